Context: an optimization exercise on an open-source flow, tuned for small area. The choices shown serve that exercise and are no tape-out recipe. In this exercise RTL edits were held to simulation tests only and were not proved equivalent to the original. Order is by start time. A run may have started before the one above it ended, and the first run may already hold edits. Some runs may be left out. An edit can pass the tests and still lose a function that they never use. Power figures rest on the tool's default switching activity, not on a simulated workload.

[run.sh]
#!/bin/bash
# synth_recipe.tcl (not shown) runs the flow's synth.tcl, then flattens the netlist and writes it again
# the make line also repeats each setting of config.mk as NAME=value (left out here)
make -C /OpenROAD-flow-scripts/flow DESIGN_CONFIG=/design/flow/config.mk WORK_HOME=/design/flow/orfs CLKGATE_MAP_FILE= SYNTH_SCRIPT=/design/flow/synth_recipe.tcl finish
[config.mk]
export PLATFORM = sky130hd
export DESIGN_NAME = swin_decoder
export DESIGN_NICKNAME = swin_decoder
export VERILOG_FILES = /design/flow/design.v
export SDC_FILE = /design/flow/constraint.sdc
export NUM_CORES = 4
export LEC_CHECK = 0
export ABC_AREA = 1
export CAP_MARGIN = 20
export CORE_MARGIN = 2
export CORE_UTILIZATION = 65
export PLACE_DENSITY = 0.72
export SLEW_MARGIN = 20
[constraint.sdc]
create_clock -name core_clock -period 4.0 [get_ports {clk}]
set_input_delay 0.8000 -clock core_clock [delete_from_list [all_inputs] [get_ports {clk}]]
set_output_delay 0.8000 -clock core_clock [all_outputs]
set_load 0.01 [all_outputs]
[design.v]
`timescale 1ns/1ps
package swin_pkg;
   localparam int PIX_W       = 8;
   localparam int BEAT_PIX    = 16;
   localparam int BANK_PIX    = 8;
   localparam int NUM_BANKS   = 3;
   localparam int NUM_GROUPS  = 3;
   localparam int GROUP_PIX   = BANK_PIX * NUM_BANKS;   
   localparam int CONF_ADDR_W = 9;
   localparam int CONF_W      = 19;
   localparam int CYCLE_W     = 8;
   localparam int OFFSET_W    = 3;
   localparam int SPLIT_W     = CONF_W - 1 - CYCLE_W - NUM_BANKS - OFFSET_W;
   localparam int BANK_W      = BANK_PIX * PIX_W;        
   localparam int BEAT_W      = BEAT_PIX * PIX_W;        
   localparam int WORD_W      = GROUP_PIX * PIX_W;       
   typedef logic [BEAT_W-1:0]    pix_beat_t;
   typedef logic [WORD_W-1:0]    group_word_t;
   typedef logic [GROUP_PIX-1:0] group_mask_t;
   typedef enum logic [NUM_GROUPS-1:0] {
      GRP_0 = 3'b001,
      GRP_1 = 3'b010,
      GRP_2 = 3'b100
   } grp_t;
   typedef enum logic [NUM_BANKS-1:0] {
      SHUF_NONE = 3'b011,
      SHUF_ONE  = 3'b101,
      SHUF_TWO  = 3'b110
   } shuf_t;
   typedef struct packed {
      logic [SPLIT_W-1:0]   split;      
      logic                 addr_ret;
      logic [CYCLE_W-1:0]   cycle;
      logic [NUM_BANKS-1:0] order;
      logic [OFFSET_W-1:0]  offset;
   } conf_entry_t;
   typedef struct packed {
      logic [NUM_GROUPS-1:0] group_en;
      logic [NUM_BANKS-1:0]  addr_inc;
      group_mask_t           mask;
      group_word_t           data;
   } bram_wr_t;
endpackage
`timescale 1ns/1ps
module conf_sequencer (
   input  logic                   clk,
   input  logic                   rst_n,
   input  logic                   pix_vld,
   input  swin_pkg::pix_beat_t              pix_data,
   input  swin_pkg::conf_entry_t            conf_rd_data,
   output logic [swin_pkg::CONF_ADDR_W-1:0] conf_rd_addr,
   output logic                             vld_q,
   output logic [swin_pkg::NUM_GROUPS-1:0]  grp_q,
   output logic [swin_pkg::NUM_BANKS-1:0]   shuf_q,
   output logic [swin_pkg::OFFSET_W-1:0]    offset_q,
   output swin_pkg::pix_beat_t              pix_q
);
   logic [swin_pkg::CYCLE_W-1:0] beat_cnt;    
   logic                         line_start;
   assign line_start = pix_vld && (beat_cnt == '0);
   always_ff @(posedge clk or negedge rst_n) begin
      if (!rst_n) begin
         vld_q        <= 1'b0;
         beat_cnt     <= '0;
         grp_q        <= swin_pkg::GRP_2;   
         shuf_q       <= swin_pkg::SHUF_NONE;
         offset_q     <= '0;
         conf_rd_addr <= '0;
      end else begin
         vld_q <= pix_vld;
         if (line_start) begin
            beat_cnt <= conf_rd_data.cycle;
            grp_q    <= {grp_q[1:0], grp_q[2]};
            shuf_q   <= conf_rd_data.order;
            offset_q <= conf_rd_data.offset;
            if (conf_rd_data.addr_ret)
               conf_rd_addr <= '0;
            else
               conf_rd_addr <= conf_rd_addr + 1'b1;
         end else if (pix_vld) begin
            beat_cnt <= beat_cnt - 1'b1;
            shuf_q   <= {shuf_q[0], shuf_q[2:1]};   
         end
      end
   end
   always_ff @(posedge clk)
      pix_q <= pix_data;
endmodule
`timescale 1ns/1ps
module write_aligner (
   input  logic                             clk,
   input  logic                             rst_n,
   input  logic                             vld_q,
   input  logic [swin_pkg::NUM_GROUPS-1:0]  grp_q,
   input  logic [swin_pkg::NUM_BANKS-1:0]   shuf_q,
   input  logic [swin_pkg::OFFSET_W-1:0]    offset_q,
   input  swin_pkg::pix_beat_t              pix_q,
   output swin_pkg::bram_wr_t               bram_wr,
   output logic [swin_pkg::NUM_GROUPS-1:0]  rd_group_sel,
   output logic [swin_pkg::NUM_GROUPS-1:0]  en3,
   output logic [swin_pkg::NUM_BANKS-1:0]   inc3,
   output logic [swin_pkg::OFFSET_W-1:0]    off3,
   output swin_pkg::pix_beat_t              pix3
);
   localparam int BW = swin_pkg::BANK_W;
   logic [swin_pkg::NUM_GROUPS-1:0] en1, en2;
   logic [swin_pkg::NUM_BANKS-1:0]  inc1, inc2;
   logic [swin_pkg::OFFSET_W-1:0]   off1, off2;
   swin_pkg::pix_beat_t             pix1, pix2;
   always_ff @(posedge clk or negedge rst_n) begin
      if (!rst_n) begin
         en1  <= '0;
         inc1 <= '0;
         en2  <= '0;
         inc2 <= '0;
         en3  <= '0;
         inc3 <= '0;
      end else begin
         en1  <= vld_q ? grp_q : '0;
         inc1 <= vld_q ? shuf_q : '0;
         en2  <= en1;
         inc2 <= inc1;
         en3  <= en2;
         inc3 <= inc2;
      end
   end
   always_ff @(posedge clk) begin
      off1 <= offset_q;
      off2 <= off1;
      off3 <= off2;
      pix1 <= pix_q;
      pix2 <= pix1;
      pix3 <= pix2;
   end
   swin_pkg::group_word_t word;
   swin_pkg::group_mask_t msk;
   assign word = swin_pkg::group_word_t'(pix3) << {off3, 3'b000};
   assign msk  = swin_pkg::group_mask_t'(16'hffff) << off3;
   logic r0, r1, r2;
   assign r0 = ~inc3[2];
   assign r1 = ~inc3[1];
   assign r2 = ~inc3[0];
   swin_pkg::group_word_t data;
   swin_pkg::group_mask_t mask;
   assign data = ({3*BW{r0}} & word)
               | ({3*BW{r1}} & {word[2*BW-1:0], word[3*BW-1:2*BW]})
               | ({3*BW{r2}} & {word[BW-1:0],   word[3*BW-1:BW]});
   assign mask = ({24{r0}} & msk)
               | ({24{r1}} & {msk[15:0], msk[23:16]})
               | ({24{r2}} & {msk[7:0],  msk[23:8]});
   assign bram_wr      = {en3, inc3, mask, data};
   assign rd_group_sel = en3;
endmodule
`timescale 1ns/1ps
module line_assembler (
   input  logic                             clk,
   input  logic                             rst_n,
   input  logic [swin_pkg::NUM_GROUPS-1:0]  en3,
   input  logic [swin_pkg::NUM_BANKS-1:0]   inc3,
   input  logic [swin_pkg::OFFSET_W-1:0]    off3,
   input  swin_pkg::pix_beat_t              pix3,
   input  swin_pkg::group_word_t            rd_data_gp0,
   input  swin_pkg::group_word_t            rd_data_gp1,
   input  swin_pkg::group_word_t            rd_data_gp2,
   output swin_pkg::pix_beat_t              line_0,
   output swin_pkg::pix_beat_t              line_1,
   output swin_pkg::pix_beat_t              line_2,
   output logic                             line_vld
);
   localparam int BW = swin_pkg::BANK_W;
   localparam int WW = swin_pkg::WORD_W;
   logic                            v4, v5, v6;
   logic [swin_pkg::NUM_GROUPS-1:0] g4;
   logic [swin_pkg::NUM_BANKS-1:0]  i4;
   logic [swin_pkg::OFFSET_W-1:0]   o4;
   swin_pkg::pix_beat_t             pix4, pix5, pix6;
   swin_pkg::pix_beat_t             a5, b5, a6, b6;
   always_ff @(posedge clk or negedge rst_n) begin
      if (!rst_n) begin
         v4       <= 1'b0;
         v5       <= 1'b0;
         v6       <= 1'b0;
         line_vld <= 1'b0;
      end else begin
         v4       <= |en3;
         v5       <= v4;
         v6       <= v5;
         line_vld <= v6;
      end
   end
   swin_pkg::group_word_t ha, hb;
   assign ha = ({WW{g4[0]}} & rd_data_gp1) | ({WW{g4[1]}} & rd_data_gp2) | ({WW{g4[2]}} & rd_data_gp0);
   assign hb = ({WW{g4[0]}} & rd_data_gp2) | ({WW{g4[1]}} & rd_data_gp0) | ({WW{g4[2]}} & rd_data_gp1);
   logic r0, r1, r2;
   assign r0 = ~i4[2];
   assign r1 = ~i4[1];
   assign r2 = ~i4[0];
   swin_pkg::group_word_t ua, ub;
   assign ua = ({WW{r0}} & ha)
             | ({WW{r1}} & {ha[BW-1:0],   ha[3*BW-1:BW]})
             | ({WW{r2}} & {ha[2*BW-1:0], ha[3*BW-1:2*BW]});
   assign ub = ({WW{r0}} & hb)
             | ({WW{r1}} & {hb[BW-1:0],   hb[3*BW-1:BW]})
             | ({WW{r2}} & {hb[2*BW-1:0], hb[3*BW-1:2*BW]});
   swin_pkg::group_word_t sa, sb;
   assign sa = ua >> {o4, 3'b000};
   assign sb = ub >> {o4, 3'b000};
   always_ff @(posedge clk) begin
      g4   <= en3;
      i4   <= inc3;
      o4   <= off3;
      pix4 <= pix3;
      pix5 <= pix4;
      pix6 <= pix5;
      line_2 <= pix6;
      a5 <= sa[swin_pkg::BEAT_W-1:0];
      b5 <= sb[swin_pkg::BEAT_W-1:0];
      a6 <= a5;
      b6 <= b5;
      line_0 <= a6;
      line_1 <= b6;
   end
endmodule
`timescale 1ns/1ps
module swin_decoder (
   input  logic                   clk,
   input  logic                   rst_n,
   input  logic                   pix_vld,
   input  swin_pkg::pix_beat_t              pix_data,
   input  swin_pkg::conf_entry_t            conf_rd_data,
   output logic [swin_pkg::CONF_ADDR_W-1:0] conf_rd_addr,
   output swin_pkg::bram_wr_t               bram_wr,
   output swin_pkg::grp_t                   rd_group_sel,
   input  swin_pkg::group_word_t            rd_data_gp0,
   input  swin_pkg::group_word_t            rd_data_gp1,
   input  swin_pkg::group_word_t            rd_data_gp2,
   output swin_pkg::pix_beat_t              line_0,
   output swin_pkg::pix_beat_t              line_1,
   output swin_pkg::pix_beat_t              line_2,
   output logic                   line_vld
);
   logic                             vld_q;
   logic [swin_pkg::NUM_GROUPS-1:0]  grp_q;
   logic [swin_pkg::NUM_BANKS-1:0]   shuf_q;
   logic [swin_pkg::OFFSET_W-1:0]    offset_q;
   swin_pkg::pix_beat_t              pix_q;
   logic [swin_pkg::NUM_GROUPS-1:0]  en3;
   logic [swin_pkg::NUM_BANKS-1:0]   inc3;
   logic [swin_pkg::OFFSET_W-1:0]    off3;
   swin_pkg::pix_beat_t              pix3;
   logic [swin_pkg::NUM_GROUPS-1:0]  rd_sel;
   conf_sequencer conf_sequencer_i (
      .clk          (clk),
      .rst_n        (rst_n),
      .pix_vld      (pix_vld),
      .pix_data     (pix_data),
      .conf_rd_data (conf_rd_data),
      .conf_rd_addr (conf_rd_addr),
      .vld_q        (vld_q),
      .grp_q        (grp_q),
      .shuf_q       (shuf_q),
      .offset_q     (offset_q),
      .pix_q        (pix_q)
   );
   write_aligner write_aligner_i (
      .clk          (clk),
      .rst_n        (rst_n),
      .vld_q        (vld_q),
      .grp_q        (grp_q),
      .shuf_q       (shuf_q),
      .offset_q     (offset_q),
      .pix_q        (pix_q),
      .bram_wr      (bram_wr),
      .rd_group_sel (rd_sel),
      .en3          (en3),
      .inc3         (inc3),
      .off3         (off3),
      .pix3         (pix3)
   );
   assign rd_group_sel = swin_pkg::grp_t'(rd_sel);
   line_assembler line_assembler_i (
      .clk         (clk),
      .rst_n       (rst_n),
      .en3         (en3),
      .inc3        (inc3),
      .off3        (off3),
      .pix3        (pix3),
      .rd_data_gp0 (rd_data_gp0),
      .rd_data_gp1 (rd_data_gp1),
      .rd_data_gp2 (rd_data_gp2),
      .line_0      (line_0),
      .line_1      (line_1),
      .line_2      (line_2),
      .line_vld    (line_vld)
   );
endmodule
==> qor.yml, run 1 <==
synth:
  ys_ff_latch: 1859
  yosys_warnings: 3
  synth_fp_nets: 10200
  avgSynthCellArea_sq_um: 7.51
  syn-cell-area_sq_um: 71100
  yosysSeqAreaShare_pct: 52.7
  ys_types: 42
  synth_area_leaders: "dfxtp_1 (51%), nand2_1 (22%), nand3_1 (15%)"
  yosys.area.top_type: "dfxtp_1"
  synth_top_cell_area_share_pct: 51.0
  syn_inst: 9470
floorplanning:
  die_w_um: 335
  rows: 121
  die_h_um: 335
  initial_core_util_pct: 65.4
status:
  lastStage: "I/O pin placement"
  status: "aborted with a tool error"
  error: "[ERROR PPL-0024] Number of IO pins (1345) exceeds maximum number of available positions (1208). Increase the die perimeter from 1338.72um to 1829.20um."
[synth_stat cells, drive strengths merged]
cell / instances
nand2: 4246
nand3: 2134
dfxtp: 1810
buf: 438
o21ai: 218
clkbuf: 173
nand4: 119
nor2: 77
inv: 73
dfrtp: 46
o211ai: 26
mux2i: 24
or2: 23
a21oi: 21
and2: 13
xor2: 6
nor3: 4
clkinv: 3
dfstp: 3
ha: 2
nand3b: 2
o221ai: 2
xnor2: 2
a31oi: 1
o21a: 1
o22ai: 1
o31ai: 1
or3: 1
[kinds of logic after synthesis]
logic type	count (synthesis)	synth area share, %
flops	1859	52.7
fa+ha+maj	2	0.0352
buf+inv	687	5.26
simple gates	6619	39.5
compound gates	271	2.03
xor+xnor	8	0.0986
mux	24	0.338
==> run 2, diff against run 1 <==
==> flow/run.sh (new file) <==
#!/bin/bash
# The standard layout (standard.sh, standard synthesis unchanged) with two changes:
# port buffers use the smallest buffer cell, and CTS inserts no dummy loads.
set -euo pipefail
export BUFFER_PORTS_ARGS="-buffer_cell sky130_fd_sc_hd__buf_1"
export CTS_ARGS="-sink_clustering_enable -repair_clock_nets -dont_use_dummy_load"
bash standard.sh finish > standard_flow.log 2>&1
==> standard.sh (new file) <==
#!/bin/bash
# synth_recipe.tcl (not shown) runs the flow's synth.tcl, then flattens the netlist and writes it again
# the make line also repeats each setting of config.mk as NAME=value (left out here)
make -C /OpenROAD-flow-scripts/flow DESIGN_CONFIG=/design/flow/config.mk WORK_HOME=/design/flow/orfs CLKGATE_MAP_FILE= SYNTH_SCRIPT=/design/flow/synth_recipe.tcl "${@:-finish}"
--- a/config.mk
+++ b/config.mk
@@ -7,7 +7,6 @@
 export LEC_CHECK = 0
-export ABC_AREA = 1
 export CAP_MARGIN = 20
 export CORE_MARGIN = 2
-export CORE_UTILIZATION = 65
-export PLACE_DENSITY = 0.72
+export CORE_UTILIZATION = 60
+export PLACE_DENSITY = 0.7
 export SLEW_MARGIN = 20
removed: run.sh
==> qor.yml, run 2 <==
status:
  status: "aborted with a tool error"
  lastStage: "I/O pin placement"
  error: "[ERROR PPL-0024] Number of IO pins (1345) exceeds maximum number of available positions (1208). Increase the die perimeter from 1337.50um to 1829.20um."
synth:
  ys_types: 48  # +14%
  yosys_warnings: 3  # unchanged
  synth_fp_nets: 6606  # -35%
  syn-cell-area_sq_um: 65500  # -7.9%
  yosysMostFrequentCell: "dfxtp_1"
  async_reset_ff_share_pct: 2.64  # unchanged
  avgSynthCellArea_sq_um: 11.1  # +48%
  yosys.area.top_type: "dfxtp_1"
  synth_flop_cell: "dfxtp_1"
  synth_area_leaders: "dfxtp_1 (55%), a222oi_1 (5.9%), mux4_2 (5.5%)"
  yosysSeqAreaShare_pct: 57.2  # +4.5 points
  synth.top_cells.by_count: "dfxtp_1 (1810), nor2_1 (494), o22ai_1 (471)"
  synth_enable_flop_cells: 0  # unchanged
  synth_top_cell_area_share_pct: 55.3  # +4.4 points
  ys_ff_latch: 1859  # unchanged
  syn_inst: 5878  # -38%
floorplanning:
  die_h_um: 334  # about the same
  initial_core_util_pct: 60.3  # -5.1 points
  die_w_um: 334  # about the same
  rows: 121  # unchanged
==> run 2: logic make-up after synthesis <==
kind of cell / Yosys count / synth area share [%]
DFF: 1859 / 57.2
muxes: 434 / 9.72
and+or+nand+nor: 861 / 5.58
AOI/OAI and AO/OA: 2146 / 23.9
buffers and inverters: 576 / 3.54
adders and majority gates: 2 / 0.0382
==> run 3, diff against run 2 <==
--- a/design.v
+++ b/design.v
@@ -104,3 +104,2 @@
 );
-   localparam int BW = swin_pkg::BANK_W;
    logic [swin_pkg::NUM_GROUPS-1:0] en1, en2;
@@ -134,6 +133,8 @@
    end
-   swin_pkg::group_word_t word;
-   swin_pkg::group_mask_t msk;
-   assign word = swin_pkg::group_word_t'(pix3) << {off3, 3'b000};
-   assign msk  = swin_pkg::group_mask_t'(16'hffff) << off3;
+   localparam int PW = swin_pkg::PIX_W;
+   localparam int HW = swin_pkg::BEAT_W;
+   swin_pkg::pix_beat_t x1, x2, rot;
+   assign x1  = off3[0] ? {pix3[HW-1*PW-1:0], pix3[HW-1:HW-1*PW]} : pix3;
+   assign x2  = off3[1] ? {x1[HW-2*PW-1:0],   x1[HW-1:HW-2*PW]}   : x1;
+   assign rot = off3[2] ? {x2[HW-4*PW-1:0],   x2[HW-1:HW-4*PW]}   : x2;
    logic r0, r1, r2;
@@ -142,10 +143,19 @@
    assign r2 = ~inc3[0];
+   logic [2:0] src0, src1, src2;    
+   assign src0 = {r2, r1, r0};      
+   assign src1 = {r1, r0, r2};      
+   assign src2 = {r0, r2, r1};      
    swin_pkg::group_word_t data;
    swin_pkg::group_mask_t mask;
-   assign data = ({3*BW{r0}} & word)
-               | ({3*BW{r1}} & {word[2*BW-1:0], word[3*BW-1:2*BW]})
-               | ({3*BW{r2}} & {word[BW-1:0],   word[3*BW-1:BW]});
-   assign mask = ({24{r0}} & msk)
-               | ({24{r1}} & {msk[15:0], msk[23:16]})
-               | ({24{r2}} & {msk[7:0],  msk[23:8]});
+   always_comb begin
+      for (int b = 0; b < 3; b++) begin
+         for (int i = 0; i < 8; i++) begin
+            logic lo, hi;
+            lo = (src0[b] && (i >= off3)) || (src2[b] && (i < off3));
+            hi = src1[b];
+            mask[8*b+i] = lo | hi;
+            data[(8*b+i)*PW +: PW] = ({PW{lo}} & rot[i*PW +: PW]) | ({PW{hi}} & rot[(8+i)*PW +: PW]);
+         end
+      end
+   end
    assign bram_wr      = {en3, inc3, mask, data};
@@ -169,3 +179,2 @@
 );
-   localparam int BW = swin_pkg::BANK_W;
    localparam int WW = swin_pkg::WORD_W;
@@ -193,2 +202,4 @@
    assign hb = ({WW{g4[0]}} & rd_data_gp2) | ({WW{g4[1]}} & rd_data_gp0) | ({WW{g4[2]}} & rd_data_gp1);
+   localparam int PW = swin_pkg::PIX_W;
+   localparam int HW = swin_pkg::BEAT_W;
    logic r0, r1, r2;
@@ -197,12 +208,33 @@
    assign r2 = ~i4[0];
-   swin_pkg::group_word_t ua, ub;
-   assign ua = ({WW{r0}} & ha)
-             | ({WW{r1}} & {ha[BW-1:0],   ha[3*BW-1:BW]})
-             | ({WW{r2}} & {ha[2*BW-1:0], ha[3*BW-1:2*BW]});
-   assign ub = ({WW{r0}} & hb)
-             | ({WW{r1}} & {hb[BW-1:0],   hb[3*BW-1:BW]})
-             | ({WW{r2}} & {hb[2*BW-1:0], hb[3*BW-1:2*BW]});
-   swin_pkg::group_word_t sa, sb;
-   assign sa = ua >> {o4, 3'b000};
-   assign sb = ub >> {o4, 3'b000};
+   logic [2:0] sel_hi;                
+   logic [2:0] sel_lo [8];            
+   assign sel_hi = {r1, r0, r2};
+   always_comb begin
+      for (int j = 0; j < 8; j++)
+         sel_lo[j] = (j >= o4) ? {r2, r1, r0} : {r0, r2, r1};
+   end
+   swin_pkg::pix_beat_t ya, yb;
+   always_comb begin
+      for (int j = 0; j < 8; j++) begin
+         ya[j*PW +: PW] = ({PW{sel_lo[j][0]}} & ha[j*PW +: PW])
+                        | ({PW{sel_lo[j][1]}} & ha[(8+j)*PW +: PW])
+                        | ({PW{sel_lo[j][2]}} & ha[(16+j)*PW +: PW]);
+         yb[j*PW +: PW] = ({PW{sel_lo[j][0]}} & hb[j*PW +: PW])
+                        | ({PW{sel_lo[j][1]}} & hb[(8+j)*PW +: PW])
+                        | ({PW{sel_lo[j][2]}} & hb[(16+j)*PW +: PW]);
+         ya[(8+j)*PW +: PW] = ({PW{sel_hi[0]}} & ha[j*PW +: PW])
+                            | ({PW{sel_hi[1]}} & ha[(8+j)*PW +: PW])
+                            | ({PW{sel_hi[2]}} & ha[(16+j)*PW +: PW]);
+         yb[(8+j)*PW +: PW] = ({PW{sel_hi[0]}} & hb[j*PW +: PW])
+                            | ({PW{sel_hi[1]}} & hb[(8+j)*PW +: PW])
+                            | ({PW{sel_hi[2]}} & hb[(16+j)*PW +: PW]);
+      end
+   end
+   swin_pkg::pix_beat_t a1, a2, sa, b1, b2, sb;
+   assign a1 = o4[0] ? {ya[1*PW-1:0], ya[HW-1:1*PW]} : ya;
+   assign a2 = o4[1] ? {a1[2*PW-1:0], a1[HW-1:2*PW]} : a1;
+   assign sa = o4[2] ? {a2[4*PW-1:0], a2[HW-1:4*PW]} : a2;
+   assign b1 = o4[0] ? {yb[1*PW-1:0], yb[HW-1:1*PW]} : yb;
+   assign b2 = o4[1] ? {b1[2*PW-1:0], b1[HW-1:2*PW]} : b1;
+   assign sb = o4[2] ? {b2[4*PW-1:0], b2[HW-1:4*PW]} : b2;
    always_ff @(posedge clk) begin
@@ -215,4 +247,4 @@
       line_2 <= pix6;
-      a5 <= sa[swin_pkg::BEAT_W-1:0];
-      b5 <= sb[swin_pkg::BEAT_W-1:0];
+      a5 <= sa;
+      b5 <= sb;
       a6 <= a5;
==> flow/run.sh (replaced) <==
#!/bin/bash
# The standard layout (standard.sh, with the standard synthesis unchanged) with two
# changes: the port buffers use the smallest buffer cell, and CTS inserts no dummy loads.
set -euo pipefail
export BUFFER_PORTS_ARGS="-buffer_cell sky130_fd_sc_hd__buf_1"
export CTS_ARGS="-sink_clustering_enable -repair_clock_nets -dont_use_dummy_load"
bash standard.sh finish > standard_flow.log 2>&1
--- a/config.mk
+++ b/config.mk
@@ -8,5 +8,6 @@
 export CAP_MARGIN = 20
+export CORE_ASPECT_RATIO = 0.25
 export CORE_MARGIN = 2
-export CORE_UTILIZATION = 60
-export PLACE_DENSITY = 0.7
+export CORE_UTILIZATION = 44
+export PLACE_DENSITY = 0.6
 export SLEW_MARGIN = 20
==> qor.yml, run 3 <==
layout:
  final_area_sq_um: 74200
  area_growth_syn_to_layout_pct: 18.2
  layout_commonest_cell: "dfxtp_1"
  drive_gt1_share_pct: 14.7
  instances_no_fill: 8098
  final_cell_mix: "dfxtp_1 (1798), buf_1 (1339), a222oi_1 (400)"
  finalNetCount: 6843
  fill_cells: 12500
synth:
  ys_types: 55  # +15%
  syn_inst: 4786  # -19%
  synth.top_cells.by_count: "dfxtp_1 (1810), a222oi_1 (400), mux4_2 (384)"
  synth_top_cell_area_share_pct: 57.8  # +2.4 points
  syn-cell-area_sq_um: 62700  # -4.2%
  ys_ff_latch: 1859  # unchanged
  yosys_warnings: 4  # +1
  synth_fp_nets: 5514  # -17%
  synth_enable_flop_cells: 0  # unchanged
  async_reset_ff_share_pct: 2.64  # unchanged
  yosysMostFrequentCell: "dfxtp_1"
  synth_area_leaders: "dfxtp_1 (58%), mux4_2 (14%), a222oi_1 (6.4%)"
  synth_flop_cell: "dfxtp_1"
  yosysSeqAreaShare_pct: 59.7  # +2.5 points
  yosys.area.top_type: "dfxtp_1"
  avgSynthCellArea_sq_um: 13.1  # +18%
timing:
  fin_skew_ps: 106
  worst_slack_ps: -178
  maxSlewViolCount: 0
  final.period_utilization_pct: 104
  worstMarginPinSlew_ps: 1310
  hold_viol: 0
  holdWs_ps: 83.4
  setup_viol: 8
  rsz0062_at_grt: "no"
  fin_setup_tns_ps: -985
  post-route-min-period_ps: 4180
  slew_headroom_pct: 12.7
  max_freq_mhz: 239
critical_path:
  path_common_cell: "buf_4"
  cp_top_family: "multiplexers"
  crit_path_max_fanout: 32
  reg2reg_to: "line_assembler_i.b5[105]"
  crit_type: "flip-flop to flip-flop"
  r2r_slack_ps: -180
  critPathSlowestCell: "mux2i_1"
  end_kind: "flip-flop"
  path_cells: "a21oi_4 -> mux2i_1 -> buf_4 -> a222oi_1 -> buf_4 -> a21oi_1 -> mux4_2"
  crit_end: "line_assembler_i.b5[105]"
  required_ps: 4630
  critPathLaunch: "line_assembler_i.o4[2]"
  crit_cells: 7
  critPathArrivalTime_ps: 4800
  startpoint_type: "flip-flop"
  worst-path-buf-inv: 2
  worstRegToRegCells: 7
  critPathMaxStageDelay_ps: 1010
  r2r_start: "line_assembler_i.o4[2]"
global_route:
  grt_pass1_vias: 45500
  grt_usage_pct: 40.6
  grt-ovfl-total: 0
  grt_max_degree: 129
  grt_pass1_wl_um: 399000
  antenna_found_initial: 87
floorplanning:
  core_region_area_sq_um: 142000
  initial_core_util_pct: 44.3  # -16 points
  io_pins: 1345
  rows: 69  # -43%
  die_h_um: 193  # -42%
  die_w_um: 759  # +130%
  dieArea_sq_um: 146000
placement:
  post-place-cells: 7906
  dp_hpwl_um: 256000
  gp_congestion: 1.13
  portBuffers: 1340
  place_area_sq_um: 70800
cts:
  clkLatencyLatePin_ps: 790
  ctsHtreeMaxLevel: 3
  clockRootBuffer: "clkbuf_16"
  cts_max_path_buffers: 3
  cts_made_buffers: 119
  clk_pin_slew_worst_paths_ps: 80
  cts_tree: "done"
  cts_hold_buffers: 0
  cts_sinks: 1859
status:
  status: "finished with violations"
  so.violations: "setup timing"
route:
  wire_per_inst_um: 38.6
  final_antenna_net_count: 0
  route.vias.total: 53200
  drtPass1Iterations: 19
  first_iter_violations: 11300
  via_per_inst: 6.57
  drc: 0
  drt_wl_total_um: 313000
pwr:
  power_mw: 56.8
  ir_worst_vdd_mv: 0.464
  p_leak_nw: 27.2
  power.density_nw_per_um2: 766
min_path:
  min_from: "pix_data[114]"
  min_path_type: "input port to flip-flop"
job:
  cap_violations: 0
-- run 3: power breakdown --
| group | switching (mW) | internal, mW |
|---|---|---|
| registers | 1.66 | 22.0 |
| clock network | 5.85 | 5.22 |
| logic | 14.4 | 7.68 |
-- run 3: layout make-up --
| cell class | instances | area, sq um | area share [%] |
|---|---|---|---|
| Timing Repair Buffer | 1651 | 7680 | 10.4 |
| Antenna cell | 68 | 170 | 0.229 |
| Clock buffer | 119 | 2980 | 4.02 |
| Sequential cell | 1859 | 37500 | 50.6 |
| Multi-Input combinational cell | 2430 | 23200 | 31.3 |
| Inverter | 54 | 208 | 0.280 |
| Tap cell | 1917 | 2400 | 3.23 |
-- run 3: worst min-delay path by stage --
stage,end,cells past startpoint
6_report,conf_sequencer_i.pix_q[114],1
5_1_grt,conf_sequencer_i.pix_q[121],1
3_3_place_gp,write_aligner_i.pix3[115],0
4_1_cts,conf_sequencer_i.pix_q[114],1
3_5_place_dp,write_aligner_i.off3[1],0
2_1_floorplan,line_assembler_i.a6[0],0
-- run 3: timing repair --
| item | in CTS | in global routing |
|---|---|---|
| resized for setup | 6 | 14 |
| setup endpoints to repair | 68 | 53 |
| setup buffers | 2 | 3 |
-- run 3: metrics by stage --
| step | utilization (%) | setup slack [ps] |
|---|---|---|
| after CTS | 52.1 | 3.05 |
| after global routing | 52.3 | 44.2 |
| after floorplan | - | 1170 |
| final | 52.3 | -178 |
| after detailed placement | 50.0 | 398 |
| after global placement | 50.0 | 424 |
-- run 3: worst reg2reg max path, delay by kind of cell (launching register included) --
family / cells / cell delay (ps)
AOI/OAI and AO/OA: 3 / 1480
muxes: 2 / 1470
buffers and inverters: 2 / 630
DFF: 1 / 510
-- run 3: kinds of logic (layout without fill, tap and decap cells) --
logic type,Yosys count,after routing,synth area share (%)
mux,548,548,16.5
flops,1859,1859,59.7
fa+ha+maj,2,2,0.0399
compound gates,1251,1251,15.4
simple gates,629,629,4.86
buf+inv,497,1824,3.49
other cells,0,68,0
-- run 3: layer usage --
layer	vias to the layer above	wire length (um)	track usage, %
met2	3987	119000	51.9
met1	26900	132000	56.8
met5	-	1020	4.26
met3	666	50600	22.8
li1	21600	-	-
met4	52	9750	11.7
==> run 4, diff against run 3 <==
--- a/design.v
+++ b/design.v
@@ -100,8 +100,11 @@
    output logic [swin_pkg::NUM_GROUPS-1:0]  en3,
-   output logic [swin_pkg::NUM_BANKS-1:0]   inc3,
    output logic [swin_pkg::OFFSET_W-1:0]    off3,
+   output logic [23:0]                      lo3,
+   output logic [2:0]                       hi3,
    output swin_pkg::pix_beat_t              pix3
 );
+   localparam int PW = swin_pkg::PIX_W;
+   localparam int HW = swin_pkg::BEAT_W;
    logic [swin_pkg::NUM_GROUPS-1:0] en1, en2;
-   logic [swin_pkg::NUM_BANKS-1:0]  inc1, inc2;
+   logic [swin_pkg::NUM_BANKS-1:0]  inc1, inc2, inc3;
    logic [swin_pkg::OFFSET_W-1:0]   off1, off2;
@@ -125,2 +128,12 @@
    end
+   logic [2:0] r2h;       
+   logic [23:0] lo2;
+   logic [2:0]  hi2;
+   assign r2h = ~{inc2[0], inc2[1], inc2[2]};
+   assign hi2 = {r2h[1], r2h[0], r2h[2]};    
+   always_comb begin
+      for (int i = 0; i < 8; i++)
+         for (int b = 0; b < 3; b++)
+            lo2[3*i+b] = (i >= off2) ? r2h[b] : r2h[(b+1)%3];
+   end
    always_ff @(posedge clk) begin
@@ -129,2 +142,4 @@
       off3 <= off2;
+      lo3  <= lo2;
+      hi3  <= hi2;
       pix1 <= pix_q;
@@ -133,4 +148,2 @@
    end
-   localparam int PW = swin_pkg::PIX_W;
-   localparam int HW = swin_pkg::BEAT_W;
    swin_pkg::pix_beat_t x1, x2, rot;
@@ -139,10 +152,2 @@
    assign rot = off3[2] ? {x2[HW-4*PW-1:0],   x2[HW-1:HW-4*PW]}   : x2;
-   logic r0, r1, r2;
-   assign r0 = ~inc3[2];
-   assign r1 = ~inc3[1];
-   assign r2 = ~inc3[0];
-   logic [2:0] src0, src1, src2;    
-   assign src0 = {r2, r1, r0};      
-   assign src1 = {r1, r0, r2};      
-   assign src2 = {r0, r2, r1};      
    swin_pkg::group_word_t data;
@@ -152,7 +157,5 @@
          for (int i = 0; i < 8; i++) begin
-            logic lo, hi;
-            lo = (src0[b] && (i >= off3)) || (src2[b] && (i < off3));
-            hi = src1[b];
-            mask[8*b+i] = lo | hi;
-            data[(8*b+i)*PW +: PW] = ({PW{lo}} & rot[i*PW +: PW]) | ({PW{hi}} & rot[(8+i)*PW +: PW]);
+            mask[8*b+i] = lo3[3*i+b] | hi3[b];
+            data[(8*b+i)*PW +: PW] = ({PW{lo3[3*i+b]}} & rot[i*PW +: PW])
+                                   | ({PW{hi3[b]}}      & rot[(8+i)*PW +: PW]);
          end
@@ -168,4 +171,4 @@
    input  logic [swin_pkg::NUM_GROUPS-1:0]  en3,
-   input  logic [swin_pkg::NUM_BANKS-1:0]   inc3,
    input  logic [swin_pkg::OFFSET_W-1:0]    off3,
+   input  logic [2:0]                       hi3,
    input  swin_pkg::pix_beat_t              pix3,
@@ -182,3 +185,3 @@
    logic [swin_pkg::NUM_GROUPS-1:0] g4;
-   logic [swin_pkg::NUM_BANKS-1:0]  i4;
+   logic [2:0]                      hi4;
    logic [swin_pkg::OFFSET_W-1:0]   o4;
@@ -205,5 +208,5 @@
    logic r0, r1, r2;
-   assign r0 = ~i4[2];
-   assign r1 = ~i4[1];
-   assign r2 = ~i4[0];
+   assign r0 = hi4[1];
+   assign r1 = hi4[2];
+   assign r2 = hi4[0];
    logic [2:0] sel_hi;                
@@ -241,3 +244,3 @@
       g4   <= en3;
-      i4   <= inc3;
+      hi4  <= hi3;
       o4   <= off3;
@@ -279,3 +282,4 @@
    logic [swin_pkg::NUM_GROUPS-1:0]  en3;
-   logic [swin_pkg::NUM_BANKS-1:0]   inc3;
+   logic [23:0]                      lo3;
+   logic [2:0]                       hi3;
    logic [swin_pkg::OFFSET_W-1:0]    off3;
@@ -307,4 +311,5 @@
       .en3          (en3),
-      .inc3         (inc3),
       .off3         (off3),
+      .lo3          (lo3),
+      .hi3          (hi3),
       .pix3         (pix3)
@@ -316,4 +321,4 @@
       .en3         (en3),
-      .inc3        (inc3),
       .off3        (off3),
+      .hi3         (hi3),
       .pix3        (pix3),
==> flow/run.sh (replaced) <==
#!/bin/bash
# The standard layout (standard.sh, with the standard synthesis unchanged) with these
# changes: the port buffers use the smallest buffer cell, CTS uses clkbuf_8 and inserts no
# dummy loads, and global route's repair downsizes gates off the critical paths.
set -euo pipefail
export BUFFER_PORTS_ARGS="-buffer_cell sky130_fd_sc_hd__buf_1"
export CTS_ARGS="-sink_clustering_enable -repair_clock_nets -dont_use_dummy_load -buf_list sky130_fd_sc_hd__clkbuf_8"
export RECOVER_POWER=100
bash standard.sh finish > standard_flow.log 2>&1
--- a/config.mk
+++ b/config.mk
@@ -8,6 +8,6 @@
 export CAP_MARGIN = 20
-export CORE_ASPECT_RATIO = 0.25
+export CORE_ASPECT_RATIO = 0.4
 export CORE_MARGIN = 2
-export CORE_UTILIZATION = 44
-export PLACE_DENSITY = 0.6
+export CORE_UTILIZATION = 50
+export PLACE_DENSITY = 0.62
 export SLEW_MARGIN = 20
==> qor.yml, run 4 <==
timing:
  fin_skew_ps: 75.2  # -31.1 ps
  worstMarginPinSlew_ps: 1450  # +145 ps
  fin_setup_tns_ps: -1170  # -180 ps
  setup_viol: 17  # +9
  rsz0062_at_grt: "yes"
  maxSlewViolCount: 0  # unchanged
  final.period_utilization_pct: 104  # -0.32 points
  post-route-min-period_ps: 4170  # -12.9 ps
  slew_headroom_pct: 3.05  # -9.6 points
  max_freq_mhz: 240  # +0.31%
  hold_viol: 0  # unchanged
  worst_slack_ps: -165  # +12.9 ps
floorplanning:
  initial_core_util_pct: 50.7  # +6.4 points
  rows: 82  # +19%
  die_h_um: 230  # +19%
  io_pins: 1345  # unchanged
  die_w_um: 569  # -25%
  core_region_area_sq_um: 126000  # -11%
  dieArea_sq_um: 131000  # -11%
global_route:
  grt_pass1_wl_um: 365000  # -8.6%
  grt_max_degree: 106  # -18%
  grt_usage_pct: 40.0  # -0.61 points
  grt-ovfl-total: 0  # unchanged
  antenna_found_initial: 86  # -1.1%
  grt_pass1_vias: 47700  # +4.9%
route:
  drtPass1Iterations: 19  # unchanged
  route.vias.total: 53000  # -0.27%
  drt_wl_total_um: 274000  # -12%
  final_antenna_net_count: 0  # unchanged
  first_iter_violations: 11100  # -1.8%
  drc: 0  # unchanged
  wire_per_inst_um: 33.8  # -13%
  via_per_inst: 6.54  # -0.45%
pwr:
  combPwrFrac_pct: 33.6  # -5.3 points
  power_mw: 53.6  # -5.6%
  power.share.sequential_pct: 45.4  # +3.8 points
  switching_share_pct: 36.3  # -2.3 points
  ir_worst_vdd_mv: 0.452  # -2.5%
  p_int_mw: 34.1  # -2.1%
  power.density_nw_per_um2: 705  # -7.9%
  switchingPower_mw: 19.5  # -11%
  clockPowerShare_pct: 21.0  # +1.5 points
  p_leak_nw: 29.6  # +8.7%
status:
  so.violations: "setup timing"
  status: "finished with violations"
critical_path:
  r2r_slack_ps: -170  # about the same
  path_common_cell: "mux2i_1"
  critPathArrivalTime_ps: 4970  # +170 ps
  startpoint_type: "flip-flop"
  critPathLaunch: "line_assembler_i.o4[2]"
  required_ps: 4800  # +170 ps
  end_kind: "flip-flop"
  worstRegToRegCells: 6  # -1
  path_cells: "nand3_1 -> mux2i_1 -> clkbuf_1 -> a222oi_1 -> mux2i_1 -> mux4_2"
  crit_path_max_fanout: 32  # unchanged
  critPathMaxStageDelay_ps: 1060  # +50 ps
  crit_type: "flip-flop to flip-flop"
  reg2reg_to: "line_assembler_i.b5[34]"
  r2r_start: "line_assembler_i.o4[2]"
  critPathSlowestCell: "dfxtp_2"
  crit_end: "line_assembler_i.b5[34]"
layout:
  area_growth_syn_to_layout_pct: 19.2
  finalNetCount: 7080  # +3.5%
  postLayoutCoreUtil_pct: 60.4  # +8.1 points
  layout_commonest_cell: "dfxtp_1"
  drive_gt1_share_pct: 16.0  # +1.3 points
  final_cell_mix: "dfxtp_1 (1819), buf_1 (1315), a222oi_1 (444)"
  fill_cells: 10200  # -18%
cts:
  ctsHtreeMaxLevel: 4  # +1
  cts_made_buffers: 229  # +92%
  cts_tree: "done"
  clockRootBuffer: "clkbuf_8"
  cts_sinks: 1883  # +1.3%
  clkLatencyLatePin_ps: 930  # +140 ps
  cts_max_path_buffers: 4  # +1
  clk_pin_slew_worst_paths_ps: 60  # -20 ps
placement:
  dp_hpwl_um: 215000  # -16%
  portBuffers: 1340  # unchanged
  pre_cts_ws_ps: 639  # +241 ps
  gp_congestion: 1.08  # -4.3%
synth:
  yosys_warnings: 4  # unchanged
  synth_flop_cell: "dfxtp_1"
  synth.top_cells.by_count: "dfxtp_1 (1834), a222oi_1 (444), mux4_2 (384)"
  syn_inst: 4824  # +0.79%
  synth_top_cell_area_share_pct: 57.5  # -0.22 points
  synth_enable_flop_cells: 0  # unchanged
  avgSynthCellArea_sq_um: 13.2  # +0.91%
  yosysSeqAreaShare_pct: 59.5  # -0.25 points
  syn-cell-area_sq_um: 63800  # +1.7%
  synth_area_leaders: "dfxtp_1 (58%), mux4_2 (14%), a222oi_1 (7.0%)"
  ys_ff_latch: 1883  # +1.3%
  yosysMostFrequentCell: "dfxtp_1"
  ys_types: 56  # +1.8%
  synth_fp_nets: 5552  # +0.69%
  yosys.area.top_type: "dfxtp_1"
  async_reset_ff_share_pct: 2.60  # -0.034 points
min_path:
  min_path_type: "input port to flip-flop"
job:
  cap_violations: 0  # unchanged
==> run 4: cell count changes in the layout (fill, tap and decap cells not counted), moves of 118 or more <==
cell / previous run / this run
a21oi_1: 140 / 260
a22o_1: 0 / 192
clkbuf_16: 119 / 1
clkbuf_8: 0 / 229
dlygate4sd3_1: 0 / 122
o22ai_1: 353 / 132
==> run 4: layer usage <==
metal  part of all wire [%]  vias to the layer above  track usage, %  routed length (um)
met5                   0.17                        -            1.20                 459
met4                    4.5                       38            16.4               12300
met3                     14                      725            15.6               38400
met2                     43                     4219            58.1              117000
met1                     39                    26300            53.1              106000
li1                       -                    21800               -                   -
==> run 4: what timing repair did <==
action,CTS,global route
hold endpoints to repair,141,1
setup buffers,3,1
gates cloned,0,1
resized for setup,0,2
setup endpoints to repair,164,12
hold buffers,121,1
==> run 4: stage by stage <==
| step | hold slack, ps | std cells | cell area, sq um |
|---|---|---|---|
| finish | 71.3 | 8112 | 76000 |
| global route | 7.05 | 8061 | 75900 |
| CTS | 3.06 | 8027 | 75900 |
| detailed placement | 312 | 7674 | 71500 |
| global placement | 310 | 7674 | 71500 |
| floorplan | 310 | 4824 | 63800 |
==> run 4: critical path, delay by kind of cell (launching register included) <==
family | cells | cell delay [ps]
AO/OA/AOI/OAI | 1 | 290
AND/OR/NAND/NOR | 1 | 370
flip-flops | 1 | 1060
multiplexers | 3 | 1830
buffers and inverters | 1 | 460
==> run 4: power groups by stage <==
stage / sequential, mW / combinational (mW) / clock, mW
after floorplan: 23.3 / 10.8 / 0
after global placement: 24.7 / 17.1 / 0
after detailed placement: 24.7 / 17.2 / 0
after CTS: 24.3 / 17.5 / 11.4
after global routing: 24.4 / 18.5 / 12.2
final: 24.3 / 18.0 / 11.3
==> run 4: logic make-up (layout without fill, tap and decap cells) <==
kind of cell,count (synthesis),in the layout,synth area share [%]
AOI/OAI and AO/OA,1210,1210,15.1
buffers and inverters,556,2082,3.51
other,0,82,0
and+or+nand+nor,513,513,3.75
muxes,660,660,18.1
DFF,1883,1883,59.5
adders and majority gates,2,2,0.0392
==> run 4: final cells by class <==
type	instances	area (sq um)	share of cell area (%)
multi-input combinational	2385	23600	31.1
sequential	1883	38000	50.0
tap	1680	2100	2.76
antenna	82	205	0.270
clock buffer	229	3150	4.15
timing repair buffer	1732	8470	11.1
inverter	121	474	0.624
==> run 4: worst min-delay path by stage <==
stage	startpoint	cells after the start	end	slack, ps
floorplan	line_assembler_i.a5[0]	0	line_assembler_i.a6[0]	310
global placement	line_assembler_i.pix4[9]	0	line_assembler_i.pix5[9]	310
detailed placement	line_assembler_i.pix6[97]	0	line_assembler_i.line_2[97]	310
CTS	pix_data[46]	1	conf_sequencer_i.pix_q[46]	3
global route	pix_data[47]	1	conf_sequencer_i.pix_q[47]	7
finish	pix_data[47]	1	conf_sequencer_i.pix_q[47]	70
==> run 5, diff against run 4 <==
--- a/design.v
+++ b/design.v
@@ -235,9 +235,10 @@
    end
+   logic [swin_pkg::OFFSET_W-1:0] o5;
    swin_pkg::pix_beat_t a1, a2, sa, b1, b2, sb;
-   assign a1 = o4[0] ? {ya[1*PW-1:0], ya[HW-1:1*PW]} : ya;
-   assign a2 = o4[1] ? {a1[2*PW-1:0], a1[HW-1:2*PW]} : a1;
-   assign sa = o4[2] ? {a2[4*PW-1:0], a2[HW-1:4*PW]} : a2;
-   assign b1 = o4[0] ? {yb[1*PW-1:0], yb[HW-1:1*PW]} : yb;
-   assign b2 = o4[1] ? {b1[2*PW-1:0], b1[HW-1:2*PW]} : b1;
-   assign sb = o4[2] ? {b2[4*PW-1:0], b2[HW-1:4*PW]} : b2;
+   assign a1 = o5[0] ? {a5[1*PW-1:0], a5[HW-1:1*PW]} : a5;
+   assign a2 = o5[1] ? {a1[2*PW-1:0], a1[HW-1:2*PW]} : a1;
+   assign sa = o5[2] ? {a2[4*PW-1:0], a2[HW-1:4*PW]} : a2;
+   assign b1 = o5[0] ? {b5[1*PW-1:0], b5[HW-1:1*PW]} : b5;
+   assign b2 = o5[1] ? {b1[2*PW-1:0], b1[HW-1:2*PW]} : b1;
+   assign sb = o5[2] ? {b2[4*PW-1:0], b2[HW-1:4*PW]} : b2;
    always_ff @(posedge clk) begin
@@ -246,2 +247,3 @@
       o4   <= off3;
+      o5   <= o4;
       pix4 <= pix3;
@@ -250,6 +252,6 @@
       line_2 <= pix6;
-      a5 <= sa;
-      b5 <= sb;
-      a6 <= a5;
-      b6 <= b5;
+      a5 <= ya;
+      b5 <= yb;
+      a6 <= sa;
+      b6 <= sb;
       line_0 <= a6;
==> flow/run.sh (replaced) <==
#!/bin/bash
# The standard layout (standard.sh, with the standard synthesis unchanged) with two
# changes: the port buffers use the smallest buffer cell, and CTS inserts no dummy loads.
set -euo pipefail
export BUFFER_PORTS_ARGS="-buffer_cell sky130_fd_sc_hd__buf_1"
export CTS_ARGS="-sink_clustering_enable -repair_clock_nets -dont_use_dummy_load"
bash standard.sh finish > standard_flow.log 2>&1
--- a/config.mk
+++ b/config.mk
@@ -8,6 +8,7 @@
 export CAP_MARGIN = 20
-export CORE_ASPECT_RATIO = 0.4
+export CORE_ASPECT_RATIO = 0.25
 export CORE_MARGIN = 2
-export CORE_UTILIZATION = 50
-export PLACE_DENSITY = 0.62
+export CORE_UTILIZATION = 44
+export PLACE_DENSITY = 0.6
+export SETUP_SLACK_MARGIN = 0.15
 export SLEW_MARGIN = 20
==> qor.yml, run 5 <==
status:
  status: "no timing/DRC/antenna violations"
layout:
  finalNetCount: 7356  # +3.9%
  seqCellArea_sq_um: 38100  # +0.18%
  area_growth_syn_to_layout_pct: 18.3
  instances_no_fill: 8725  # +7.6%
  multi_input_area_sq_um: 23600  # about the same
  fill_cells: 13000  # +28%
  final_cell_mix: "dfxtp_1 (1822), buf_1 (1339), nand2_1 (788)"
  postLayoutCoreUtil_pct: 52.9  # -7.5 points
  drive_gt1_share_pct: 16.2  # +0.21 points
  layout_commonest_cell: "dfxtp_1"
job:
  cap_violations: 0  # unchanged
route:
  final_antenna_net_count: 0  # unchanged
  drc: 0  # unchanged
  drt_wl_total_um: 310000  # +13%
  first_iter_violations: 9510  # -14%
  via_per_inst: 6.14  # -6.1%
  route.vias.total: 53500  # +0.95%
  drtPass1Iterations: 13  # -6
  wire_per_inst_um: 35.6  # +5.3%
synth:
  ys_ff_latch: 1886  # +0.16%
  yosysSeqAreaShare_pct: 59.3  # -0.12 points
  async_reset_ff_share_pct: 2.60  # -0.0041 points
  synth_fp_nets: 6113  # +10%
  synth.top_cells.by_count: "dfxtp_1 (1837), nand2_1 (789), mux2_2 (397)"
  avgSynthCellArea_sq_um: 11.9  # -10%
  synth_area_leaders: "dfxtp_1 (57%), mux4_2 (9.0%), mux2_2 (7.0%)"
  yosys.area.top_type: "dfxtp_1"
  ys_types: 49  # -13%
  synth_flop_cell: "dfxtp_1"
  syn-cell-area_sq_um: 64000  # +0.36%
  yosysMostFrequentCell: "dfxtp_1"
  yosys_warnings: 4  # unchanged
  synth_enable_flop_cells: 0  # unchanged
  synth_top_cell_area_share_pct: 57.4  # -0.11 points
  syn_inst: 5385  # +12%
global_route:
  grt_pass1_wl_um: 406000  # +11%
  grt_usage_pct: 39.7  # -0.21 points
  grt-ovfl-total: 0  # unchanged
  grt_pass1_vias: 47200  # -1.2%
  grt_max_degree: 104  # -1.9%
  antenna_found_initial: 214  # +150%
cts:
  ctsHtreeMaxLevel: 4  # unchanged
  cts_sinks: 1886  # +0.16%
  clkLatencyLatePin_ps: 820  # -110 ps
  clockRootBuffer: "clkbuf_16"
  clk_pin_slew_worst_paths_ps: 80  # +20 ps
  cts_max_path_buffers: 4  # unchanged
  cts_hold_buffers: 0  # -100%
  cts_made_buffers: 140  # -39%
  cts_tree: "done"
critical_path:
  crit_path_max_fanout: 64  # +100%
  path_cells: "nand2_8 -> buf_4 -> o22ai_1 -> nor2_1 -> a22o_1 -> buf_1"
  critPathArrivalTime_ps: 3070  # -1900 ps
  critPathMaxStageDelay_ps: 430  # -630 ps
  worst-path-buf-inv: 2  # +1
  required_ps: 3200  # -1600 ps
  critPathSlowestCell: "dfxtp_4"
  end_kind: "primary output"
  crit_type: "flip-flop to primary output"
  startpoint_type: "flip-flop"
  cp_top_family: "simple AND/OR/NAND/NOR gates"
timing:
  setup_viol: 0  # -17
  fin_skew_ps: 102  # +26.4 ps
  final.period_utilization_pct: 96.8  # -7.3 points
  worstMarginPinSlew_ps: 1360  # -99.0 ps
  rsz0062_at_grt: "yes"
  maxSlewViolCount: 0  # unchanged
  max_freq_mhz: 258  # +7.5%
  slew_headroom_pct: 9.65  # +6.6 points
  post-route-min-period_ps: 3870  # -292 ps
  hold_viol: 0  # unchanged
  holdWs_ps: 58.9  # -12.4 ps
  fin_setup_tns_ps: 0  # +1170 ps
placement:
  post-place-cells: 8417  # +9.7%
  gp_congestion: 1.21  # +12%
  dp_hpwl_um: 251000  # +16%
  portBuffers: 1340  # unchanged
pwr:
  p_leak_nw: 31.5  # +6.5%
  power.density_nw_per_um2: 652  # -7.5%
  clockPowerShare_pct: 25.5  # +4.5 points
  p_int_mw: 31.3  # -8.1%
  ir_worst_vdd_mv: 0.472  # +4.4%
  power.share.sequential_pct: 43.2  # -2.2 points
  combPwrFrac_pct: 31.3  # -2.3 points
  switching_share_pct: 36.5  # +0.17 points
  switchingPower_mw: 18.0  # -7.5%
floorplanning:
  rows: 69  # -16%
  core_region_area_sq_um: 143000  # +14%
  io_pins: 1345  # unchanged
  initial_core_util_pct: 44.7  # -5.9 points
  die_h_um: 195  # -15%
  dieArea_sq_um: 149000  # +14%
  die_w_um: 767  # +35%
min_path:
  min_path_type: "input port to flip-flop"
==> run 5: cell types whose count changed after synthesis, sizes merged, moves of 38 or more <==
cell / change
a21oi: -246
a21o: -49
mux2: +263
nor2: -38
mux2i: -120
a222oi: -189
nor3: -87
buf: -70
nand2: +676
o22ai: +124
a22oi: +327
mux4: -128
clkbuf: +53
inv: +143
==> run 5: final timing paths <==
check                                        start                          endpoint  slack, ps  cells past startpoint
setup / recovery           write_aligner_i.off3[2]                      bram_wr[101]        130                      6
hold reg to reg            line_assembler_i.a6[10]       line_assembler_i.line_0[10]        280                      0
min in group asynchronous                    rst_n            conf_sequencer_i.vld_q        180                      1
hold / removal                        pix_data[89]        conf_sequencer_i.pix_q[89]         60                      1
max in group asynchronous                    rst_n  conf_sequencer_i.conf_rd_addr[4]       3000                      2
setup reg to reg            line_assembler_i.o4[2]           line_assembler_i.a5[10]        920                      5
==> run 5: cell families after synthesis <==
| logic type | synth area share (%) |
|---|---|
| flops | 59.3 |
| compound gates | 14.0 |
| simple gates | 6.22 |
| buf+inv | 4.03 |
| mux | 16.3 |
| fa+ha+maj | 0.0391 |
| xor+xnor | 0.0137 |
==> run 5: per-layer routing <==
layer | routed length [um] | vias up | global-route usage (%)
met4 | 11800 | 72 | 13.8
met1 | 132000 | 26800 | 55.7
met2 | 124000 | 3782 | 54.1
met5 | 458 | - | 0
li1 | - | 22300 | -
met3 | 42600 | 642 | 17.4
==> run 5: final cells by class <==
type	instances	area share (%)
Antenna cell	147	0.486
Tap cell	1952	3.22
Clock buffer	140	4.63
Sequential cell	1886	50.3
Multi-Input combinational cell	2821	31.2
Inverter	263	1.30
Timing Repair Buffer	1516	8.89
==> run 5: through the flow <==
step | setup WS, ps | total power, mW | area, sq um
finish | 127 | 49.4 | 75700
global route | 134 | 50.8 | 75600
floorplan | 1360 | 29.8 | 64000
global placement | 701 | 36.1 | 71500
detailed placement | 676 | 36.3 | 71500
CTS | 152 | 49.0 | 75300
==> run 5: what timing repair did <==
action	4_1_cts	5_1_grt
setup endpoints to repair	158	37
gates resized for setup	44	3
pin swaps	1	0
gates cloned	4	0
setup buffers	12	2
==> run 5: power groups by stage <==
stage / logic (mW) / registers [mW] / clock network (mW)
floorplan: 9.45 / 20.3 / 0
global placement: 14.5 / 21.7 / 0
detailed placement: 14.6 / 21.7 / 0
CTS: 15.0 / 21.3 / 12.7
global route: 15.9 / 21.4 / 13.5
finish: 15.4 / 21.3 / 12.6
==> run 6, diff against run 5 <==
--- a/design.v
+++ b/design.v
@@ -202,5 +202,5 @@
    end
-   swin_pkg::group_word_t ha, hb;
-   assign ha = ({WW{g4[0]}} & rd_data_gp1) | ({WW{g4[1]}} & rd_data_gp2) | ({WW{g4[2]}} & rd_data_gp0);
-   assign hb = ({WW{g4[0]}} & rd_data_gp2) | ({WW{g4[1]}} & rd_data_gp0) | ({WW{g4[2]}} & rd_data_gp1);
+   swin_pkg::group_word_t hna, hnb;
+   assign hna = ~(({WW{g4[0]}} & rd_data_gp1) | ({WW{g4[1]}} & rd_data_gp2) | ({WW{g4[2]}} & rd_data_gp0));
+   assign hnb = ~(({WW{g4[0]}} & rd_data_gp2) | ({WW{g4[1]}} & rd_data_gp0) | ({WW{g4[2]}} & rd_data_gp1));
    localparam int PW = swin_pkg::PIX_W;
@@ -221,14 +221,14 @@
       for (int j = 0; j < 8; j++) begin
-         ya[j*PW +: PW] = ({PW{sel_lo[j][0]}} & ha[j*PW +: PW])
-                        | ({PW{sel_lo[j][1]}} & ha[(8+j)*PW +: PW])
-                        | ({PW{sel_lo[j][2]}} & ha[(16+j)*PW +: PW]);
-         yb[j*PW +: PW] = ({PW{sel_lo[j][0]}} & hb[j*PW +: PW])
-                        | ({PW{sel_lo[j][1]}} & hb[(8+j)*PW +: PW])
-                        | ({PW{sel_lo[j][2]}} & hb[(16+j)*PW +: PW]);
-         ya[(8+j)*PW +: PW] = ({PW{sel_hi[0]}} & ha[j*PW +: PW])
-                            | ({PW{sel_hi[1]}} & ha[(8+j)*PW +: PW])
-                            | ({PW{sel_hi[2]}} & ha[(16+j)*PW +: PW]);
-         yb[(8+j)*PW +: PW] = ({PW{sel_hi[0]}} & hb[j*PW +: PW])
-                            | ({PW{sel_hi[1]}} & hb[(8+j)*PW +: PW])
-                            | ({PW{sel_hi[2]}} & hb[(16+j)*PW +: PW]);
+         ya[j*PW +: PW] = ~(({PW{sel_lo[j][0]}} & hna[j*PW +: PW])
+                          | ({PW{sel_lo[j][1]}} & hna[(8+j)*PW +: PW])
+                          | ({PW{sel_lo[j][2]}} & hna[(16+j)*PW +: PW]));
+         yb[j*PW +: PW] = ~(({PW{sel_lo[j][0]}} & hnb[j*PW +: PW])
+                          | ({PW{sel_lo[j][1]}} & hnb[(8+j)*PW +: PW])
+                          | ({PW{sel_lo[j][2]}} & hnb[(16+j)*PW +: PW]));
+         ya[(8+j)*PW +: PW] = ~(({PW{sel_hi[0]}} & hna[j*PW +: PW])
+                              | ({PW{sel_hi[1]}} & hna[(8+j)*PW +: PW])
+                              | ({PW{sel_hi[2]}} & hna[(16+j)*PW +: PW]));
+         yb[(8+j)*PW +: PW] = ~(({PW{sel_hi[0]}} & hnb[j*PW +: PW])
+                              | ({PW{sel_hi[1]}} & hnb[(8+j)*PW +: PW])
+                              | ({PW{sel_hi[2]}} & hnb[(16+j)*PW +: PW]));
       end
==> qor.yml, run 6 <==
synth:
  synth_fp_nets: 5350  # -12%
  yosysSeqAreaShare_pct: 61.0  # +1.7 points
  ys_ff_latch: 1886  # unchanged
  synth_top_cell_area_share_pct: 59.1  # +1.6 points
  yosys_warnings: 4  # unchanged
  avgSynthCellArea_sq_um: 13.5  # +13%
  syn-cell-area_sq_um: 62300  # -2.8%
  synth.top_cells.by_count: "dfxtp_1 (1837), a22o_1 (396), mux2_2 (396)"
  yosysMostFrequentCell: "dfxtp_1"
  synth_area_leaders: "dfxtp_1 (59%), mux4_2 (9.3%), mux2_2 (7.2%)"
  async_reset_ff_share_pct: 2.60  # unchanged
  synth_enable_flop_cells: 0  # unchanged
  yosys.area.top_type: "dfxtp_1"
  ys_types: 48  # -2.0%
  synth_flop_cell: "dfxtp_1"
  syn_inst: 4622  # -14%
critical_path:
  cp_top_family: "simple AND/OR/NAND/NOR gates"
  required_ps: 3200  # about the same
  critPathArrivalTime_ps: 3040  # -30 ps
  crit_path_max_fanout: 48  # -25%
  crit_type: "flip-flop to primary output"
  worst-path-buf-inv: 2  # unchanged
  startpoint_type: "flip-flop"
  critPathSlowestCell: "dfxtp_2"
  critPathMaxStageDelay_ps: 510  # +80 ps
  path_cells: "nand2b_4 -> buf_12 -> o22ai_1 -> nor2_1 -> a22o_1 -> buf_1"
  end_kind: "primary output"
timing:
  post-route-min-period_ps: 3840  # -32.9 ps
  max_freq_mhz: 260  # +0.86%
  rsz0062_at_grt: "yes"
  hold_viol: 0  # unchanged
  holdWs_ps: 71.8  # +12.9 ps
  worstMarginPinSlew_ps: 1410  # +58.4 ps
  fin_skew_ps: 89.8  # -11.8 ps
  slew_headroom_pct: 5.76  # -3.9 points
  setup_viol: 0  # unchanged
  maxSlewViolCount: 0  # unchanged
  fin_setup_tns_ps: 0  # unchanged
  final.period_utilization_pct: 96.0  # -0.82 points
placement:
  portBuffers: 1340  # unchanged
  dp_hpwl_um: 240000  # -4.3%
  gp_congestion: 1.11  # -7.9%
floorplanning:
  core_region_area_sq_um: 139000  # -2.8%
  die_h_um: 192  # -1.4%
  dieArea_sq_um: 145000  # -2.7%
  die_w_um: 756  # -1.4%
  io_pins: 1345  # unchanged
  initial_core_util_pct: 44.8  # about the same
  rows: 68  # -1.4%
pwr:
  p_int_mw: 34.9  # +11%
  ir_worst_vdd_mv: 0.415  # -12%
  power.density_nw_per_um2: 755  # +16%
  clockPowerShare_pct: 22.6  # -2.9 points
  power_mw: 55.5  # +12%
  switching_share_pct: 37.1  # +0.58 points
  p_leak_nw: 27.1  # -14%
  switchingPower_mw: 20.6  # +14%
  power.share.sequential_pct: 43.5  # +0.3 points
  combPwrFrac_pct: 33.9  # +2.6 points
route:
  drt_wl_total_um: 299000  # -3.6%
  first_iter_violations: 11000  # +16%
  via_per_inst: 6.51  # +6.1%
  final_antenna_net_count: 0  # unchanged
  drc: 0  # unchanged
  drtPass1Iterations: 21  # +8
  wire_per_inst_um: 38.2  # +7.4%
  route.vias.total: 51000  # -4.8%
cts:
  cts_max_path_buffers: 4  # unchanged
  ctsHtreeMaxLevel: 4  # unchanged
  cts_hold_buffers: 0  # unchanged
  clkLatencyLatePin_ps: 820  # about the same
  cts_tree: "done"
  cts_made_buffers: 140  # unchanged
  cts_sinks: 1886  # unchanged
  clockRootBuffer: "clkbuf_16"
  clk_pin_slew_worst_paths_ps: 70  # about the same
layout:
  finalNetCount: 6571  # -11%
  final_cell_mix: "dfxtp_1 (1822), buf_1 (1339), mux2_2 (396), a22o_1 (396), a222oi_1 (391)"
  layout_commonest_cell: "dfxtp_1"
  area_growth_syn_to_layout_pct: 18.0
  fill_cells: 12400  # -4.8%
  drive_gt1_share_pct: 17.6  # +1.4 points
global_route:
  grt_usage_pct: 39.0  # -0.71 points
  grt_pass1_wl_um: 383000  # -5.6%
  antenna_found_initial: 136  # -36%
  grt_max_degree: 139  # +34%
  grt-ovfl-total: 0  # unchanged
  grt_pass1_vias: 42900  # -9.0%
job:
  cap_violations: 0  # unchanged
min_path:
  min_path_type: "input port to flip-flop"
status:
  status: "no timing/DRC/antenna violations"
run 6: layout make-up:
type	count	area (sq um)	share of cell area, %
Sequential cell	1886	38100	51.8
Multi-Input combinational cell	2306	22700	30.9
Timing Repair Buffer	1495	6590	8.97
Clock buffer	140	3500	4.77
Tap cell	1890	2360	3.22
Antenna cell	98	245	0.334
Inverter	14	52.6	0.0715
run 6: path summary, 6_finish.rpt:
check	cells past startpoint	slack (ps)	end	startpoint
max in group asynchronous	2	3390	conf_sequencer_i.offset_q[2]	rst_n
setup reg to reg	6	280	line_assembler_i.a5[32]	line_assembler_i.o4[0]
setup / recovery	6	160	bram_wr[141]	write_aligner_i.off3[2]
hold / removal	1	70	conf_sequencer_i.pix_q[121]	pix_data[121]
hold reg to reg	0	240	line_assembler_i.pix6[1]	line_assembler_i.pix5[1]
min in group asynchronous	2	120	line_assembler_i.v6	rst_n
run 6: repair_timing:
action | in CTS | in global routing
setup buffers | 1 | 7
cloned | 0 | 1
hold endpoints to repair | 0 | 0
endpoints found under the setup margin | 70 | 93
gates resized for setup | 13 | 14
run 6: power groups by stage:
stage / logic (mW) / clock network (mW) / registers, mW
5_1_grt: 19.3 / 13.5 / 24.3
2_1_floorplan: 11.0 / 0 / 23.1
6_report: 18.8 / 12.5 / 24.2
3_5_place_dp: 17.9 / 0 / 24.5
4_1_cts: 18.1 / 12.7 / 24.1
3_3_place_gp: 17.8 / 0 / 24.4
run 6: per-stage QoR:
stage                     setup slack [ps]  area, sq um  std cells  utilization (%)
after floorplan                       1570        62300       4622                -
after global placement                 714        69600       7581             50.0
after detailed placement               707        69600       7581             50.0
after CTS                              136        73100       7722             52.6
after global routing                   128        73300       7757             52.7
final                                  160        73500       7829             52.8
run 6: cells by family (layout without fill, tap and decap cells):
family | Yosys count | count (layout) | share of synthesized area [%]
flip-flops | 1886 | 1886 | 61.0
AO/OA/AOI/OAI | 1323 | 1323 | 17.0
multiplexers | 678 | 678 | 16.8
buffers and inverters | 431 | 1649 | 2.74
AND/OR/NAND/NOR | 301 | 302 | 2.32
adder cells (fa/ha/maj) | 2 | 2 | 0.0402
XOR/XNOR | 1 | 1 | 0.0141
other | 0 | 98 | 0
run 6: routing by layer:
layer  track usage (%)  share of wire (%)  up-vias
met5              1.72               0.25        -
li1                  -                  -    20700
met1              56.5                 44    26000
met3              21.7                 15      560
met2              49.9                 38     3731
met4              7.06                2.1       68
run 6: worst reg2reg max path, delay by kind of cell (launching register included):
family / cells / cell delay, ps
flops: 1 / 500
mux: 1 / 710
compound gates: 2 / 1650
buf+inv: 3 / 810
==> run 7, diff against run 6 <==
==> flow/run.sh (replaced) <==
#!/bin/bash
# The standard layout (standard.sh, with the standard synthesis unchanged) with two
# changes: the port buffers use the smallest buffer cell, and CTS inserts no dummy loads and
# clusters up to 25 sinks per leaf buffer.
set -euo pipefail
export BUFFER_PORTS_ARGS="-buffer_cell sky130_fd_sc_hd__buf_1"
export CTS_ARGS="-sink_clustering_enable -repair_clock_nets -dont_use_dummy_load -sink_clustering_size 25 -sink_clustering_max_diameter 60"
bash standard.sh finish > standard_flow.log 2>&1
==> qor.yml, run 7 <==
pwr:
  power.density_nw_per_um2: 728  # -3.6%
  switching_share_pct: 38.0  # +0.91 points
  clockPowerShare_pct: 18.3  # -4.3 points
  combPwrFrac_pct: 35.7  # +1.8 points
  power.share.sequential_pct: 46.0  # +2.5 points
  switchingPower_mw: 20.0  # -3.0%
  ir_worst_vdd_mv: 0.394  # -5.3%
  p_leak_nw: 26.4  # -2.6%
  p_int_mw: 32.6  # -6.7%
global_route:
  grt_max_degree: 139  # unchanged
  grt_pass1_vias: 42300  # -1.4%
  grt_usage_pct: 38.7  # -0.33 points
  antenna_found_initial: 144  # +5.9%
  grt-ovfl-total: 0  # unchanged
  grt_pass1_wl_um: 380000  # -0.89%
synth:
  async_reset_ff_share_pct: 2.60  # unchanged
  avgSynthCellArea_sq_um: 13.5  # unchanged
  syn_inst: 4622  # unchanged
  synth_flop_cell: "dfxtp_1"
  ys_types: 48  # unchanged
  yosysMostFrequentCell: "dfxtp_1"
  yosys.area.top_type: "dfxtp_1"
  synth.top_cells.by_count: "dfxtp_1 (1837), a22o_1 (396), mux2_2 (396)"
  yosys_warnings: 4  # unchanged
  syn-cell-area_sq_um: 62300  # unchanged
  synth_top_cell_area_share_pct: 59.1  # unchanged
  synth_area_leaders: "dfxtp_1 (59%), mux4_2 (9.3%), mux2_2 (7.2%)"
  synth_fp_nets: 5350  # unchanged
  yosysSeqAreaShare_pct: 61.0  # unchanged
  ys_ff_latch: 1886  # unchanged
  synth_enable_flop_cells: 0  # unchanged
critical_path:
  required_ps: 3200  # about the same
  critPathMaxStageDelay_ps: 510  # about the same
  end_kind: "primary output"
  path_cells: "nand2b_4 -> buf_4 -> o22ai_1 -> nor2_1 -> a22o_1 -> buf_1"
  critPathSlowestCell: "dfxtp_2"
  r2r_slack_ps: 290  # about the same
  reg2reg_to: "line_assembler_i.a5[32]"
  r2r_start: "line_assembler_i.o4[0]"
  crit_path_max_fanout: 32  # -33%
  crit_type: "flip-flop to primary output"
  startpoint_type: "flip-flop"
  critPathArrivalTime_ps: 2990  # -50 ps
  worstRegToRegCells: 6  # unchanged
status:
  status: "no timing/DRC/antenna violations"
layout:
  seqCellArea_sq_um: 38100  # unchanged
  finalNetCount: 6510  # -0.93%
  fill_cells: 12500  # +0.69%
  drive_gt1_share_pct: 16.6  # -0.94 points
  area_growth_syn_to_layout_pct: 15.9
  final_cell_mix: "dfxtp_1 (1822), buf_1 (1339), mux2_2 (396), a22o_1 (396), a222oi_1 (391)"
  layout_commonest_cell: "dfxtp_1"
  multi_input_area_sq_um: 22700  # about the same
timing:
  worst_slack_ps: 214  # +54.1 ps
  final.period_utilization_pct: 94.7  # -1.4 points
  max_freq_mhz: 264  # +1.4%
  slew_headroom_pct: 12.8  # +7.0 points
  rsz0062_at_grt: "no"
  maxSlewViolCount: 0  # unchanged
  setup_viol: 0  # unchanged
  worstMarginPinSlew_ps: 1310  # -105 ps
  fin_skew_ps: 65.4  # -24.4 ps
  post-route-min-period_ps: 3790  # -54.1 ps
  hold_viol: 0  # unchanged
  fin_setup_tns_ps: 0  # unchanged
cts:
  cts_made_buffers: 87  # -38%
  cts_tree: "done"
  clockRootBuffer: "clkbuf_16"
  clk_pin_slew_worst_paths_ps: 100  # +30 ps
  ctsHtreeMaxLevel: 3  # -1
  cts_sinks: 1886  # unchanged
  clkLatencyLatePin_ps: 700  # -120 ps
  cts_max_path_buffers: 3  # -1
floorplanning:
  die_h_um: 192  # unchanged
  io_pins: 1345  # unchanged
  dieArea_sq_um: 145000  # unchanged
  die_w_um: 756  # unchanged
  initial_core_util_pct: 44.8  # unchanged
  core_region_area_sq_um: 139000  # unchanged
  rows: 68  # unchanged
route:
  wire_per_inst_um: 38.1  # -0.35%
  drt_wl_total_um: 297000  # -0.74%
  drc: 0  # unchanged
  via_per_inst: 6.47  # -0.75%
  route.vias.total: 50400  # -1.1%
  first_iter_violations: 11100  # +0.44%
  drtPass1Iterations: 22  # +4.8%
  final_antenna_net_count: 0  # unchanged
job:
  cap_violations: 0  # unchanged
placement:
  portBuffers: 1340  # unchanged
  dp_hpwl_um: 240000  # unchanged
  pre_cts_ws_ps: 707  # unchanged
  gp_congestion: 1.11  # unchanged
min_path:
  hold_end: "conf_sequencer_i.pix_q[45]"
  min_from: "pix_data[45]"
  min_path_type: "input port to flip-flop"
  holdPathStages: 1  # unchanged
-- run 7: final cells by class --
cell class | count | share of cell area (%)
Antenna cell | 128 | 0.444
Clock buffer | 87 | 3.02
Inverter | 14 | 0.0728
Multi-Input combinational cell | 2306 | 31.4
Sequential cell | 1886 | 52.7
Tap cell | 1890 | 3.28
Timing Repair Buffer | 1487 | 9.05
-- run 7: how the worst max path moves through the flow --
stage                     cells after the start  slack, ps                     from                 endpoint
after global routing                          6        160  write_aligner_i.off3[0]               bram_wr[3]
after detailed placement                      6        710   line_assembler_i.o4[0]  line_assembler_i.a5[32]
final                                         6        210  write_aligner_i.off3[0]              bram_wr[98]
after floorplan                               6       1570  write_aligner_i.off3[1]             bram_wr[113]
after global placement                        6        710   line_assembler_i.o4[0]  line_assembler_i.a5[32]
after CTS                                     6        150  write_aligner_i.off3[1]             bram_wr[138]
-- run 7: what timing repair did --
| item | in CTS | in global routing |
|---|---|---|
| endpoints found under the setup margin | 18 | 98 |
| gates resized for setup | 8 | 14 |
| setup buffers | 0 | 1 |
| gates cloned | 0 | 1 |
| endpoints found under the hold margin | 0 | 0 |
| hold buffers | 0 | 0 |
-- run 7: per-layer routing --
metal / global-route usage, % / vias to the layer above / part of all wire (%)
li1: - / 20600 / -
met1: 56.6 / 25800 / 45
met2: 50.1 / 3548 / 38
met3: 20.0 / 454 / 15
met4: 6.30 / 84 / 1.9
met5: 4.70 / - / 0.19
-- run 7: cells by family after synthesis --
family | Yosys count | synth area share (%)
buffers and inverters | 431 | 2.74
and+or+nand+nor | 301 | 2.32
muxes | 678 | 16.8
DFF | 1886 | 61.0
AOI/OAI and AO/OA | 1323 | 17.0
adders and majority gates | 2 | 0.0402
xor gates and xnor gates | 1 | 0.0141
-- run 7: power groups by stage --
stage	Clock (mW)	Sequential (mW)	Combinational (mW)
2_1_floorplan	0	23.1	11.0
3_3_place_gp	0	24.4	17.8
3_5_place_dp	0	24.5	17.9
4_1_cts	9.74	24.1	18.0
5_1_grt	10.5	24.4	19.2
6_report	9.62	24.2	18.7
-- run 7: stage by stage --
step | hold slack [ps] | cells | utilization (%) | total power [mW] | instance area (sq um)
finish | 156 | 7798 | 51.9 | 52.5 | 72200
floorplan | 310 | 4622 | - | 34.1 | 62300
global route | 105 | 7726 | 51.8 | 54.1 | 72000
detailed placement | 312 | 7581 | 50.0 | 42.4 | 69600
global placement | 310 | 7581 | 50.0 | 42.3 | 69600
CTS | 101 | 7668 | 51.6 | 51.8 | 71800
-- run 7: worst max-delay path: cells and delay by family, from the launching register on --
family          cells  cell delay, ps
buf+inv             2             560
flops               1             510
compound gates      2             340
simple gates        2             860
==> run 8, diff against run 7 <==
==> flow/run.sh (replaced) <==
#!/bin/bash
# The standard layout (standard.sh, with the standard synthesis unchanged) with two
# changes: the port buffers use the smallest buffer cell, and CTS inserts no dummy loads and
# clusters up to 27 sinks per leaf buffer.
set -euo pipefail
export BUFFER_PORTS_ARGS="-buffer_cell sky130_fd_sc_hd__buf_1"
export CTS_ARGS="-sink_clustering_enable -repair_clock_nets -dont_use_dummy_load -sink_clustering_size 27 -sink_clustering_max_diameter 55"
bash standard.sh finish > standard_flow.log 2>&1
--- a/config.mk
+++ b/config.mk
@@ -12,3 +12,3 @@
 export PLACE_DENSITY = 0.6
-export SETUP_SLACK_MARGIN = 0.15
+export SETUP_SLACK_MARGIN = 0.1
 export SLEW_MARGIN = 20
==> qor.yml, run 8 <==
synth:
  synth_fp_nets: 5350  # unchanged
  synth_flop_cell: "dfxtp_1"
  syn-cell-area_sq_um: 62300  # unchanged
  yosysSeqAreaShare_pct: 61.0  # unchanged
  synth_top_cell_area_share_pct: 59.1  # unchanged
  avgSynthCellArea_sq_um: 13.5  # unchanged
  synth_enable_flop_cells: 0  # unchanged
  yosys.area.top_type: "dfxtp_1"
  synth_area_leaders: "dfxtp_1 (59%), mux4_2 (9.3%), mux2_2 (7.2%)"
  yosysMostFrequentCell: "dfxtp_1"
  syn_inst: 4622  # unchanged
  synth.top_cells.by_count: "dfxtp_1 (1837), a22o_1 (396), mux2_2 (396)"
  ys_types: 48  # unchanged
  ys_ff_latch: 1886  # unchanged
  async_reset_ff_share_pct: 2.60  # unchanged
  yosys_warnings: 4  # unchanged
critical_path:
  crit_type: "flip-flop to primary output"
  crit_cells: 6  # unchanged
  critPathArrivalTime_ps: 3020  # +30 ps
  critPathMaxStageDelay_ps: 510  # about the same
  critPathSlowestCell: "nor2_1"
  worstRegToRegCells: 6  # unchanged
  r2r_slack_ps: 320  # +30 ps
  path_cells: "nand2b_4 -> buf_4 -> o22ai_1 -> nor2_1 -> a22o_1 -> buf_1"
  r2r_start: "line_assembler_i.o4[0]"
  required_ps: 3200  # about the same
  crit_path_max_fanout: 32  # unchanged
  end_kind: "primary output"
  worst-path-buf-inv: 2  # unchanged
  cp_top_family: "simple AND/OR/NAND/NOR gates"
  reg2reg_to: "line_assembler_i.a5[32]"
  startpoint_type: "flip-flop"
floorplanning:
  die_w_um: 756  # unchanged
  die_h_um: 192  # unchanged
  dieArea_sq_um: 145000  # unchanged
  core_region_area_sq_um: 139000  # unchanged
  io_pins: 1345  # unchanged
  rows: 68  # unchanged
  initial_core_util_pct: 44.8  # unchanged
timing:
  setup_viol: 0  # unchanged
  maxSlewViolCount: 0  # unchanged
  holdWs_ps: 158  # +1.44 ps
  worstMarginPinSlew_ps: 1320  # +15.7 ps
  post-route-min-period_ps: 3820  # +34.2 ps
  max_freq_mhz: 262  # -0.90%
  rsz0062_at_grt: "no"
  slew_headroom_pct: 11.7  # -1.0 points
  fin_setup_tns_ps: 0  # unchanged
  final.period_utilization_pct: 95.5  # +0.86 points
  fin_skew_ps: 61.4  # -3.99 ps
  hold_viol: 0  # unchanged
layout:
  postLayoutCoreUtil_pct: 51.7  # -0.19 points
  layout_commonest_cell: "dfxtp_1"
  area_growth_syn_to_layout_pct: 15.5
  drive_gt1_share_pct: 16.5  # -0.14 points
  instances_no_fill: 7747  # -0.65%
  finalNetCount: 6504  # -0.092%
  final_area_sq_um: 71900  # -0.37%
  final_cell_mix: "dfxtp_1 (1822), buf_1 (1339), mux2_2 (396), a22o_1 (396), a222oi_1 (391)"
min_path:
  min_from: "pix_data[45]"
  hold_end: "conf_sequencer_i.pix_q[45]"
  holdPathStages: 1  # unchanged
  min_path_type: "input port to flip-flop"
placement:
  place_area_sq_um: 69600  # unchanged
  portBuffers: 1340  # unchanged
  post-place-cells: 7581  # unchanged
  dp_hpwl_um: 240000  # unchanged
  gp_congestion: 1.11  # unchanged
cts:
  clkLatencyLatePin_ps: 730  # +30 ps
  cts_sinks: 1886  # unchanged
  cts_made_buffers: 81  # -6.9%
  cts_tree: "done"
  clk_pin_slew_worst_paths_ps: 110  # about the same
  cts_hold_buffers: 0  # unchanged
  cts_max_path_buffers: 3  # unchanged
  clockRootBuffer: "clkbuf_16"
  ctsHtreeMaxLevel: 3  # unchanged
route:
  first_iter_violations: 11500  # +3.5%
  route.vias.total: 50300  # -0.16%
  wire_per_inst_um: 38.3  # +0.50%
  final_antenna_net_count: 0  # unchanged
  drt_wl_total_um: 296000  # -0.16%
  drtPass1Iterations: 22  # unchanged
  drc: 0  # unchanged
  via_per_inst: 6.50  # +0.49%
global_route:
  grt_pass1_wl_um: 379000  # -0.20%
  grt_pass1_vias: 42200  # -0.30%
  grt_max_degree: 139  # unchanged
  grt_usage_pct: 38.6  # -0.090 points
  grt-ovfl-total: 0  # unchanged
  antenna_found_initial: 143  # -0.69%
job:
  cap_violations: 0  # unchanged
pwr:
  power.density_nw_per_um2: 726  # -0.33%
  ir_worst_vdd_mv: 0.458  # +16%
  p_leak_nw: 26.4  # -0.28%
status:
  status: "no timing/DRC/antenna violations"
[run 8: how the worst max path moves through the flow]
stage / startpoint / end / slack, ps
final: write_aligner_i.off3[0] / bram_wr[58] / 180
after global routing: write_aligner_i.off3[0] / bram_wr[186] / 110
after global placement: line_assembler_i.o4[0] / line_assembler_i.a5[32] / 710
after floorplan: write_aligner_i.off3[1] / bram_wr[113] / 1570
after CTS: write_aligner_i.off3[2] / bram_wr[68] / 110
after detailed placement: line_assembler_i.o4[0] / line_assembler_i.a5[32] / 710
[run 8: cell type report]
type | instances | area (sq um)
Timing Repair Buffer | 1487 | 6530
Tap cell | 1890 | 2360
Clock buffer | 81 | 2030
Multi-Input combinational cell | 2306 | 22700
Fill cell | 12500 | 67200
Inverter | 14 | 52.6
Antenna cell | 83 | 208
Sequential cell | 1886 | 38100
[run 8: metrics by stage]
stage | power [mW] | setup slack, ps
floorplan | 34.1 | 1570
global placement | 42.3 | 714
detailed placement | 42.4 | 707
CTS | 51.5 | 113
global route | 53.7 | 108
finish | 52.2 | 180
[run 8: power breakdown]
group          total, mW  leakage [nW]  switching, mW  internal (mW)
registers           24.2          15.9           2.63           21.6
logic               18.7          9.46           11.6           7.12
clock network       9.28         0.999           5.63           3.65
total               52.2          26.4           19.9           32.3
[run 8: routing by layer]
metal / track usage [%] / wire length (um) / vias up / part of all wire (%)
met5: 0.992 / 578 / - / 0.20
met4: 6.28 / 5560 / 94 / 1.9
met3: 20.2 / 45100 / 501 / 15
met2: 49.9 / 114000 / 3365 / 38
met1: 56.6 / 131000 / 25900 / 44
li1: - / - / 20500 / -
[run 8: cell families (layout without fill, tap and decap cells)]
family | after synthesis | count (layout) | synth area share, %
AO/OA/AOI/OAI | 1323 | 1323 | 17.0
XOR/XNOR | 1 | 1 | 0.0141
adder cells (fa/ha/maj) | 2 | 2 | 0.0402
buffers and inverters | 431 | 1582 | 2.74
flip-flops | 1886 | 1886 | 61.0
multiplexers | 678 | 678 | 16.8
other | 0 | 83 | 0
AND/OR/NAND/NOR | 301 | 302 | 2.32
[run 8: timing repair]
| action | CTS | global route |
|---|---|---|
| setup buffers | 0 | 1 |
| setup endpoints to repair | 0 | 47 |
| resized for setup | 0 | 19 |
| endpoints found under the hold margin | 0 | 0 |

[separate check: timing with driven ports]
No port has a modelled driver above. Below, the same layouts with a new extraction and two added sets of constraints.
Step 1, drivers: a clkbuf_16 drives clk and a buf_2 each remaining input, both assumed.
Step 2 adds t to the input delays and takes it off the output delays; t is the mean of the earliest and latest rising clock arrival at the registers after step 1. Input paths then give back, and output paths get back, about the clock's delay inside the block.
Three values: ideal ports, drivers, drivers and shift; two values: the first two.
run | t (ns) | setup WS [ns] | hold slack, ns | cell pins on the clock port's net
run 3 | 0.837 | -0.178 / -0.178 / -0.178 | 0.083 / 0.005 / 0.265 | 1
run 4 | 0.989 | -0.165 / -0.165 / -0.165 | 0.071 / 0.012 / 0.262 | 1
run 5 | 0.877 | 0.127 / 0.027 / 0.904 | 0.059 / 0.003 / 0.277 | 1
run 6 | 0.867 | 0.160 / 0.063 / 0.277 | 0.072 / -0.002 / 0.242 | 1
run 7 | 0.777 | 0.214 / 0.118 / 0.290 | 0.156 / 0.094 / 0.292 | 1
run 8 | 0.772 | 0.180 / 0.082 / 0.320 | 0.158 / 0.088 / 0.285 | 1
